Context: an optimization exercise on an open-source flow, tuned for small area, a short achievable clock period and few clock cycles per item. The choices shown serve that exercise and are no tape-out recipe.
Where RTL was checked, it was by simulation tests only, not by an equivalence proof against the original.
Order is by start time. A run may have started before the one above it ended, and the first run may already hold edits.
Not every run is shown, and edits may drop behaviour that the tests do not exercise.
For runs 2, 3 and 5 to 8, only the layout was checked, not whether the RTL still works.
No activity file was given, so power comes from the tool's default toggle rates.

==> flow/design.v <==
package conv_pkg;
    localparam int RES_DEPTH = 16;
    localparam logic [1:0] ADR_OPERAND = 2'd0;
    localparam logic [1:0] ADR_RESULT  = 2'd1;
    localparam logic [1:0] ADR_STATUS  = 2'd2;
    localparam logic [1:0] ADR_CLEAR   = 2'd3;
    typedef struct packed {
        logic signed [15:0] psum;
        logic signed [7:0]  fltr;
        logic signed [7:0]  ifmap;
    } operand_t;
endpackage
module conv_mac_cs
(
    input  logic [7:0]  f,
    input  logic [7:0]  x,
    input  logic [15:0] psum,
    output logic [15:0] row_a,
    output logic [15:0] row_b,
    output logic        cin
);
    logic pp0_0;
    logic pp0_1;
    logic pp0_2;
    logic pp0_3;
    logic pp0_4;
    logic pp0_5;
    logic pp0_6;
    logic pp0_7;
    logic pp1_0;
    logic pp1_1;
    logic pp1_2;
    logic pp1_3;
    logic pp1_4;
    logic pp1_5;
    logic pp1_6;
    logic pp1_7;
    logic pp2_0;
    logic pp2_1;
    logic pp2_2;
    logic pp2_3;
    logic pp2_4;
    logic pp2_5;
    logic pp2_6;
    logic pp2_7;
    logic pp3_0;
    logic pp3_1;
    logic pp3_2;
    logic pp3_3;
    logic pp3_4;
    logic pp3_5;
    logic pp3_6;
    logic pp3_7;
    logic pp4_0;
    logic pp4_1;
    logic pp4_2;
    logic pp4_3;
    logic pp4_4;
    logic pp4_5;
    logic pp4_6;
    logic pp4_7;
    logic pp5_0;
    logic pp5_1;
    logic pp5_2;
    logic pp5_3;
    logic pp5_4;
    logic pp5_5;
    logic pp5_6;
    logic pp5_7;
    logic pp6_0;
    logic pp6_1;
    logic pp6_2;
    logic pp6_3;
    logic pp6_4;
    logic pp6_5;
    logic pp6_6;
    logic pp6_7;
    logic pp7_0;
    logic pp7_1;
    logic pp7_2;
    logic pp7_3;
    logic pp7_4;
    logic pp7_5;
    logic pp7_6;
    logic pp7_7;
    logic s1;
    logic c2;
    logic s3;
    logic c4;
    logic s5;
    logic c6;
    logic s7;
    logic c8;
    logic s9;
    logic c10;
    logic s11;
    logic c12;
    logic s13;
    logic c14;
    logic s15;
    logic c16;
    logic s17;
    logic c18;
    logic s19;
    logic c20;
    logic s21;
    logic c22;
    logic s23;
    logic c24;
    logic s25;
    logic c26;
    logic s27;
    logic c28;
    logic s29;
    logic c30;
    logic s31;
    logic c32;
    logic s33;
    logic c34;
    logic s35;
    logic c36;
    logic s37;
    logic c38;
    logic s39;
    logic c40;
    logic s41;
    logic c42;
    logic s43;
    logic c44;
    logic s45;
    logic c46;
    logic s47;
    logic c48;
    logic s49;
    logic c50;
    logic s51;
    logic c52;
    logic s53;
    logic c54;
    logic s55;
    logic c56;
    logic s57;
    logic c58;
    logic s59;
    logic c60;
    logic s61;
    logic c62;
    logic s63;
    logic c64;
    logic s65;
    logic c66;
    logic s67;
    logic c68;
    logic s69;
    logic c70;
    logic s71;
    logic c72;
    logic s73;
    logic c74;
    logic s75;
    logic c76;
    logic s77;
    logic c78;
    logic s79;
    logic c80;
    logic s81;
    logic c82;
    logic s83;
    logic c84;
    logic s85;
    logic c86;
    logic s87;
    logic c88;
    logic s89;
    logic c90;
    logic s91;
    logic c92;
    logic s93;
    logic c94;
    logic s95;
    logic c96;
    logic s97;
    logic c98;
    logic s99;
    logic c100;
    logic s101;
    logic c102;
    logic s103;
    logic c104;
    logic s105;
    logic c106;
    logic s107;
    logic c108;
    logic s109;
    logic c110;
    logic s111;
    logic c112;
    logic s113;
    logic c114;
    logic s115;
    logic c116;
    logic s117;
    logic c118;
    logic s119;
    logic c120;
    logic s121;
    logic c122;
    assign pp0_0 = x[0] & f[0];
    assign pp0_1 = x[0] & f[1];
    assign pp0_2 = x[0] & f[2];
    assign pp0_3 = x[0] & f[3];
    assign pp0_4 = x[0] & f[4];
    assign pp0_5 = x[0] & f[5];
    assign pp0_6 = x[0] & f[6];
    assign pp0_7 = ~(x[0] & f[7]);
    assign pp1_0 = x[1] & f[0];
    assign pp1_1 = x[1] & f[1];
    assign pp1_2 = x[1] & f[2];
    assign pp1_3 = x[1] & f[3];
    assign pp1_4 = x[1] & f[4];
    assign pp1_5 = x[1] & f[5];
    assign pp1_6 = x[1] & f[6];
    assign pp1_7 = ~(x[1] & f[7]);
    assign pp2_0 = x[2] & f[0];
    assign pp2_1 = x[2] & f[1];
    assign pp2_2 = x[2] & f[2];
    assign pp2_3 = x[2] & f[3];
    assign pp2_4 = x[2] & f[4];
    assign pp2_5 = x[2] & f[5];
    assign pp2_6 = x[2] & f[6];
    assign pp2_7 = ~(x[2] & f[7]);
    assign pp3_0 = x[3] & f[0];
    assign pp3_1 = x[3] & f[1];
    assign pp3_2 = x[3] & f[2];
    assign pp3_3 = x[3] & f[3];
    assign pp3_4 = x[3] & f[4];
    assign pp3_5 = x[3] & f[5];
    assign pp3_6 = x[3] & f[6];
    assign pp3_7 = ~(x[3] & f[7]);
    assign pp4_0 = x[4] & f[0];
    assign pp4_1 = x[4] & f[1];
    assign pp4_2 = x[4] & f[2];
    assign pp4_3 = x[4] & f[3];
    assign pp4_4 = x[4] & f[4];
    assign pp4_5 = x[4] & f[5];
    assign pp4_6 = x[4] & f[6];
    assign pp4_7 = ~(x[4] & f[7]);
    assign pp5_0 = x[5] & f[0];
    assign pp5_1 = x[5] & f[1];
    assign pp5_2 = x[5] & f[2];
    assign pp5_3 = x[5] & f[3];
    assign pp5_4 = x[5] & f[4];
    assign pp5_5 = x[5] & f[5];
    assign pp5_6 = x[5] & f[6];
    assign pp5_7 = ~(x[5] & f[7]);
    assign pp6_0 = x[6] & f[0];
    assign pp6_1 = x[6] & f[1];
    assign pp6_2 = x[6] & f[2];
    assign pp6_3 = x[6] & f[3];
    assign pp6_4 = x[6] & f[4];
    assign pp6_5 = x[6] & f[5];
    assign pp6_6 = x[6] & f[6];
    assign pp6_7 = ~(x[6] & f[7]);
    assign pp7_0 = ~(x[7] & f[0]);
    assign pp7_1 = ~(x[7] & f[1]);
    assign pp7_2 = ~(x[7] & f[2]);
    assign pp7_3 = ~(x[7] & f[3]);
    assign pp7_4 = ~(x[7] & f[4]);
    assign pp7_5 = ~(x[7] & f[5]);
    assign pp7_6 = ~(x[7] & f[6]);
    assign pp7_7 = x[7] & f[7];
    conv_ha u_s1 (.a(psum[5]), .b(pp0_5), .s(s1), .co(c2));
    conv_fa u_s3 (.a(psum[6]), .b(pp0_6), .ci(pp1_5), .s(s3), .co(c4));
    conv_ha u_s5 (.a(pp2_4), .b(pp3_3), .s(s5), .co(c6));
    conv_fa u_s7 (.a(psum[7]), .b(pp0_7), .ci(pp1_6), .s(s7), .co(c8));
    conv_fa u_s9 (.a(pp2_5), .b(pp3_4), .ci(pp4_3), .s(s9), .co(c10));
    conv_ha u_s11 (.a(pp5_2), .b(pp6_1), .s(s11), .co(c12));
    conv_fa u_s13 (.a(1'b1), .b(psum[8]), .ci(pp1_7), .s(s13), .co(c14));
    conv_fa u_s15 (.a(pp2_6), .b(pp3_5), .ci(pp4_4), .s(s15), .co(c16));
    conv_fa u_s17 (.a(pp5_3), .b(pp6_2), .ci(pp7_1), .s(s17), .co(c18));
    conv_fa u_s19 (.a(psum[9]), .b(pp2_7), .ci(pp3_6), .s(s19), .co(c20));
    conv_fa u_s21 (.a(pp4_5), .b(pp5_4), .ci(pp6_3), .s(s21), .co(c22));
    conv_fa u_s23 (.a(psum[10]), .b(pp3_7), .ci(pp4_6), .s(s23), .co(c24));
    conv_ha u_s25 (.a(psum[3]), .b(pp0_3), .s(s25), .co(c26));
    conv_fa u_s27 (.a(psum[4]), .b(pp0_4), .ci(pp1_3), .s(s27), .co(c28));
    conv_ha u_s29 (.a(pp2_2), .b(pp3_1), .s(s29), .co(c30));
    conv_fa u_s31 (.a(pp1_4), .b(pp2_3), .ci(pp3_2), .s(s31), .co(c32));
    conv_fa u_s33 (.a(pp4_1), .b(pp5_0), .ci(s1), .s(s33), .co(c34));
    conv_fa u_s35 (.a(pp4_2), .b(pp5_1), .ci(pp6_0), .s(s35), .co(c36));
    conv_fa u_s37 (.a(c2), .b(s5), .ci(s3), .s(s37), .co(c38));
    conv_fa u_s39 (.a(pp7_0), .b(c6), .ci(s11), .s(s39), .co(c40));
    conv_fa u_s41 (.a(c4), .b(s7), .ci(s9), .s(s41), .co(c42));
    conv_fa u_s43 (.a(c12), .b(c8), .ci(c10), .s(s43), .co(c44));
    conv_fa u_s45 (.a(s13), .b(s15), .ci(s17), .s(s45), .co(c46));
    conv_fa u_s47 (.a(pp7_2), .b(c14), .ci(c16), .s(s47), .co(c48));
    conv_fa u_s49 (.a(c18), .b(s19), .ci(s21), .s(s49), .co(c50));
    conv_fa u_s51 (.a(pp5_5), .b(pp6_4), .ci(pp7_3), .s(s51), .co(c52));
    conv_fa u_s53 (.a(c20), .b(c22), .ci(s23), .s(s53), .co(c54));
    conv_fa u_s55 (.a(psum[11]), .b(pp4_7), .ci(pp5_6), .s(s55), .co(c56));
    conv_fa u_s57 (.a(pp6_5), .b(pp7_4), .ci(c24), .s(s57), .co(c58));
    conv_fa u_s59 (.a(psum[12]), .b(pp5_7), .ci(pp6_6), .s(s59), .co(c60));
    conv_ha u_s61 (.a(psum[2]), .b(pp0_2), .s(s61), .co(c62));
    conv_fa u_s63 (.a(pp1_2), .b(pp2_1), .ci(pp3_0), .s(s63), .co(c64));
    conv_fa u_s65 (.a(pp4_0), .b(c26), .ci(s29), .s(s65), .co(c66));
    conv_fa u_s67 (.a(c30), .b(c28), .ci(s31), .s(s67), .co(c68));
    conv_fa u_s69 (.a(c32), .b(s35), .ci(c34), .s(s69), .co(c70));
    conv_fa u_s71 (.a(c36), .b(s39), .ci(c38), .s(s71), .co(c72));
    conv_fa u_s73 (.a(c40), .b(c42), .ci(s43), .s(s73), .co(c74));
    conv_fa u_s75 (.a(c44), .b(s47), .ci(c46), .s(s75), .co(c76));
    conv_fa u_s77 (.a(s51), .b(c48), .ci(c50), .s(s77), .co(c78));
    conv_fa u_s79 (.a(c52), .b(s55), .ci(c54), .s(s79), .co(c80));
    conv_fa u_s81 (.a(pp7_5), .b(c56), .ci(s59), .s(s81), .co(c82));
    conv_fa u_s83 (.a(psum[13]), .b(pp6_7), .ci(pp7_6), .s(s83), .co(c84));
    conv_ha u_s85 (.a(psum[1]), .b(pp0_1), .s(s85), .co(c86));
    conv_fa u_s87 (.a(pp1_1), .b(pp2_0), .ci(s61), .s(s87), .co(c88));
    conv_fa u_s89 (.a(c62), .b(s25), .ci(s63), .s(s89), .co(c90));
    conv_fa u_s91 (.a(c64), .b(s27), .ci(s65), .s(s91), .co(c92));
    conv_fa u_s93 (.a(c66), .b(s33), .ci(s67), .s(s93), .co(c94));
    conv_fa u_s95 (.a(c68), .b(s37), .ci(s69), .s(s95), .co(c96));
    conv_fa u_s97 (.a(s41), .b(c70), .ci(s71), .s(s97), .co(c98));
    conv_fa u_s99 (.a(s45), .b(c72), .ci(s73), .s(s99), .co(c100));
    conv_fa u_s101 (.a(s49), .b(c74), .ci(s75), .s(s101), .co(c102));
    conv_fa u_s103 (.a(s53), .b(c76), .ci(s77), .s(s103), .co(c104));
    conv_fa u_s105 (.a(s57), .b(c78), .ci(s79), .s(s105), .co(c106));
    conv_fa u_s107 (.a(c58), .b(s81), .ci(c80), .s(s107), .co(c108));
    conv_fa u_s109 (.a(c60), .b(s83), .ci(c82), .s(s109), .co(c110));
    conv_fa u_s111 (.a(psum[14]), .b(pp7_7), .ci(c84), .s(s111), .co(c112));
    conv_ha u_s113 (.a(1'b1), .b(psum[15]), .s(s113), .co(c114));
    conv_ha u_s115 (.a(psum[0]), .b(pp0_0), .s(s115), .co(c116));
    conv_fa u_s117 (.a(pp1_0), .b(c116), .ci(s85), .s(s117), .co(c118));
    conv_fa u_s119 (.a(c86), .b(c118), .ci(s87), .s(s119), .co(c120));
    conv_fa u_s121 (.a(c88), .b(s89), .ci(c120), .s(s121), .co(c122));
    assign row_a = {c112, c110, c108, c106, c104, c102, c100, c98, c96, c94, c92, c90, s121, s119, s117, s115};
    assign row_b = {s113, s111, s109, s107, s105, s103, s101, s99, s97, s95, s93, s91, 1'b0, 1'b0, 1'b0, 1'b0};
    assign cin   = c122;
endmodule
module conv_add16
(
    input  logic [15:0] a,
    input  logic [15:0] b,
    input  logic        ci,
    output logic [15:0] s
);
    logic [15:0] g;
    logic [15:0] p;
    logic gc;
    logic gg1;
    logic pp1;
    logic gg2;
    logic pp2;
    logic gg3;
    logic pp3;
    logic gg4;
    logic pp4;
    logic gg5;
    logic pp5;
    logic gg6;
    logic pp6;
    logic gg7;
    logic pp7;
    logic gg8;
    logic pp8;
    logic gg9;
    logic pp9;
    logic gg10;
    logic pp10;
    logic gg11;
    logic pp11;
    logic gg12;
    logic pp12;
    logic gg13;
    logic pp13;
    logic gg14;
    logic pp14;
    logic gg15;
    logic pp15;
    logic gg16;
    logic pp16;
    logic gg17;
    logic pp17;
    logic gg18;
    logic pp18;
    assign g = a & b;
    assign p = a ^ b;
    assign gc = g[4] | (p[4] & ci);
    assign gg1 = g[5] | (p[5] & gc);
    assign pp1 = p[5] & p[4];
    assign gg2 = g[7] | (p[7] & g[6]);
    assign pp2 = p[7] & p[6];
    assign gg3 = g[9] | (p[9] & g[8]);
    assign pp3 = p[9] & p[8];
    assign gg4 = g[11] | (p[11] & g[10]);
    assign pp4 = p[11] & p[10];
    assign gg5 = g[13] | (p[13] & g[12]);
    assign pp5 = p[13] & p[12];
    assign gg6 = g[15] | (p[15] & g[14]);
    assign pp6 = p[15] & p[14];
    assign gg7 = gg2 | (pp2 & gg1);
    assign pp7 = pp2 & pp1;
    assign gg8 = gg4 | (pp4 & gg3);
    assign pp8 = pp4 & pp3;
    assign gg9 = gg6 | (pp6 & gg5);
    assign pp9 = pp6 & pp5;
    assign gg10 = gg8 | (pp8 & gg7);
    assign pp10 = pp8 & pp7;
    assign gg11 = gg9 | (pp9 & gg10);
    assign pp11 = pp9 & pp10;
    assign gg12 = gg3 | (pp3 & gg7);
    assign pp12 = pp3 & pp7;
    assign gg13 = gg5 | (pp5 & gg10);
    assign pp13 = pp5 & pp10;
    assign gg14 = g[6] | (p[6] & gg1);
    assign pp14 = p[6] & pp1;
    assign gg15 = g[8] | (p[8] & gg7);
    assign pp15 = p[8] & pp7;
    assign gg16 = g[10] | (p[10] & gg12);
    assign pp16 = p[10] & pp12;
    assign gg17 = g[12] | (p[12] & gg10);
    assign pp17 = p[12] & pp10;
    assign gg18 = g[14] | (p[14] & gg13);
    assign pp18 = p[14] & pp13;
    assign s[3:0] = a[3:0];
    assign s[15:4] = p[15:4] ^ {gg18, gg13, gg17, gg10, gg16, gg12, gg15, gg7, gg14, gg1, gc, ci};
endmodule
module conv_fa
(
    input  logic a,
    input  logic b,
    input  logic ci,
    output logic s,
    output logic co
);
    assign s  = a ^ b ^ ci;
    assign co = (a & b) | (a & ci) | (b & ci);
endmodule
module conv_ha
(
    input  logic a,
    input  logic b,
    output logic s,
    output logic co
);
    assign s  = a ^ b;
    assign co = a & b;
endmodule
module conv_rd_bit #(
    parameter bit HAS_ST = 1'b0
)
(
    input  logic [1:0] adr,
    input  logic       res,
    input  logic       st,
    output logic       dat
);
    if (HAS_ST) begin : g_st
        assign dat = (adr[0] && !adr[1] && res) || (adr[1] && !adr[0] && st);
    end else begin : g_res
        assign dat = adr[0] && !adr[1] && res;
    end
endmodule
module conv_pick #(
    parameter int N = 15
)
(
    input  logic [N-1:0] sel,
    input  logic [N-1:0] d,
    output logic         q
);
    assign q = |(sel & d);
endmodule
module conv_acc
(
    input  logic        clk,
    input  logic        arst_n,
    input  logic        wb_cyc,
    input  logic        wb_stb,
    input  logic        wb_we,
    input  logic [1:0]  wb_adr,
    input  logic [31:0] wb_dat_i,
    output logic        wb_ack,
    output logic [31:0] wb_dat_o
);
    localparam int DEPTH = conv_pkg::RES_DEPTH - 1;
    logic               req;
    logic               wr_operand;
    logic               rd_result;
    logic               wr_clear;
    logic               accept;
    logic               pop;
    logic               full;
    conv_pkg::operand_t op;
    logic [15:0]        cs_a;
    logic [15:0]        cs_b;
    logic               cs_c;
    logic               stage_v;
    logic [15:0]        st_a;
    logic [15:0]        st_b;
    logic               st_c;
    logic [15:0]        mac;
    logic               head_v;
    logic [15:0]        head;
    logic [15:0]        mem [DEPTH];
    logic [4:0]         nrsel;
    logic [4:0]         rsel;
    logic               more;
    logic               shift;
    logic               take;
    logic               head_en;
    logic [DEPTH-1:0]   pick;
    logic [15:0]        oldest;
    logic [15:0]        head_d;
    logic               overflow;
    logic               underflow;
    logic               busy;
    logic [3:0]         status;
    assign req        = wb_cyc && wb_stb;
    assign wb_ack     = req;
    assign wr_operand = req &&  wb_we && !wb_adr[1] && !wb_adr[0];
    assign rd_result  = req && !wb_we && !wb_adr[1] &&  wb_adr[0];
    assign wr_clear   = req &&  wb_we &&  wb_adr[1] &&  wb_adr[0];
    assign rsel   = ~nrsel;
    assign more   = !rsel[4];
    assign full   = head_v && ((rsel == 5'd14) || (stage_v && (rsel == 5'd13)));
    assign accept = wr_operand && !full;
    assign pop    = rd_result && head_v;
    assign shift   = stage_v && head_v && (more || !pop);
    assign take    = pop && more;
    assign head_en = pop || (stage_v && !head_v);
    always_ff @(posedge clk or negedge arst_n) begin
        if (!arst_n) begin
            stage_v   <= 1'b0;
            head_v    <= 1'b0;
            nrsel     <= '0;
            overflow  <= 1'b0;
            underflow <= 1'b0;
        end else begin
            stage_v <= accept;
            if (pop && !more && !stage_v) begin
                head_v <= 1'b0;
            end else if (stage_v) begin
                head_v <= 1'b1;
            end
            case ({shift, take})
                2'b10:   nrsel <= nrsel - 1'b1;
                2'b01:   nrsel <= nrsel + 1'b1;
                default: nrsel <= nrsel;
            endcase
            if (wr_clear) begin
                overflow  <= 1'b0;
                underflow <= 1'b0;
            end else begin
                if (wr_operand && full)   overflow  <= 1'b1;
                if (rd_result && !head_v) underflow <= 1'b1;
            end
        end
    end
    assign op = conv_pkg::operand_t'(wb_dat_i);
    conv_mac_cs u_mac (
        .f     (op.fltr),
        .x     (op.ifmap),
        .psum  (op.psum),
        .row_a (cs_a),
        .row_b (cs_b),
        .cin   (cs_c)
    );
    always_ff @(posedge clk) begin
        st_a <= cs_a;
        st_b <= cs_b;
        st_c <= cs_c;
    end
    conv_add16 u_add (
        .a  (st_a),
        .b  (st_b),
        .ci (st_c),
        .s  (mac)
    );
    always_comb begin
        for (int i = 0; i < DEPTH; i++) begin
            pick[i] = (rsel[3:0] == i);
        end
    end
    for (genvar b = 0; b < 16; b++) begin : g_pick
        logic [DEPTH-1:0] col;
        for (genvar i = 0; i < DEPTH; i++) begin : g_col
            assign col[i] = mem[i][b];
        end
        conv_pick #(.N(DEPTH)) u_pick (
            .sel (pick),
            .d   (col),
            .q   (oldest[b])
        );
    end
    assign head_d = more ? oldest : (stage_v ? mac : 16'd0);
    always_ff @(posedge clk or negedge arst_n) begin
        if (!arst_n) begin
            head <= '0;
        end else if (head_en) begin
            head <= head_d;
        end
    end
    always_ff @(posedge clk) begin
        if (shift) begin
            mem[0] <= mac;
            for (int i = 1; i < DEPTH; i++) begin
                mem[i] <= mem[i-1];
            end
        end
    end
    assign busy   = head_v || stage_v;
    assign status = {busy, !busy, underflow, overflow};
    for (genvar b = 0; b < 16; b++) begin : g_rd
        conv_rd_bit #(.HAS_ST(b < 4)) u_rd (
            .adr    (wb_adr),
            .res    (head[b]),
            .st     ((b < 4) ? status[b % 4] : 1'b0),
            .dat    (wb_dat_o[b])
        );
    end
    assign wb_dat_o[31:16] = '0;
endmodule
==> flow/flow/run.sh <==
#!/bin/bash
# The standard layout, with the bus control, address and read data pins
# placed together on one edge (flow/io.tcl).
set -e
echo "export IO_CONSTRAINTS = $PWD/flow/io.tcl" >> config.mk
bash standard.sh > standard.log 2>&1
==> flow/flow/io.tcl <==
# Keep the bus control, address and read data pins together on one edge:
# the read data is a gate or two from the address and the head register.
set_io_pin_constraint -group -order -region left:* -pin_names {
  wb_dat_o[15] wb_dat_o[14] wb_dat_o[13] wb_dat_o[12]
  wb_dat_o[11] wb_dat_o[10] wb_dat_o[9] wb_dat_o[8]
  wb_dat_o[7] wb_dat_o[6] wb_dat_o[5] wb_dat_o[4]
  wb_ack wb_cyc wb_stb wb_adr[0] wb_adr[1]
  wb_dat_o[3] wb_dat_o[2] wb_dat_o[1] wb_dat_o[0]
}
==> flow/standard.sh <==
#!/bin/bash
# synth_recipe.tcl (not shown) runs the flow's synth.tcl, then flattens the netlist and writes it again
# the make line also repeats each setting of config.mk as NAME=value (left out here)
make -C /OpenROAD-flow-scripts/flow DESIGN_CONFIG=/design/flow/config.mk WORK_HOME=/design/flow/orfs CLKGATE_MAP_FILE= SYNTH_SCRIPT=/design/flow/synth_recipe.tcl "${@:-finish}"
==> flow/config.mk <==
export PLATFORM = sky130hd
export DESIGN_NAME = conv_acc
export DESIGN_NICKNAME = conv_acc
export VERILOG_FILES = /design/flow/design.v
export SDC_FILE = /design/flow/constraint.sdc
export NUM_CORES = 4
export LEC_CHECK = 0
export CAP_MARGIN = 20
export CORE_MARGIN = 2
export CORE_UTILIZATION = 70
export CTS_BUF_LIST = sky130_fd_sc_hd__clkbuf_16
export CTS_CLUSTER_DIAMETER = 120
export CTS_CLUSTER_SIZE = 30
export SETUP_SLACK_MARGIN = 3.8
export SLEW_MARGIN = 20
export SYNTH_HIERARCHICAL = 1
export TNS_END_PERCENT = 100
export IO_CONSTRAINTS = /design/flow/flow/io.tcl
==> flow/constraint.sdc <==
create_clock -name core_clock -period 7.0 [get_ports {clk}]
set_input_delay 1.4000 -clock core_clock [delete_from_list [all_inputs] [get_ports {clk}]]
set_output_delay 1.4000 -clock core_clock [all_outputs]
set_load 0.01 [all_outputs]
==> summary.txt, run 1 <==
Run status
  • Outcome: timing/DRC/antenna clean

Job
  • Max-Cap Viols: 0

Power and ir drop
  • Worst IR Drop VDD: 251 uV
  • Register share of total power: 50.7%
  • Comb power frac: 30.5%
  • Internal power component: 0.00296 W
  • PnR Total Power: 0.00444 W
  • Switch share: approximately 33%
  • Power per standard cell area: between 300 and 400 mW/mm^2
  • Clock share of power: 18.8%
  • Switching power: 0.00148 W
  • LEAKAGE: 4.96 nW

Final layout
  • Final Util: 78.5%
  • Antenna Cells: 0
  • Share of cells above drive strength 1: 17.8%
  • Final instance count without filler cells: 1,101
  • Nets: 986
  • P&R area growth vs syn: 9.69%

Drt
  • Vias/cell: roughly 6.7
  • Iteration-0 DRC Markers: 770
  • DRT Wirelength: 27,700 um
  • Wire length per cell: 25.1 um
  • Final ANT Viol Nets: 0
  • Routed vias: approximately 7,300
  • DR DRC count: 0
  • Router iterations before antenna repair: 6

Min path
  • HP Class: flip-flop to flip-flop
  • Hold path startpoint: mem[3][11]

Placement
  • Post-placement cell count: about 1,100
  • HPWL after DPL: 17,800 um
  • Routability Congestion: a little under 0.9
  • Port Buffer Count: 55

STA
  • Slew Limit Fails: 0
  • Slew headroom: 19.8%
  • Post-route minimum period: 3310 ps
  • Clock Skews: 9.17 ps
  • TNS Setup: 0 ps
  • RSZ-0062 raised after global routing: yes
  • Number of setup violations in the final report: 0
  • Worst Max-Slew Pin Slew: 1200 ps
  • Final Cycle Share: 47.2%
  • Fmax: 302 MHz
  • Hold Violations, Final: 0

Clock network
  • # H-tree levels: 1
  • Clk pin slew, worst setup/hold paths: about 110 ps
  • CTS Root Cell: clkbuf_16
  • CTS tree: built
  • Clk sink count: 294
  • Inserted Clock Buffers: 13
  • Clk Latency, worst-skew pair: 480 ps
  • Clock Tree Buf Depth: 3

Setup path
  • Critical Path AT: 1910 ps
  • Crit path max fanout: 6
  • Crit path largest cell delay: 170 ps
  • Worst setup path start: wb_adr[0]
  • Worst setup path class: input pin to primary output
  • Worst EP required: 5600 ps
  • Worst setup EP type: primary output
  • Worst Setup Start Kind: input pin
  • Slowest stage cell, crit path: nand3b_1
  • Critical-path cell list: buf_12, nand3b_1, o21ai_2, buf_2
  • FF-to-FF Start: nrsel[3]

Floorplanning
  • # rows: 49
  • Core ar.: 0.0181 mm^2
  • Initial Util: a little under three quarters
  • Die Ht: 140 um
  • Die footprint: 0.0196 mm^2
  • I/O pin count: 72
  • Die W: 140 um

Synthesis
  • Mapped Avg Cell Area: 15.7 um^2
  • Cells after Synth: 825
  • Mapped cell area: between 0.01 and 0.015 mm^2
  • Ys Warns: 8

Global route
  • Initial antenna violation count: 0
  • Overflow after GRT: 0
  • First-pass GRT wire length: roughly 43,000 um
  • Pin count of the biggest net entering global routing: 114
  • Vias in the first global route: about 7,600
  • Total track usage: between 20% and 30%
-- cells in the final DEF (no fill, tap or decap), types with 8 or more instances in the layout --
cell type          n
a21oi_1           16
a221oi_1          16
a222oi_1          16
a22o_1            16
a22oi_1           80
and2_1            37
and2_4            14
and3_1            16
and3b_1           12
buf_2             20
buf_4             10
buf_6              8
clkbuf_16         15
clkdlybuf4s50_1   12
conb_1            18
dfrtp_1           25
dfxtp_1           29
edfxtp_1         240
fa_1              36
fa_2              24
ha_1              18
inv_1             26
nand2_1           24
nand4_1           16
nor2_1            22
-- power by group through the flow --
stage          Combinational [W]  Sequential (W)  Clock [W]
2_1_floorplan            0.00103         0.00218          0
3_3_place_gp             0.00126         0.00228          0
3_5_place_dp             0.00131         0.00229          0
4_1_cts                  0.00132         0.00225   0.000847
5_1_grt                  0.00147         0.00227   0.000903
6_report                 0.00135         0.00225   0.000835
-- per-layer routing --
metal	vias to the layer above	part of all wire (%)	global-route usage (%)
met5	-	0	0
met2	417	48	46.0
met1	3686	40	43.0
met3	47	10	4.55
met4	0	1.8	6.75
li1	3184	-	-
-- cell type report --
type,instances,area [um^2]
tap,229,287
timing repair buffer,68,689
sequential,294,8410
fill,1003,3880
inverter,22,82.6
clock buffer,13,325
clock inverter,8,35.0
multi-input combinational,467,4370
-- path summary, 6_finish.rpt --
kind	end	slack [ps]	depth (start not counted)
worst max-delay path	wb_dat_o[1]	3690	4
max in group asynchronous	head[12]	5450	2
worst min-delay path	mem[4][11]	460	0
min in group asynchronous	head[14]	1280	2
worst min register to register	mem[4][11]	460	0
worst max register to register	head[8]	3900	7
-- critical path: cells and delay by family --
family	cells	cell delay, ps
AOI/OAI and AO/OA	1	80
buffers and inverters	2	250
and+or+nand+nor	1	170
-- registers in the layout (all words and copies together) (netlist names) --
name,flops
head_v,1
mem,240
head,16
st_b,12
nrsel,5
overflow,1
st_a,16
st_c,1
underflow,1
stage_v,1
-- what timing repair did --
item	in CTS	in global routing
setup endpoints to repair	267	130
pin swaps	24	12
setup buffers	4	1
hold buffers	0	0
gates cloned	3	3
gates resized for setup	216	9
hold endpoints to repair	0	0
-- stage by stage --
| stage | cell area, um^2 | setup WS [ps] | hold slack [ps] |
|---|---|---|---|
| floorplan | 13200 | 1270 | 425 |
| global placement | 13600 | 2490 | 426 |
| detailed placement | 13600 | 2340 | 434 |
| CTS | 14100 | 3700 | 456 |
| global route | 14200 | 3690 | 471 |
| finish | 14200 | 3690 | 461 |
Testbench counts, summed over its fixed seeds: cycles 9,600, items 3,200.
==> inputs of run 2 (changes only) <==
--- a/flow/design.v
+++ b/flow/design.v
@@ -449,4 +449,5 @@
 (
     input  logic [1:0] adr,
+    input  logic [1:0] adr_n,
     input  logic       res,
     input  logic       st,
@@ -454,7 +455,7 @@
 );
     if (HAS_ST) begin : g_st
-        assign dat = (adr[0] && !adr[1] && res) || (adr[1] && !adr[0] && st);
+        assign dat = (adr[0] && adr_n[1] && res) || (adr[1] && adr_n[0] && st);
     end else begin : g_res
-        assign dat = adr[0] && !adr[1] && res;
+        assign dat = adr[0] && adr_n[1] && res;
     end
 endmodule
@@ -514,4 +515,5 @@
     logic               busy;
     logic [3:0]         status;
+    logic [1:0]         adr_n;
     assign req        = wb_cyc && wb_stb;
     assign wb_ack     = req;
@@ -607,4 +609,5 @@
         end
     end
+    assign adr_n  = ~wb_adr;
     assign busy   = head_v || stage_v;
     assign status = {busy, !busy, underflow, overflow};
@@ -612,4 +615,5 @@
         conv_rd_bit #(.HAS_ST(b < 4)) u_rd (
             .adr    (wb_adr),
+            .adr_n  (adr_n),
             .res    (head[b]),
             .st     ((b < 4) ? status[b % 4] : 1'b0),
==> flow/run.sh (new file) <==
#!/bin/bash
# synth_recipe.tcl (not shown) runs the flow's synth.tcl, then flattens the netlist and writes it again
# the make line also repeats each setting of config.mk as NAME=value (left out here)
make -C /OpenROAD-flow-scripts/flow DESIGN_CONFIG=/design/flow/config.mk WORK_HOME=/design/flow/orfs CLKGATE_MAP_FILE= SYNTH_SCRIPT=/design/flow/synth_recipe.tcl finish
--- a/flow/config.mk
+++ b/flow/config.mk
@@ -16,3 +16,2 @@
 export SYNTH_HIERARCHICAL = 1
 export TNS_END_PERCENT = 100
-export IO_CONSTRAINTS = /design/flow/flow/io.tcl
removed: flow/flow/run.sh
removed: flow/flow/io.tcl
removed: flow/standard.sh
==> summary.txt, run 2 <==
Synthesis
  • Mapped Avg Cell Area: 15.7 um^2
  • Ys Warns: 8
  • Mapped cell area: around 0.013 mm^2
  • Cells after Synth: 826

STA
  • Clock Skews: 25.3 ps
  • Worst Max-Slew Pin Slew: 1170 ps
  • Post-route minimum period: ~3600 ps
  • Slew Limit Fails: 0
  • Slew headroom: 21.7%
  • TNS Setup: 0 ps
  • Number of setup violations in the final report: 0
  • RSZ-0062 raised after global routing: yes
  • Fmax: 282 MHz
  • Fin Hold WS: 448 ps
  • Hold Violations, Final: 0
  • Final Cycle Share: about half

Final layout
  • Commonest non-fill, non-tap cell in the layout: edfxtp_1
  • Most flop-heavy register: mem
  • Largest registers: mem x240, head x16, st_a x16
  • Final instance count without filler cells: around 1,100
  • Nets: 986
  • Post-route cell area: about 0.014 mm^2
  • P&R area growth vs syn: 9.75%
  • Share of cells above drive strength 1: 19.7%
  • Most frequent cells in the layout: 240 x edfxtp_1, 80 x a22oi_1, 39 x and2_1, 37 x fa_1, 29 x dfxtp_1
  • Max FFs per register: 240
  • Final Util: 78.8%
  • Antenna Cells: 0

Global route
  • First-pass GRT wire length: about 42,000 um
  • Overflow after GRT: 0
  • Pin count of the biggest net entering global routing: 180
  • Total track usage: around 28%
  • Initial antenna violation count: 2
  • Vias in the first global route: 7,586

Floorplanning
  • # rows: 49
  • Initial Util: between 70% and 80%
  • Die footprint: 0.0196 mm^2
  • Die W: 140 um
  • Core ar.: between 0.015 and 0.02 mm^2
  • Die Ht: ~140 um
  • I/O pin count: 72

Placement
  • Port Buffer Count: 55
  • HPWL after DPL: 17,800 um
  • Routability Congestion: between 0.8 and 0.9
  • Post-placement cell count: approximately 1,100
  • DP Area: roughly 0.014 mm^2

Job
  • Max-Cap Viols: 0

Clock network
  • # H-tree levels: 1
  • Inserted Clock Buffers: 13
  • Clk Latency, worst-skew pair: about 500 ps
  • CTS tree: built
  • Clock Tree Buf Depth: 3
  • Clk pin slew, worst setup/hold paths: 110 ps
  • CTS Root Cell: clkbuf_16
  • Clk sink count: 294

Power and ir drop
  • LEAKAGE: 4.85 nW
  • Worst IR Drop VDD: 367 uV
  • Power per standard cell area: about 320 mW/mm^2

Setup path
  • Crit path max fanout: 8
  • Slowest stage cell, crit path: clkbuf_16
  • Critical-path cell list: buf_12, clkinvlp_4, clkbuf_16, and3_4, buf_6
  • Worst setup path class: input pin to primary output
  • Worst setup EP type: primary output
  • Critical Path AT: 2150 ps
  • Crit path largest cell delay: 230 ps
  • Worst Setup Start Kind: input pin
  • Worst EP required: 5600 ps

Drt
  • DRT Wirelength: about 28,000 um
  • Wire length per cell: between 20 and 30 um
  • Routed vias: between 7,000 and 8,000
  • Vias/cell: 6.80
  • Iteration-0 DRC Markers: 807
  • Router iterations before antenna repair: 5
  • DR DRC count: 0
  • Final ANT Viol Nets: 0

Min path
  • HP Class: flip-flop to flip-flop

Run status
  • Outcome: timing/DRC/antenna clean
## run 2: layer usage
layer  up-vias  GRT usage [%]  share of wire (%)  wire [um]
met5         -              0              0.078         22
met4         4           10.8                4.2       1180
met3        98           5.37                9.5       2690
met2       467           46.0                 49      13700
met1      3712           38.9                 38      10600
li1       3183              -                  -          -
## run 2: layout make-up
class                      instances  area, um^2
sequential                       294        8410
timing repair buffer              67         636
clock inverter                     4        25.0
clock buffer                      13         325
fill                            1004        3830
inverter                          23        92.6
multi-input combinational        467        4420
tap                              229         287
## run 2: final timing paths
path / depth (start not counted) / from / slack (ps) / end
worst max-delay path: 5 / wb_adr[1] / 3450 / wb_dat_o[14]
max in group asynchronous: 2 / arst_n / 5450 / head[13]
min in group asynchronous: 2 / arst_n / 1270 / head[1]
worst min register to register: 0 / mem[4][11] / 450 / mem[5][11]
worst min-delay path: 0 / mem[4][11] / 450 / mem[5][11]
worst max register to register: 7 / nrsel[3] / 3930 / head[2]
## run 2: repair_timing
action,4_1_cts,5_1_grt
endpoints found under the setup margin,296,24
hold endpoints to repair,0,0
gates cloned,0,2
pin swaps,14,8
setup buffers,4,3
gates resized for setup,174,51
hold buffers,0,0
## run 2: critical path, delay by kind of cell
| kind | cells | cell delay [ps] |
|---|---|---|
| AND/OR/NAND/NOR | 1 | 160 |
| buffers and inverters | 4 | 600 |
## run 2: report_power, final
group          switching, W  internal, W
Sequential         0.000167      0.00207
Clock              0.000509     0.000345
Combinational      0.000832     0.000572
Total               0.00151      0.00298
## run 2: metrics by stage
step                      setup slack, ps  power [W]
after floorplan                      1270    0.00322
after global routing                 3430    0.00469
after detailed placement             2260    0.00360
final                                3450    0.00449
after global placement               2350    0.00353
after CTS                            3470    0.00444
==> inputs of run 3 (changes only) <==
--- a/flow/design.v
+++ b/flow/design.v
@@ -457,5 +457,5 @@
         assign dat = (adr[0] && adr_n[1] && res) || (adr[1] && adr_n[0] && st);
     end else begin : g_res
-        assign dat = adr[0] && adr_n[1] && res;
+        assign dat = adr[0] && !adr[1] && res;
     end
 endmodule
==> summary.txt, run 3 <==
Global route
  • Pin count of the biggest net entering global routing: 128
  • Initial antenna violation count: 0
  • Vias in the first global route: 7,444
  • Total track usage: 28.5%
  • First-pass GRT wire length: 42,200 um
  • Overflow after GRT: 0

Final layout
  • Most frequent cells in the layout: 240 x edfxtp_1, 80 x a22oi_1, 40 x and2_1, 35 x fa_1, 29 x dfxtp_1
  • Nets: slightly below 1,000
  • Filler Cell Count: 990
  • Largest registers: mem x240, head x16, st_a x16
  • Most flop-heavy register: mem
  • P&R area growth vs syn: 10.2%
  • Final instance count without filler cells: around 1,100
  • Max FFs per register: between 200 and 250
  • Antenna Cells: 0
  • Share of cells above drive strength 1: 19.3%
  • Commonest non-fill, non-tap cell in the layout: edfxtp_1

STA
  • Fmax: just over 300 MHz
  • Final Cycle Share: 46.9%
  • Fin Hold WS: 442 ps
  • Post-route setup slack: 3720 ps
  • Hold Violations, Final: 0
  • Number of setup violations in the final report: 0
  • Slew headroom: 22.7%
  • Post-route minimum period: 3280 ps
  • TNS Setup: 0 ps
  • Slew Limit Fails: 0
  • RSZ-0062 raised after global routing: yes
  • Clock Skews: around 32 ps
  • Worst Max-Slew Pin Slew: 1160 ps

Drt
  • Vias/cell: 6.61
  • Iteration-0 DRC Markers: between 700 and 800
  • Router iterations before antenna repair: 7
  • DRT Wirelength: between 20,000 and 30,000 um
  • Routed vias: about 7,300
  • Wire length per cell: between 20 and 30 um
  • DR DRC count: 0
  • Final ANT Viol Nets: 0

Synthesis
  • Cells after Synth: 826
  • Mapped cell area: 0.0130 mm^2
  • Mapped Avg Cell Area: 15.7 um^2
  • Ys Warns: 8

Setup path
  • Crit path largest cell delay: 220 ps
  • Worst setup EP type: primary output
  • Bufs and invs on worst path: 2
  • Crit path max fanout: 5
  • Worst setup path class: input pin to primary output
  • Critical Path AT: 1880 ps
  • Worst Setup Start Kind: input pin
  • Gate family responsible for the most delay along the worst path: buffers and inverters
  • Slowest stage cell, crit path: and3b_1
  • Critical-path cell list: buf_16, and3b_1, buf_2
  • Worst EP required: 5600 ps

Clock network
  • Clock Tree Buf Depth: 3
  • Clk pin slew, worst setup/hold paths: 110 ps
  • # H-tree levels: 1
  • Clk sink count: a little under 300
  • Inserted Clock Buffers: 13
  • CTS tree: built
  • Clk Latency, worst-skew pair: 500 ps
  • CTS Root Cell: clkbuf_16

Power and ir drop
  • LEAKAGE: 4.97 nW
  • Clock share of power: 19.0%
  • Switch share: 33.3%
  • Worst IR Drop VDD: 224 uV
  • Power per standard cell area: approximately 310 mW/mm^2
  • Register share of total power: 50.1%
  • Internal power component: 0.00298 W
  • Switching power: between 0.001 and 0.0015 W
  • Comb power frac: 30.9%

Placement
  • HPWL after DPL: 17,100 um
  • Post-placement cell count: 1,072
  • Routability Congestion: 0.852
  • Worst slack, placed: 2230 ps
  • Port Buffer Count: 55

Floorplanning
  • # rows: between 40 and 50
  • I/O pin count: 72
  • Core ar.: roughly 0.018 mm^2
  • Initial Util: 71.7%
  • Die W: 140 um
  • Die Ht: 140 um
  • Die footprint: around 0.02 mm^2

Min path
  • HP Class: flip-flop to flip-flop

Run status
  • Outcome: timing/DRC/antenna clean

Job
  • Max-Cap Viols: 0
run 3: final timing paths:
path                            start          end  slack, ps  cells after the start
max                         wb_adr[1]  wb_dat_o[4]       3720                      3
min                        mem[13][7]   mem[14][7]        440                      0
max reg2reg                  nrsel[2]      head[5]       3970                      7
min reg2reg                mem[13][7]   mem[14][7]        440                      0
max in group asynchronous      arst_n     head[11]       5430                      2
min in group asynchronous      arst_n      head[3]       1260                      2
run 3: final cells by class:
cell class | count | area [um^2] | area share, %
Inverter | 23 | 109 | 0.762
Multi-Input combinational cell | 467 | 4400 | 30.8
Tap cell | 229 | 287 | 2.01
Timing Repair Buffer | 70 | 708 | 4.96
Clock inverter | 9 | 43.8 | 0.306
Clock buffer | 13 | 325 | 2.28
Sequential cell | 294 | 8410 | 58.9
run 3: worst reg2reg max path, stage by stage (launching register included):
cell and delay [ps]:
dfrtp_1 730, nand2_1 350, nor3_4 890, a22oi_1 260, and3_1 240, nand4_1 170, a22oi_1 150, a21oi_2 190
run 3: metrics by stage:
| step | util, % | power, W | instance area, um^2 |
|---|---|---|---|
| after floorplan | - | 0.00322 | 13200 |
| after global placement | 75.7 | 0.00355 | 13700 |
| after detailed placement | 75.7 | 0.00360 | 13700 |
| after CTS | 78.1 | 0.00443 | 14100 |
| after global routing | 79.0 | 0.00467 | 14300 |
| final | 79.0 | 0.00446 | 14300 |
run 3: power by group through the flow:
stage / Combinational, W / Sequential (W) / Clock, W
detailed placement: 0.00133 / 0.00227 / 0
finish: 0.00138 / 0.00224 / 0.000846
floorplan: 0.00105 / 0.00218 / 0
global placement: 0.00128 / 0.00226 / 0
CTS: 0.00134 / 0.00223 / 0.000856
global route: 0.00151 / 0.00225 / 0.000910
run 3: routing by layer:
layer | global-route usage (%) | part of all wire [%]
met1 | 40.2 | 40
met2 | 47.8 | 49
met3 | 4.72 | 8.1
met4 | 7.39 | 2.8
met5 | 0 | 0
run 3: timing repair:
action,4_1_cts,5_1_grt
cloned,4,0
setup buffers,3,4
setup endpoints to repair,298,24
hold buffers,0,0
pin swaps,16,16
resized for setup,200,47
==> inputs of run 4 (changes only) <==
--- a/flow/design.v
+++ b/flow/design.v
@@ -449,5 +449,4 @@
 (
     input  logic [1:0] adr,
-    input  logic [1:0] adr_n,
     input  logic       res,
     input  logic       st,
@@ -455,5 +454,5 @@
 );
     if (HAS_ST) begin : g_st
-        assign dat = (adr[0] && adr_n[1] && res) || (adr[1] && adr_n[0] && st);
+        assign dat = (adr[0] && !adr[1] && res) || (adr[1] && !adr[0] && st);
     end else begin : g_res
         assign dat = adr[0] && !adr[1] && res;
@@ -515,5 +514,4 @@
     logic               busy;
     logic [3:0]         status;
-    logic [1:0]         adr_n;
     assign req        = wb_cyc && wb_stb;
     assign wb_ack     = req;
@@ -609,5 +607,4 @@
         end
     end
-    assign adr_n  = ~wb_adr;
     assign busy   = head_v || stage_v;
     assign status = {busy, !busy, underflow, overflow};
@@ -615,5 +612,4 @@
         conv_rd_bit #(.HAS_ST(b < 4)) u_rd (
             .adr    (wb_adr),
-            .adr_n  (adr_n),
             .res    (head[b]),
             .st     ((b < 4) ? status[b % 4] : 1'b0),
--- a/flow/config.mk
+++ b/flow/config.mk
@@ -15,3 +15,3 @@
 export SLEW_MARGIN = 20
 export SYNTH_HIERARCHICAL = 1
-export TNS_END_PERCENT = 100
+export TNS_END_PERCENT = 20
==> summary.txt, run 4 <==
Run status
  • Outcome: timing/DRC/antenna clean

Final layout
  • Largest registers: mem x240, head x16, st_a x16
  • Max FFs per register: 240
  • Most flop-heavy register: mem
  • Most frequent cells in the layout: 240 x edfxtp_1, 80 x a22oi_1, 47 x fa_1, 41 x and2_1, 29 x dfxtp_1
  • Commonest non-fill, non-tap cell in the layout: edfxtp_1
  • Share of cells above drive strength 1: between 10% and 20%
  • P&R area growth vs syn: 8.90%
  • Nets: around 1,000
  • Final instance count without filler cells: about 1,100
  • Antenna Cells: 0

STA
  • Clock Skews: 25.3 ps
  • Hold Violations, Final: 0
  • TNS Setup: 0 ps
  • Final Cycle Share: 47.2%
  • Post-route setup slack: 3690 ps
  • Post-route minimum period: 3310 ps
  • Fmax: around 300 MHz
  • Fin Hold WS: 458 ps
  • Number of setup violations in the final report: 0
  • RSZ-0062 raised after global routing: yes
  • Slew Limit Fails: 0
  • Worst Max-Slew Pin Slew: around 1200 ps
  • Slew headroom: 19.9%

Synthesis
  • Cells after Synth: just over 800
  • Mapped cell area: 0.0129 mm^2
  • Ys Warns: 8
  • Mapped Avg Cell Area: 15.7 um^2

Drt
  • Final ANT Viol Nets: 0
  • Met3 routed WL: roughly 2500 um
  • DRT Wirelength: 27,600 um
  • Vias/cell: 6.66
  • Top routing layer used: met4
  • Met2 routed WL: 13,400 um
  • Wire length on met1: 10,900 um
  • Iteration-0 DRC Markers: 809
  • Router iterations before antenna repair: 5
  • DR DRC count: 0
  • Wire length per cell: 25.1 um
  • Routed vias: 7,309

Min path
  • Worst Hold Endpoint: mem[8][13]
  • Hold path startpoint: mem[7][13]
  • Hold path depth: 0
  • HP Class: flip-flop to flip-flop

Power and ir drop
  • Register share of total power: 50.5%
  • Clock share of power: 19.4%
  • Switching power: 0.00147 W
  • Power per standard cell area: 313 mW/mm^2
  • PnR Total Power: approximately 0.0044 W
  • Internal power component: a little under 0.003 W
  • Worst IR Drop VDD: 211 uV
  • LEAKAGE: 4.97 nW
  • Switch share: 33.3%
  • Comb power frac: about 30%

Placement
  • Port Buffer Count: 55
  • Worst slack, placed: between 2000 and 2500 ps
  • HPWL after DPL: 17,200 um
  • Routability Congestion: ~0.90
  • Post-placement cell count: 1,072

Setup path
  • Critical-path cell list: clkdlybuf4s15_2, and2_4, buf_2
  • Reg2Reg Setup Slack: roughly 4000 ps
  • Worst EP required: 5600 ps
  • FF-to-FF Start: nrsel[3]
  • Worst Setup Start Kind: input pin
  • Worst setup path class: input pin to primary output
  • RR Endpoint: head[1]
  • R2R cell count: 7
  • Worst setup EP type: primary output
  • Crit path largest cell delay: 210 ps
  • Slowest stage cell, crit path: clkdlybuf4s15_2
  • Critical Path AT: roughly 1900 ps
  • Crit path max fanout: 3

Floorplanning
  • Core ar.: 0.0181 mm^2
  • # rows: 49
  • Die Ht: roughly 140 um
  • Die footprint: 0.0196 mm^2
  • Initial Util: 71.6%
  • I/O pin count: 72
  • Die W: between 100 and 150 um

Clock network
  • Hold-fix buffers, CTS: 0
  • Inserted Clock Buffers: 13
  • CTS tree: built
  • Clk sink count: approximately 290
  • Clock Tree Buf Depth: 3
  • CTS Root Cell: clkbuf_16
  • Clk Latency, worst-skew pair: 500 ps
  • # H-tree levels: 1
  • Clk pin slew, worst setup/hold paths: 110 ps

Global route
  • Initial antenna violation count: 0
  • Overflow after GRT: 0
  • Total track usage: 28.1%
  • Vias in the first global route: around 7,500
  • Pin count of the biggest net entering global routing: 61
  • First-pass GRT wire length: around 42,000 um

Job
  • Max-Cap Viols: 0
run 4: area by class of cell:
| cell class | count | area (um^2) |
|---|---|---|
| Clock buffer | 13 | 325 |
| Clock inverter | 9 | 43.8 |
| Fill cell | 993 | 3990 |
| Inverter | 22 | 82.6 |
| Multi-Input combinational cell | 467 | 4270 |
| Sequential cell | 294 | 8410 |
| Tap cell | 229 | 287 |
| Timing Repair Buffer | 64 | 677 |
run 4: how the worst max path moves through the flow:
stage                     slack, ps   startpoint  cells after the start     endpoint
after CTS                      3690  wb_dat_i[5]                      6      st_b[9]
after global placement         2230    wb_adr[1]                     12     nrsel[4]
after global routing           3670    wb_adr[1]                      3  wb_dat_o[8]
after floorplan                1270    wb_adr[1]                      4    mem[0][0]
final                          3690       wb_cyc                      3       wb_ack
after detailed placement       2050    wb_adr[1]                     12     nrsel[4]
run 4: power groups by stage:
stage,combinational [W],sequential (W),clock [W]
4_1_cts,0.00129,0.00223,0.000867
3_3_place_gp,0.00125,0.00226,0
3_5_place_dp,0.00129,0.00227,0
6_report,0.00133,0.00223,0.000858
2_1_floorplan,0.00100,0.00218,0
5_1_grt,0.00145,0.00225,0.000916
run 4: worst max-delay path: cells and delay by family:
kind / cells / cell delay [ps]
and+or+nand+nor: 1 / 170
buffers and inverters: 2 / 340
run 4: stage by stage:
stage | util [%] | cell area, um^2
6_report | 78.0 | 14100
2_1_floorplan | - | 13000
5_1_grt | 78.0 | 14100
3_3_place_gp | 75.2 | 13600
3_5_place_dp | 75.2 | 13600
4_1_cts | 77.4 | 14000
run 4: what timing repair did:
item / CTS / global route
hold endpoints to repair: 0 / 0
pin swaps: 5 / 19
gates resized for setup: 168 / 68
setup buffers: 0 / 2
endpoints found under the setup margin: 295 / 32
cloned: 2 / 0
run 4: per-layer routing:
| metal | vias up | track usage (%) |
|---|---|---|
| met5 | - | 0 |
| met4 | 0 | 8.61 |
| met3 | 63 | 4.68 |
| met2 | 406 | 47.0 |
| met1 | 3652 | 39.0 |
| li1 | 3188 | - |
Testbench counts for the RTL of run 4, summed over its fixed seeds: cycles 9,600, items 3,200.
==> inputs of run 5 (changes only) <==
--- a/flow/design.v
+++ b/flow/design.v
@@ -526,5 +526,5 @@
     assign shift   = stage_v && head_v && (more || !pop);
     assign take    = pop && more;
-    assign head_en = pop || (stage_v && !head_v);
+    assign head_en = pop || !head_v;
     always_ff @(posedge clk or negedge arst_n) begin
         if (!arst_n) begin
@@ -592,8 +592,6 @@
     end
     assign head_d = more ? oldest : (stage_v ? mac : 16'd0);
-    always_ff @(posedge clk or negedge arst_n) begin
-        if (!arst_n) begin
-            head <= '0;
-        end else if (head_en) begin
+    always_ff @(posedge clk) begin
+        if (head_en) begin
             head <= head_d;
         end
--- a/flow/config.mk
+++ b/flow/config.mk
@@ -15,3 +15,3 @@
 export SLEW_MARGIN = 20
 export SYNTH_HIERARCHICAL = 1
-export TNS_END_PERCENT = 20
+export TNS_END_PERCENT = 100
==> summary.txt, run 5 <==
Run status
  • Outcome: timing/DRC/antenna clean

Clock network
  • CTS tree: built
  • Clk sink count: 294
  • Hold-fix buffers, CTS: 0
  • Clk Latency, worst-skew pair: 490 ps
  • Clk pin slew, worst setup/hold paths: around 110 ps
  • Clock Tree Buf Depth: 3
  • # H-tree levels: 1
  • CTS Root Cell: clkbuf_16
  • Inserted Clock Buffers: 13

Power and ir drop
  • Power per standard cell area: around 310 mW/mm^2
  • PnR Total Power: 0.00432 W
  • LEAKAGE: 4.89 nW
  • Worst IR Drop VDD: 313 uV

Floorplanning
  • Die W: 139 um
  • # rows: 49
  • Initial Util: 71.5%
  • Die Ht: 139 um
  • I/O pin count: 72
  • Core ar.: 0.0180 mm^2
  • Die footprint: 0.0194 mm^2

Final layout
  • Nets: 958
  • Share of cells above drive strength 1: between 15 and 20%
  • Area of the multi-input gates: 0.00420 mm^2
  • P&R area growth vs syn: 10.2%
  • Most flop-heavy register: mem
  • Filler Cell Count: 971
  • Register area: 0.00849 mm^2
  • Largest registers: mem x240, head x16, st_a x16
  • Max FFs per register: 240
  • Most frequent cells in the layout: 256 x edfxtp_1, 64 x a22oi_1, 41 x and2_1, 35 x fa_1, 32 x a22o_1
  • Commonest non-fill, non-tap cell in the layout: edfxtp_1

Drt
  • Router iterations before antenna repair: 5
  • Wire length per cell: 27.4 um
  • Iteration-0 DRC Markers: 1,035
  • Routed vias: 7,435
  • Final ANT Viol Nets: 0
  • DRT Wirelength: roughly 29,000 um
  • DR DRC count: 0
  • Vias/cell: 6.94

Synthesis
  • Cells after Synth: 787
  • Mapped Avg Cell Area: 16.3 um^2
  • Mapped cell area: approximately 0.013 mm^2
  • Ys Warns: 8

Setup path
  • RR Endpoint: head[10]
  • Reg2Reg Setup Slack: 3990 ps
  • Worst setup path class: input pin to primary output
  • Critical Path AT: between 2000 and 2500 ps
  • Worst EP required: 5600 ps
  • R2R cell count: 6
  • Crit path max fanout: 6
  • FF-to-FF Start: nrsel[2]
  • Worst Setup Start Kind: input pin
  • Worst setup EP type: primary output

Placement
  • Routability Congestion: 0.826
  • Worst slack, placed: 2150 ps
  • HPWL after DPL: 17,800 um
  • Port Buffer Count: 55

Global route
  • First-pass GRT wire length: between 40,000 and 50,000 um
  • Pin count of the biggest net entering global routing: 108
  • Total track usage: 30.1%
  • Initial antenna violation count: 0
  • Vias in the first global route: 7,590
  • Overflow after GRT: 0

STA
  • Post-route setup slack: 3540 ps
  • Slew Limit Fails: 0
  • Worst Max-Slew Pin Slew: between 1000 and 1500 ps
  • Hold Violations, Final: 0
  • Number of setup violations in the final report: 0
  • Clock Skews: approximately 17 ps
  • Post-route minimum period: 3460 ps
  • TNS Setup: 0 ps
  • Fmax: 289 MHz
  • Slew headroom: between 10% and 20%
  • Final Cycle Share: between 40% and 50%
  • RSZ-0062 raised after global routing: yes

Min path
  • HP Class: flip-flop to flip-flop
  • Worst Hold Endpoint: mem[12][11]
  • Hold path depth: 0
  • Hold path startpoint: mem[11][11]

Job
  • Max-Cap Viols: 0
run 5: changes by cell type in the layout (fill, tap and decap cells not counted), sizes merged, moves of 16 or more:
cell,previous run,this run
dfrtp,25,9
nor2,33,12
a22o,16,32
a22oi,80,64
a21oi,21,5
edfxtp,240,256
run 5: cell type report:
type	instances	share of cell area (%)
multi-input cells	433	29.7
clock buffers	13	2.30
inverters	21	0.557
well taps	229	2.02
flip-flops and latches	294	60.0
diodes	1	0.0177
repair buffers	75	5.19
clock inverters	5	0.168
run 5: layer usage:
metal  vias to the layer above  global-route usage (%)  wire (um)
met5                         -                       0          0
met4                         0                    10.6        993
met3                        89                    5.85       3490
met2                       504                    49.9      14600
met1                      3747                    40.7      10200
li1                       3095                       -          -
run 5: where the power goes:
group	switching (W)	total, W	internal, W
Clock	0.000491	0.000834	0.000343
Combinational	0.000750	0.00129	0.000539
Sequential	0.000136	0.00220	0.00206
run 5: worst max path at each step:
stage	from	endpoint	cells after the start
global route	wb_adr[0]	wb_dat_o[1]	5
finish	wb_adr[0]	wb_dat_o[1]	5
global placement	wb_adr[0]	nrsel[4]	11
floorplan	wb_cyc	mem[0][0]	4
detailed placement	wb_adr[0]	nrsel[4]	12
CTS	wb_adr[0]	wb_dat_o[2]	5
run 5: metrics by stage:
| step | util [%] | cells | cell area (um^2) | hold slack [ps] |
|---|---|---|---|---|
| final | 78.8 | 1071 | 14100 | 459 |
| after global routing | 78.8 | 1070 | 14100 | 469 |
| after global placement | 75.5 | 1037 | 13600 | 428 |
| after CTS | 77.8 | 1063 | 14000 | 454 |
| after detailed placement | 75.5 | 1037 | 13600 | 436 |
| after floorplan | - | 803 | 13000 | 425 |
run 5: what timing repair did:
action | CTS | global route
endpoints found under the setup margin | 280 | 22
pin swaps | 15 | 10
setup buffers | 4 | 4
gates cloned | 4 | 1
resized for setup | 195 | 25
run 5: critical path, stage by stage:
cell      delay (ps)
buf_12           120
buf_12           140
nand3b_1         170
o21ai_2           80
buf_2            140
==> inputs of run 6 (changes only) <==
--- a/flow/config.mk
+++ b/flow/config.mk
@@ -8,5 +8,5 @@
 export CAP_MARGIN = 20
 export CORE_MARGIN = 2
-export CORE_UTILIZATION = 70
+export CORE_UTILIZATION = 60
 export CTS_BUF_LIST = sky130_fd_sc_hd__clkbuf_16
 export CTS_CLUSTER_DIAMETER = 120
==> summary.txt, run 6 <==
Power and ir drop
  • Power per standard cell area: ~300 mW/mm^2
  • Worst IR Drop VDD: 152 uV
  • LEAKAGE: 4.94 nW

Synthesis
  • Mapped cell area: about 0.013 mm^2
  • Ys Warns: 8
  • Mapped Avg Cell Area: 16.3 um^2
  • Cells after Synth: 787

Clock network
  • Clk Latency, worst-skew pair: roughly 490 ps
  • Clock Tree Buf Depth: 3
  • CTS Root Cell: clkbuf_16
  • Clk pin slew, worst setup/hold paths: 120 ps
  • # H-tree levels: 1
  • CTS tree: built
  • Inserted Clock Buffers: 13
  • Hold-fix buffers, CTS: 0
  • Clk sink count: 294

Floorplanning
  • Core ar.: around 0.021 mm^2
  • I/O pin count: a little over 70
  • Die W: 150 um
  • Die Ht: 150 um
  • Initial Util: between 60% and 70%
  • Die footprint: 0.0226 mm^2
  • # rows: 53

Final layout
  • Most frequent cells in the layout: 256 x edfxtp_1, 64 x a22oi_1, 40 x and2_1, 37 x fa_1, 32 x a22o_1
  • Most flop-heavy register: mem
  • Nets: 963
  • P&R area growth vs syn: 11.1%
  • Largest registers: mem x240, head x16, st_a x16
  • Max FFs per register: 240
  • Commonest non-fill, non-tap cell in the layout: edfxtp_1
  • Final Util: 67.9%
  • Antenna Cells: 0
  • Share of cells above drive strength 1: 18.2%

Min path
  • HP Class: flip-flop to flip-flop

Drt
  • DRT Wirelength: 28,200 um
  • Final ANT Viol Nets: 0
  • Wire length per cell: 25.1 um
  • Iteration-0 DRC Markers: 815
  • DR DRC count: 0
  • Vias/cell: 6.44
  • Routed vias: 7,231
  • Router iterations before antenna repair: 7

Global route
  • First-pass GRT wire length: 42,200 um
  • Vias in the first global route: 7,410
  • Overflow after GRT: 0
  • Initial antenna violation count: 1
  • Pin count of the biggest net entering global routing: approximately 240
  • Total track usage: 25.2%

Job
  • Max-Cap Viols: 0

STA
  • Number of setup violations in the final report: 0
  • Hold Violations, Final: 0
  • TNS Setup: 0 ps
  • Slew headroom: approximately a fifth
  • Final Cycle Share: 49.5%
  • Fmax: 289 MHz
  • Post-route minimum period: 3460 ps
  • Clock Skews: 23.9 ps
  • Slew Limit Fails: 0
  • Post-route setup slack: 3540 ps
  • Worst Max-Slew Pin Slew: 1210 ps
  • Fin Hold WS: 447 ps
  • RSZ-0062 raised after global routing: yes

Setup path
  • Worst Setup Start Kind: input pin
  • Worst EP required: 5600 ps
  • Crit path max fanout: 7
  • Critical Path AT: 2060 ps
  • Worst setup path class: input pin to primary output
  • Worst setup EP type: primary output

Run status
  • Outcome: timing/DRC/antenna clean

Placement
  • Worst slack, placed: 2050 ps
  • Routability Congestion: around 0.85
  • Port Buffer Count: 55
  • HPWL after DPL: 17,500 um
==> run 6: cell types whose count changed in the layout (fill, tap and decap cells not counted), moves of 2 or more <==
cell / change
buf_6: -3
inv_1: +2
buf_4: +6
buf_8: +4
clkbuf_4: -3
buf_2: +2
buf_16: +2
fa_1: +2
fa_2: -2
==> run 6: final cells by class <==
class | count | area [um^2]
well taps | 275 | 344
inverters | 21 | 81.3
multi-input cells | 432 | 4180
fillers | 1420 | 6750
clock inverters | 7 | 31.3
clock buffers | 13 | 325
repair buffers | 81 | 817
flip-flops and latches | 294 | 8490
==> run 6: worst max-delay path: stages <==
cell and delay [ps]:
buf_12 110, buf_8 130, buf_12 120, nand3b_1 90
o21ai_2 60, buf_2 130
==> run 6: final timing paths <==
check	startpoint	to	slack, ps	cells past startpoint
max	wb_adr[1]	wb_dat_o[0]	3540	6
min	mem[11][10]	mem[12][10]	450	0
max reg2reg	nrsel[4]	nrsel[4]	3890	8
min reg2reg	mem[11][10]	mem[12][10]	450	0
max in group asynchronous	arst_n	stage_v	5500	1
min in group asynchronous	arst_n	nrsel[1]	1200	1
==> run 6: power breakdown <==
part / switching, W / total, W / internal [W] / leakage (nW)
sequential: 0.000134 / 0.00219 / 0.00206 / 2.67
clock: 0.000497 / 0.000842 / 0.000345 / 0.196
combinational: 0.000724 / 0.00128 / 0.000553 / 2.07
==> run 6: per-stage QoR <==
stage,instance area (um^2),instances,total power (W)
floorplan,13000,803,0.00313
global placement,13600,1083,0.00343
detailed placement,13700,1086,0.00348
CTS,14100,1115,0.00432
global route,14300,1123,0.00455
finish,14300,1123,0.00431
==> run 6: routing by layer <==
layer  GRT usage, %  wire, um  up-vias
li1               -         -     3105
met1           34.8     11100     3662
met2           41.3     13600      396
met3           4.58      2670       66
met4           8.07       828        2
met5              0        13        -
==> run 6: repair_timing <==
item	in CTS	in global routing
cloned	4	1
setup buffers	5	6
gates resized for setup	190	29
endpoints found under the setup margin	282	161
hold endpoints to repair	0	0
pin swaps	13	9
==> inputs of run 7 (changes only) <==
--- a/flow/design.v
+++ b/flow/design.v
@@ -449,4 +449,5 @@
 (
     input  logic [1:0] adr,
+    input  logic [1:0] adr_n,
     input  logic       res,
     input  logic       st,
@@ -454,5 +455,5 @@
 );
     if (HAS_ST) begin : g_st
-        assign dat = (adr[0] && !adr[1] && res) || (adr[1] && !adr[0] && st);
+        assign dat = (adr[0] && adr_n[1] && res) || (adr[1] && adr_n[0] && st);
     end else begin : g_res
         assign dat = adr[0] && !adr[1] && res;
@@ -514,4 +515,5 @@
     logic               busy;
     logic [3:0]         status;
+    logic [1:0]         adr_n;
     assign req        = wb_cyc && wb_stb;
     assign wb_ack     = req;
@@ -526,5 +528,5 @@
     assign shift   = stage_v && head_v && (more || !pop);
     assign take    = pop && more;
-    assign head_en = pop || !head_v;
+    assign head_en = pop || (stage_v && !head_v);
     always_ff @(posedge clk or negedge arst_n) begin
         if (!arst_n) begin
@@ -592,6 +594,8 @@
     end
     assign head_d = more ? oldest : (stage_v ? mac : 16'd0);
-    always_ff @(posedge clk) begin
-        if (head_en) begin
+    always_ff @(posedge clk or negedge arst_n) begin
+        if (!arst_n) begin
+            head <= '0;
+        end else if (head_en) begin
             head <= head_d;
         end
@@ -605,4 +609,5 @@
         end
     end
+    assign adr_n  = ~wb_adr;
     assign busy   = head_v || stage_v;
     assign status = {busy, !busy, underflow, overflow};
@@ -610,4 +615,5 @@
         conv_rd_bit #(.HAS_ST(b < 4)) u_rd (
             .adr    (wb_adr),
+            .adr_n  (adr_n),
             .res    (head[b]),
             .st     ((b < 4) ? status[b % 4] : 1'b0),
==> summary.txt, run 7 <==
Drt
  • Final ANT Viol Nets: 0
  • DRT Wirelength: 28,700 um
  • Iteration-0 DRC Markers: about 750
  • Wire length per cell: 24.9 um
  • DR DRC count: 0
  • Router iterations before antenna repair: 5
  • Vias/cell: 6.35
  • Routed vias: roughly 7,300

Final layout
  • Commonest non-fill, non-tap cell in the layout: edfxtp_1
  • Most frequent cells in the layout: 240 x edfxtp_1, 80 x a22oi_1, 39 x and2_1, 35 x fa_1, 29 x dfxtp_1
  • Antenna Cells: 0
  • Share of cells above drive strength 1: between 10% and 20%
  • P&R area growth vs syn: 11.2%
  • Most flop-heavy register: mem
  • Largest registers: mem x240, head x16, st_a x16
  • Max FFs per register: 240
  • Post-route cell area: 0.0144 mm^2
  • Nets: 993
  • Filler Cell Count: 1,432

Power and ir drop
  • PnR Total Power: 0.00452 W
  • Power per standard cell area: 313 mW/mm^2
  • Register share of total power: 49.4%
  • LEAKAGE: 4.99 nW
  • Clock share of power: 19.1%
  • Switch share: 33.7%
  • Switching power: 0.00152 W
  • Worst IR Drop VDD: about 190 uV
  • Internal power component: 0.00299 W
  • Comb power frac: 31.5%

Setup path
  • Worst Setup Start Kind: input pin
  • Critical Path AT: 1870 ps
  • Reg2Reg Setup Slack: 3930 ps
  • Worst EP required: 5600 ps
  • Worst setup EP type: primary output
  • Crit path max fanout: 5
  • Worst setup path class: input pin to primary output

Clock network
  • Clk Latency, worst-skew pair: 510 ps
  • CTS Root Cell: clkbuf_16
  • Hold-fix buffers, CTS: 0
  • Clk pin slew, worst setup/hold paths: 110 ps
  • # H-tree levels: 1
  • CTS tree: built
  • Clock Tree Buf Depth: 3
  • Inserted Clock Buffers: 13
  • Clk sink count: 294

Global route
  • Initial antenna violation count: 1
  • Overflow after GRT: 0
  • Total track usage: 26.0%
  • Vias in the first global route: 7,657
  • First-pass GRT wire length: 44,000 um
  • Pin count of the biggest net entering global routing: 106

STA
  • RSZ-0062 raised after global routing: yes
  • Worst Max-Slew Pin Slew: 1270 ps
  • Final Cycle Share: 46.7%
  • Hold Violations, Final: 0
  • Post-route minimum period: 3270 ps
  • Slew Limit Fails: 0
  • Clock Skews: 37.6 ps
  • Fin Hold WS: 443 ps
  • Number of setup violations in the final report: 0
  • Slew headroom: 15.4%
  • Fmax: 306 MHz
  • Post-route setup slack: 3730 ps
  • TNS Setup: 0 ps

Floorplanning
  • # rows: 53
  • Die footprint: between 0.02 and 0.025 mm^2
  • Die Ht: 151 um
  • Die W: about 150 um
  • Core ar.: 0.0211 mm^2
  • I/O pin count: 72
  • Initial Util: 61.5%

Min path
  • HP Class: flip-flop to flip-flop

Synthesis
  • Cells after Synth: 826
  • Mapped cell area: ~0.013 mm^2
  • Ys Warns: 8
  • Mapped Avg Cell Area: roughly 16 um^2

Placement
  • HPWL after DPL: 18,300 um
  • DP Area: roughly 0.014 mm^2
  • Routability Congestion: 0.916
  • Port Buffer Count: 55
  • Worst slack, placed: 2230 ps

Run status
  • Outcome: timing/DRC/antenna clean

Job
  • Max-Cap Viols: 0
run 7: per-layer routing:
| metal | up-vias | track usage, % | routed length, um |
|---|---|---|---|
| li1 | 3203 | - | - |
| met1 | 3712 | 36.8 | 11800 |
| met2 | 358 | 42.0 | 13900 |
| met3 | 48 | 5.09 | 2380 |
| met4 | 2 | 7.34 | 678 |
| met5 | - | 0 | 13 |
run 7: worst paths after layout:
kind	start	to	depth (start not counted)
max	wb_adr[1]	wb_dat_o[6]	3
min	mem[8][8]	mem[9][8]	0
max reg2reg	nrsel[1]	head[10]	6
min reg2reg	mem[8][8]	mem[9][8]	0
max in group asynchronous	arst_n	head[10]	2
min in group asynchronous	arst_n	head_v	2
run 7: area by class of cell:
class,instances,area [um^2],area share (%)
repair buffers,73,744,5.16
inverters,23,109,0.755
well taps,275,344,2.39
multi-input cells,468,4440,30.8
clock buffers,13,325,2.26
clock inverters,7,36.3,0.252
flip-flops and latches,294,8410,58.4
run 7: per-stage QoR:
stage | cells | util [%]
after global placement | 1118 | 65.3
final | 1153 | 68.4
after floorplan | 842 | -
after detailed placement | 1119 | 65.3
after CTS | 1149 | 67.6
after global routing | 1153 | 68.4
run 7: power groups by stage:
stage / combinational [W] / sequential, W / clock [W]
floorplan: 0.00105 / 0.00218 / 0
global placement: 0.00133 / 0.00226 / 0
detailed placement: 0.00137 / 0.00226 / 0
global route: 0.00157 / 0.00225 / 0.000934
CTS: 0.00139 / 0.00223 / 0.000879
finish: 0.00142 / 0.00223 / 0.000863
run 7: repair_timing:
| action | CTS | global route |
|---|---|---|
| resized for setup | 207 | 31 |
| setup endpoints to repair | 297 | 34 |
| setup buffers | 5 | 4 |
| pin swaps | 18 | 22 |
| gates cloned | 5 | 0 |
run 7: worst max-delay path: stages:
cell and delay (ps):
buf_16 120, and3b_1 210, buf_2 140
==> inputs of run 8 (changes only) <==
--- a/flow/config.mk
+++ b/flow/config.mk
@@ -8,5 +8,5 @@
 export CAP_MARGIN = 20
 export CORE_MARGIN = 2
-export CORE_UTILIZATION = 60
+export CORE_UTILIZATION = 65
 export CTS_BUF_LIST = sky130_fd_sc_hd__clkbuf_16
 export CTS_CLUSTER_DIAMETER = 120
==> summary.txt, run 8 <==
Final layout
  • Largest registers: mem x240, head x16, st_a x16
  • Filler Cell Count: ~1,300
  • Most flop-heavy register: mem
  • Antenna Cells: 0
  • P&R area growth vs syn: 10.7%
  • Final instance count without filler cells: between 1,000 and 1,500
  • Share of cells above drive strength 1: 18.9%
  • Nets: between 900 and 1,000
  • Commonest non-fill, non-tap cell in the layout: edfxtp_1
  • Most frequent cells in the layout: 240 x edfxtp_1, 80 x a22oi_1, 39 x and2_1, 36 x fa_1, 29 x dfxtp_1
  • Max FFs per register: 240

STA
  • Final Cycle Share: a little under half
  • Slew Limit Fails: 0
  • Hold Violations, Final: 0
  • Fmax: around 310 MHz
  • Slew headroom: between 10% and 20%
  • Post-route minimum period: 3280 ps
  • Worst Max-Slew Pin Slew: 1260 ps
  • Clock Skews: 16.1 ps
  • Number of setup violations in the final report: 0
  • TNS Setup: 0 ps
  • RSZ-0062 raised after global routing: yes

Clock network
  • # H-tree levels: 1
  • Clk Latency, worst-skew pair: 490 ps
  • Inserted Clock Buffers: 13
  • CTS Root Cell: clkbuf_16
  • Clock Tree Buf Depth: 3
  • Clk pin slew, worst setup/hold paths: 110 ps
  • Clk sink count: 294
  • CTS tree: built
  • Hold-fix buffers, CTS: 0

Power and ir drop
  • LEAKAGE: 4.99 nW
  • Power per standard cell area: 311 mW/mm^2
  • Worst IR Drop VDD: 179 uV

Global route
  • Overflow after GRT: 0
  • First-pass GRT wire length: 42,800 um
  • Initial antenna violation count: 0
  • Pin count of the biggest net entering global routing: ~140
  • Vias in the first global route: between 7,000 and 8,000
  • Total track usage: 26.5%

Setup path
  • Crit path max fanout: 5
  • Crit path largest cell delay: 210 ps
  • Slowest stage cell, crit path: and3b_1
  • Worst EP required: ~5600 ps
  • Worst Setup Start Kind: input pin
  • Critical-path cell list: buf_12, and3b_1, buf_2
  • Worst setup path class: input pin to primary output
  • Bufs and invs on worst path: 2
  • Worst setup EP type: primary output
  • Critical Path AT: 1880 ps
  • Gate family responsible for the most delay along the worst path: buffers and inverters

Placement
  • Routability Congestion: 0.871
  • Post-placement cell count: ~1,100
  • Port Buffer Count: 55
  • HPWL after DPL: 17,600 um

Floorplanning
  • # rows: 51
  • Core ar.: 0.0195 mm^2
  • Initial Util: 66.4%
  • Die W: 145 um
  • Die footprint: 0.0211 mm^2
  • Die Ht: 145 um
  • I/O pin count: 72

Run status
  • Outcome: timing/DRC/antenna clean

Drt
  • Router iterations before antenna repair: 5
  • DRT Wirelength: 28,500 um
  • DR DRC count: 0
  • Vias/cell: 6.49
  • Iteration-0 DRC Markers: a little over 800
  • Final ANT Viol Nets: 0
  • Routed vias: 7,414
  • Wire length per cell: 24.9 um

Synthesis
  • Cells after Synth: 826
  • Mapped cell area: 0.0130 mm^2
  • Mapped Avg Cell Area: 15.7 um^2
  • Ys Warns: 8

Job
  • Max-Cap Viols: 0

Min path
  • HP Class: flip-flop to flip-flop
[run 8: final timing paths]
path                             startpoint     endpoint  slack [ps]  cells after the start
worst max-delay path              wb_adr[1]  wb_dat_o[8]        3720                      3
worst min-delay path            mem[11][12]  mem[12][12]         460                      0
worst max register to register     nrsel[1]     head[10]        3860                      7
worst min register to register  mem[11][12]  mem[12][12]         460                      0
max in group asynchronous            arst_n     head[13]        5450                      2
min in group asynchronous            arst_n     nrsel[0]        1260                      2
[run 8: metal layers]
metal | global-route usage (%) | vias to the layer above | wire length [um]
met5 | 0 | - | 0
li1 | - | 3208 | -
met3 | 4.40 | 55 | 2330
met2 | 43.3 | 374 | 14100
met1 | 37.6 | 3777 | 11500
met4 | 7.25 | 0 | 639
[run 8: cell type report]
| type | instances | area [um^2] | area share [%] |
|---|---|---|---|
| tap | 265 | 332 | 2.31 |
| clock buffer | 13 | 325 | 2.27 |
| inverter | 23 | 114 | 0.793 |
| multi-input combinational | 467 | 4390 | 30.6 |
| timing repair buffer | 73 | 751 | 5.23 |
| sequential | 294 | 8410 | 58.6 |
| clock inverter | 8 | 35.0 | 0.244 |
[run 8: metrics by stage]
| stage | hold slack (ps) | setup slack (ps) | util (%) | area (um^2) | total power (W) |
|---|---|---|---|---|---|
| after floorplan | 425 | 1270 | - | 13200 | 0.00322 |
| after global placement | 430 | 2350 | 70.3 | 13700 | 0.00355 |
| after detailed placement | 433 | 2260 | 70.3 | 13700 | 0.00360 |
| after CTS | 460 | 3720 | 72.4 | 14100 | 0.00443 |
| after global routing | 461 | 3660 | 73.5 | 14400 | 0.00469 |
| final | 460 | 3720 | 73.5 | 14400 | 0.00447 |
[run 8: worst reg2reg max path, stage by stage (launching register included)]
cell	delay (ps)
dfrtp_1	770
nand2_1	380
nor2_2	930
a22oi_1	200
and3_1	250
nand4_1	170
a22oi_1	160
a21oi_2	190
[run 8: what timing repair did]
item / 4_1_cts / 5_1_grt
endpoints found under the setup margin: 298 / 221
resized for setup: 211 / 28
setup buffers: 4 / 2
pin swaps: 18 / 17
cloned: 2 / 5
[run 8: power by group]
part,internal (W),leakage [nW],total [W],switching (W)
Combinational,0.000562,2.09,0.00138,0.000818
Clock,0.000346,0.202,0.000849,0.000503
Sequential,0.00207,2.69,0.00224,0.000171

## what the ideal ports hide
In the flow no input, the clock included, has a driving cell. The finished layouts below were timed again as built, in two steps. Step 1, drivers: a clkbuf_16 drives clk and a buf_2 each remaining input, both assumed. Step 2 adds t to the input delays and takes it off the output delays; t is the mean of the earliest and latest rising clock arrival at the registers after step 1. Input paths then give back, and output paths get back, about the clock's delay inside the block. a / b / c = no drivers / after step 1 / after step 2; a / b = the first two.
run	t (ns)	slack for setup (ns)	hold slack, ns	worst setup path at the end	worst slew at a driven data input, ns
run 1	0.520	3.694 / 3.554 / 3.208	0.461 / 0.461 / 0.461	input to register	0.20
run 2	0.532	3.448 / 3.382 / 3.277	0.448 / 0.448 / 0.448	input to register	0.06
run 3	0.536	3.720 / 3.519 / 3.126	0.442 / 0.442 / 0.442	input to register	0.26
run 4	0.535	3.695 / 3.490 / 3.229	0.458 / 0.458 / 0.458	input to register	0.26
run 5	0.521	3.543 / 3.488 / 3.293	0.459 / 0.459 / 0.459	input to register	0.10
run 6	0.522	3.538 / 3.410 / 3.259	0.447 / 0.447 / 0.447	input to register	0.15
run 7	0.542	3.732 / 3.466 / 3.162	0.443 / 0.443 / 0.443	input to register	0.34
run 8	0.537	3.722 / 3.482 / 3.143	0.460 / 0.460 / 0.460	input to register	0.29
After both steps every run listed still meets setup and hold. The setup slack of run 3, which loses most, moves by -0.201 ns with the drivers and by -0.594 ns with both steps.
